Background: an optimization exercise with open tools, aiming at small area, a short achievable clock period and few clock cycles per item. Do not read the settings as production practice.
At most, simulation tests tie the RTL to the original design; equivalence was not proved.
Runs are listed by start time; runs that overlapped did not see each other's results, and the first one shown may already differ from the original design.
Some runs may be left out. An edit can pass the tests and still lose a function that they never use.
For runs 1 and 2, only the layout was checked, not whether the RTL still works.
Power figures rest on the tool's default switching activity, not on a simulated workload.

**flow/design.v**
```verilog
`timescale 1ns / 1ps
package sdaq_pkg;
   localparam int QUEUE_DEPTH_DEF = 16;
   localparam int TIME_WIDTH_DEF  = 32;
   localparam int ID_W      = 8;
   localparam int DUR_W     = 16;
   localparam int NOW_W     = 32;
   localparam int TPU_W     = 10;
   localparam int PROD_W    = DUR_W + TPU_W;
   localparam int CNT_OUT_W = 5;
   localparam logic [TPU_W-1:0] TPU_RESET = TPU_W'(100);
   localparam int CSR_ADDR_W = 3;
   localparam int CSR_DATA_W = 32;
   localparam logic [0:0] REG_TICKS_PER_UNIT = 1'b0;
   localparam logic OP_SLEEP = 1'b0;
   localparam logic OP_CHECK = 1'b1;
   localparam logic STATUS_OK   = 1'b0;
   localparam logic STATUS_FULL = 1'b1;
   typedef struct packed {
      logic             operation;
      logic [ID_W-1:0]  waiter_id;
      logic [DUR_W-1:0] duration;
      logic [NOW_W-1:0] now;
   } req_type;
   typedef struct packed {
      logic                 woke;
      logic [ID_W-1:0]      woken_id;
      logic                 last;
      logic                 status;
      logic [CNT_OUT_W-1:0] waiting_count;
   } rsp_type;
   typedef enum logic [3:0] {
      S_IDLE,
      S_MUL,
      S_ADD,
      S_SCAN_RD,
      S_SCAN_CMP,
      S_SHIFT_RD,
      S_SHIFT_WR,
      S_INSERT,
      S_CHK_RD,
      S_CHK_CMP,
      S_REPLY
   } state_type;
endpackage
`timescale 1ns / 1ps
module sdaq_ram #(
   parameter int WIDTH = 8,
   parameter int DEPTH = 16
) (
   input  logic                     clock,
   input  logic                     we,
   input  logic [$clog2(DEPTH)-1:0] waddr,
   input  logic [WIDTH-1:0]         wdata,
   input  logic [$clog2(DEPTH)-1:0] raddr,
   output logic [WIDTH-1:0]         rdata
);
   logic [WIDTH-1:0] mem [DEPTH];
   logic [WIDTH-1:0] rdata_ff;
   always_ff @(posedge clock) begin
      if (we) begin
         mem[waddr] <= wdata;
      end
      rdata_ff <= mem[raddr];
   end
   assign rdata = rdata_ff;
endmodule
`timescale 1ns / 1ps
import sdaq_pkg::*;
module sorted_deadline_alarm_queue #(
   parameter int QUEUE_DEPTH = QUEUE_DEPTH_DEF,
   parameter int TIME_WIDTH  = TIME_WIDTH_DEF
) (
   input  logic                  clock,
   input  logic                  reset,
   input  logic                  req_valid,
   output logic                  req_stall,
   input  sdaq_pkg::req_type     req_data,
   output logic                  rsp_valid,
   input  logic                  rsp_stall,
   output sdaq_pkg::rsp_type     rsp_data,
   input  logic                  psel,
   input  logic                  penable,
   input  logic                  pwrite,
   input  logic [CSR_ADDR_W-1:0] paddr,
   input  logic [CSR_DATA_W-1:0] pwdata,
   output logic [CSR_DATA_W-1:0] prdata,
   output logic                  pready
);
   localparam int N     = QUEUE_DEPTH;
   localparam int TW    = TIME_WIDTH;
   localparam int CNT_W = $clog2(QUEUE_DEPTH + 1);
   localparam int REQ_W = 1 + ID_W + DUR_W + NOW_W;
   localparam int RSP_W = 1 + ID_W + 1 + 1 + CNT_OUT_W;
   localparam int CW = 1 << $clog2(TW);
   function automatic logic time_after(input logic [TW-1:0] a,
                                       input logic [TW-1:0] b);
      logic [CW-1:0] g, p;
      g = '0;
      p = '1;
      for (int i = 0; i < TW - 1; i++) begin
         g[i] = a[i] & ~b[i];
         p[i] = a[i] | ~b[i];
      end
      for (int w = CW / 2; w >= 1; w = w / 2) begin
         for (int j = 0; j < w; j++) begin
            g[j] = g[2*j+1] | (p[2*j+1] & g[2*j]);
            p[j] = p[2*j+1] & p[2*j];
         end
      end
      time_after = (a[TW-1] == b[TW-1]) ? g[0] : !(g[0] | p[0]);
   endfunction
   logic [TPU_W-1:0] tpu_ff;
   logic [TPU_W-1:0] prdata_ff;
   logic             pready_ff;
   logic             apb_access;
   assign apb_access = psel && penable;
   assign pready     = pready_ff;
   assign prdata     = CSR_DATA_W'(prdata_ff);
   always_ff @(posedge clock) begin
      if (reset) begin
         tpu_ff    <= TPU_RESET;
         pready_ff <= 1'b0;
      end else begin
         pready_ff <= apb_access && !pready_ff;
         if (apb_access && pready_ff && pwrite &&
             (paddr[CSR_ADDR_W-1:2] == REG_TICKS_PER_UNIT)) begin
            tpu_ff <= pwdata[TPU_W-1:0];
         end
      end
      prdata_ff <= (paddr[CSR_ADDR_W-1:2] == REG_TICKS_PER_UNIT) ? tpu_ff : '0;
   end
   logic             adv;           
   logic             s1_v, sk_v;
   logic [REQ_W-1:0] s1_d, sk_d;
   logic             accept;
   assign req_stall = sk_v;
   assign accept    = req_valid && !sk_v;
   always_ff @(posedge clock) begin
      if (reset) begin
         s1_v <= 1'b0;
         sk_v <= 1'b0;
      end else if (adv) begin
         s1_v <= sk_v || accept;
         sk_v <= 1'b0;
      end else if (accept) begin
         s1_v <= 1'b1;
         sk_v <= s1_v;
      end
   end
   always_ff @(posedge clock) begin
      if (adv || !s1_v) begin
         s1_d <= sk_v ? sk_d : REQ_W'(req_data);
      end
      if (!sk_v) begin
         sk_d <= REQ_W'(req_data);
      end
   end
   logic             s1_op;
   logic [ID_W-1:0]  s1_id;
   logic [DUR_W-1:0] s1_dur;
   logic [NOW_W-1:0] s1_now;
   assign {s1_op, s1_id, s1_dur, s1_now} = s1_d;
   logic              s2_v;
   logic              s2_op;
   logic [ID_W-1:0]   s2_id;
   logic [TW-1:0]     s2_now;
   logic [PROD_W-1:0] s2_prod;
   logic              s3_v;
   logic              s3_op;
   logic [ID_W-1:0]   s3_id;
   logic [TW-1:0]     s3_key;
   always_ff @(posedge clock) begin
      if (reset) begin
         s2_v <= 1'b0;
         s3_v <= 1'b0;
      end else if (adv) begin
         s2_v <= s1_v;
         s3_v <= s2_v;
      end
   end
   always_ff @(posedge clock) begin
      if (adv) begin
         s2_op   <= s1_op;
         s2_id   <= s1_id;
         s2_now  <= TW'(s1_now);
         s2_prod <= (s1_op == OP_SLEEP) ? PROD_W'(s1_dur) * PROD_W'(tpu_ff) : '0;
         s3_op   <= s2_op;
         s3_id   <= s2_id;
         s3_key  <= s2_now + TW'(s2_prod);
      end
   end
   logic [TW-1:0]    e_dl [N];
   logic [ID_W-1:0]  e_id [N];
   logic [CNT_W-1:0] count_ff;
   logic [N-1:0] v;         
   logic [N-1:0] lat;       
   logic [N-1:0] at_or_after;    
   logic         full, due0, due1;
   logic         out_ready, fire, do_ins, do_pop, s3_done;
   logic [RSP_W-1:0] res;
   always_comb begin
      for (int i = 0; i < N; i++) begin
         v[i]   = (count_ff > CNT_W'(i));
         lat[i] = time_after(e_dl[i], s3_key);
      end
      at_or_after[0] = !v[0] || lat[0];
      for (int i = 1; i < N; i++) begin
         at_or_after[i] = at_or_after[i-1] || !v[i] || lat[i];
      end
   end
   assign full    = v[N-1];
   assign due0    = v[0] && !lat[0];
   assign due1    = v[1] && !lat[1];
   assign fire    = s3_v && out_ready;
   assign do_ins  = fire && (s3_op == OP_SLEEP) && !full;
   assign do_pop  = fire && (s3_op == OP_CHECK) && due0;
   assign s3_done = !((s3_op == OP_CHECK) && due0 && due1);
   assign adv     = !s3_v || (out_ready && s3_done);
   always_comb begin
      if (s3_op == OP_SLEEP) begin
         res = {1'b0, ID_W'(0), 1'b1, full, CNT_OUT_W'(count_ff + CNT_W'(!full))};
      end else if (due0) begin
         res = {1'b1, e_id[0], !due1, STATUS_OK, CNT_OUT_W'(count_ff - 1'b1)};
      end else begin
         res = {1'b0, ID_W'(0), 1'b1, STATUS_OK, CNT_OUT_W'(count_ff)};
      end
   end
   always_ff @(posedge clock) begin
      if (reset) begin
         count_ff <= '0;
      end else if (do_ins) begin
         count_ff <= count_ff + 1'b1;
      end else if (do_pop) begin
         count_ff <= count_ff - 1'b1;
      end
   end
   for (genvar i = 0; i < N; i++) begin : g_ent
      always_ff @(posedge clock) begin
         if (do_pop) begin
            if (i < N - 1) begin
               e_dl[i] <= e_dl[(i < N - 1) ? i + 1 : i];
               e_id[i] <= e_id[(i < N - 1) ? i + 1 : i];
            end
         end else if (do_ins) begin
            if (i > 0 && at_or_after[(i > 0) ? i - 1 : 0]) begin
               e_dl[i] <= e_dl[(i > 0) ? i - 1 : 0];
               e_id[i] <= e_id[(i > 0) ? i - 1 : 0];
            end else if (at_or_after[i]) begin
               e_dl[i] <= s3_key;
               e_id[i] <= s3_id;
            end
         end
      end
   end
   logic             r_v, k_v;
   logic [RSP_W-1:0] r_d, k_d;
   logic             take;
   assign out_ready = !k_v;
   assign take      = r_v && !rsp_stall;
   assign rsp_valid = r_v;
   assign rsp_data  = r_d;
   always_ff @(posedge clock) begin
      if (reset) begin
         r_v <= 1'b0;
         k_v <= 1'b0;
      end else if (k_v) begin
         if (take) begin
            k_v <= 1'b0;
         end
      end else if (fire) begin
         r_v <= 1'b1;
         k_v <= r_v && !take;
      end else if (take) begin
         r_v <= 1'b0;
      end
   end
   always_ff @(posedge clock) begin
      if (k_v) begin
         if (take) begin
            r_d <= k_d;
         end
      end else if (!r_v || take) begin
         r_d <= res;
      end
      if (!k_v) begin
         k_d <= res;
      end
   end
endmodule
```
**flow/run.sh**
```bash
#!/bin/bash
# synth_recipe.tcl (not shown) runs the flow's synth.tcl, then flattens the netlist and writes it again
# the make line also repeats each setting of config.mk as NAME=value (left out here)
make -C /OpenROAD-flow-scripts/flow DESIGN_CONFIG=/design/flow/config.mk WORK_HOME=/design/flow/orfs CLKGATE_MAP_FILE= SYNTH_SCRIPT=/design/flow/synth_recipe.tcl finish
```
**flow/config.mk**
```make
export PLATFORM = sky130hd
export DESIGN_NAME = sorted_deadline_alarm_queue
export DESIGN_NICKNAME = sorted_deadline_alarm_queue
export VERILOG_FILES = /design/flow/design.v
export SDC_FILE = /design/flow/constraint.sdc
export NUM_CORES = 4
export LEC_CHECK = 0
export CAP_MARGIN = 20
export CORE_MARGIN = 2
export CORE_UTILIZATION = 40
export SLEW_MARGIN = 20
```
**flow/constraint.sdc**
```tcl
create_clock -name core_clock -period 8.0 [get_ports {clock}]
set_input_delay 1.6000 -clock core_clock [delete_from_list [all_inputs] [get_ports {clock}]]
set_output_delay 1.6000 -clock core_clock [all_outputs]
set_load 0.01 [all_outputs]
```
==> results of run 1 <==
[final cells by class]
cell class	count	area, µm²	share of cell area, %
Clock inverter	50	529	0.846
Sequential cell	926	26900	43.0
Multi-Input combinational cell	3959	26900	42.9
Clock buffer	142	2930	4.69
Inverter	280	1050	1.68
Tap cell	1876	2350	3.75
Timing Repair Buffer	205	1900	3.05
[cells in the mapped netlist, types with 30 or more instances]
cell type | count | area, µm²
o21ai_0 | 692 | 3460
inv_1 | 260 | 976
nand2b_1 | 107 | 669
a21oi_1 | 223 | 1120
nand3_1 | 48 | 240
nor2b_1 | 188 | 1180
nor2_1 | 253 | 950
nand2_1 | 790 | 2970
buf_2 | 41 | 205
a22oi_1 | 37 | 278
xor2_1 | 30 | 263
edfxtp_1 | 837 | 25100
o22ai_1 | 74 | 463
dfxtp_1 | 89 | 1780
ha_1 | 94 | 1180
buf_1 | 54 | 203
fa_1 | 111 | 2220
buf_4 | 51 | 383
and2_1 | 99 | 619
maj3_1 | 95 | 951
clkbuf_1 | 287 | 1080
o221ai_1 | 31 | 272
mux2i_1 | 455 | 4550
mux2_2 | 76 | 856
nor3_1 | 45 | 225
xnor2_1 | 36 | 315
[flip-flops by register name (all words and copies together), names as in the netlist, 8 cells and up]
name	count
s2_prod	26
sk_d	57
s3_id	8
prdata_ff	10
r_d	16
s2_now	32
s2_id	8
s1_d	57
s3_key	32
e_id	128
tpu_ff	10
e_dl	512
k_d	16
[where the power goes]
group,switching (mW),leakage (nW),internal [mW]
clock network,2.09,1.68,2.74
registers,0.187,8.68,5.46
logic,1.95,11.0,1.10
total,4.22,21.3,9.31
[routing by layer]
metal	routed length (µm)	track usage, %
met3	7110	2.14
met5	0	0
met2	66100	31.3
met1	66600	27.4
met4	4390	6.85
[worst max path at each step]
stage | endpoint | slack (ns) | cells past startpoint
CTS | s2_prod[24] | 1.38 | 20
detailed placement | s2_prod[24] | 1.36 | 20
global placement | s2_prod[24] | 1.40 | 20
finish | s2_prod[24] | 1.36 | 20
floorplan | e_dl[14][0] | 1.45 | 16
global route | s2_prod[24] | 1.05 | 20
[critical path, delay by kind of cell (launching register included)]
| family | cells | cell delay [ns] |
|---|---|---|
| buffers and inverters | 1 | 0.05 |
| AND/OR/NAND/NOR | 5 | 0.59 |
| adder cells (fa/ha/maj) | 6 | 2.84 |
| flip-flops | 1 | 0.74 |
| XOR/XNOR | 1 | 0.16 |
| AO/OA/AOI/OAI | 7 | 2.01 |
[stage by stage]
| step | setup WS, ns | instances | power [mW] | area [µm²] | utilization, % |
|---|---|---|---|---|---|
| after global placement | 1.40 | 7244 | 8.69 | 59000 | 42.3 |
| after CTS | 1.38 | 7436 | 13.6 | 62500 | 44.7 |
| after detailed placement | 1.36 | 7244 | 8.75 | 59000 | 42.3 |
| final | 1.36 | 7438 | 13.5 | 62500 | 44.8 |
| after global routing | 1.05 | 7438 | 14.1 | 62500 | 44.8 |
| after floorplan | 1.45 | 5601 | 7.80 | 56500 | - |
[cells by family (layout without fill, tap and decap cells)]
| group | Yosys count | in the layout | share of synthesized area (%) |
|---|---|---|---|
| DFF | 926 | 926 | 47.7 |
| AOI/OAI and AO/OA | 1388 | 1388 | 14.8 |
| adders and majority gates | 303 | 303 | 7.77 |
| other | 1 | 22 | 0.00665 |
| xor gates and xnor gates | 66 | 66 | 1.02 |
| muxes | 552 | 552 | 10.0 |
| and+or+nand+nor | 1628 | 1628 | 13.4 |
| buffers and inverters | 716 | 677 | 5.24 |
[placed cells by master, fill, tap and decap left out, types with 20 or more instances in the layout]
master / synthesis / layout
clkinv_1: 6 / 21
o21ai_1: 22 / 22
a21oi_1: 223 / 223
o211ai_1: 24 / 24
clkbuf_1: 287 / 24
mux2i_1: 455 / 454
clkdlybuf4s50_1: 0 / 102
nor2b_1: 188 / 188
mux2_2: 76 / 76
ha_1: 94 / 94
o22ai_1: 74 / 74
nand2_1: 790 / 788
buf_4: 51 / 93
o21ai_0: 692 / 680
nand2b_1: 107 / 107
a2111oi_0: 21 / 20
nor2_1: 253 / 251
dfxtp_1: 89 / 88
nor3_1: 45 / 45
xnor2_1: 36 / 36
a221oi_1: 20 / 20
nand3_1: 48 / 45
conb_1: 1 / 22
inv_1: 260 / 260
maj3_1: 95 / 95
a22oi_1: 37 / 37
xor2_1: 30 / 30
a222oi_1: 26 / 26
mux2_1: 21 / 21
a21o_1: 24 / 22
fa_1: 111 / 111
edfxtp_1: 837 / 837
and2_1: 99 / 96
clkbuf_16: 0 / 108
o221ai_1: 31 / 31
==> insert_results.sql, run 1 <==
INSERT INTO impl_metrics (metric_group, metric, value, unit) VALUES
('critical_path', 'timing.critical_path.mode_cell', 'fa_1', ''),
('timing', 'finalSetupTns', '0', 'ns'),
('critical_path', 'worst_setup_path_startpoint', 'tpu_ff[1]', ''),
('timing', 'drv_slew', '0', ''),
('timing', 'fin_hold_ws', '0.413', 'ns'),
('yosys', 'dominantRegCellSynth', 'edfxtp_1', ''),
('clock_network', 'clockRootBuffer', 'clkbuf_16', ''),
('yosys', 'synth_async_sr_flop_share', '0', '%'),
('timing', 'report.final.hold_viol_count', '0', ''),
('yosys', 'syn-instance-count', '5580', ''),
('timing', 'worstMarginPinSlew', '1.16', 'ns'),
('job', 'maxCapViolations', '0', ''),
('critical_path', 'setup.worst_path.start_class', 'flip-flop', ''),
('critical_path', 'crit_path_top_delay_cell', 'a2111oi_0', ''),
('clock_network', 'cts_max_level', '3', ''),
('min_path', 'hold_path_end', 's2_now[31]', ''),
('timing', 'layout_worst_path_cycle_share', '83.0', '%'),
('critical_path', 'cells_traversed_along_the_worst_timing_path', 'nand2_1, fa_1, fa_1, fa_1, fa_1, inv_1, fa_1, ha_1, o21a_1, nor2_1, a21oi_1, a41o_1, a2bb2oi_1, a2111oi_0, nor2_1, o21ai_0, nand2b_1, a31oi_1, xor2_1, nor2_1', ''),
('global_route', 'grt_start_max_net_pins', '293', ''),
('critical_path', 'cp_max_fo', '18', ''),
('placed_design', 'port-buffer-count', '103', ''),
('clock_network', 'post_cts_resize_count', '0', ''),
('clock_network', 'clockBufferDepth', '3', ''),
('yosys', 'synth-edff-count', '837', ''),
('power_and_ir_drop', 'ir_worst_vdd', '0.000174', 'V'),
('yosys', 'syn-mean-instance-area', '10.1', 'µm²'),
('yosys', 'ys_types', '93', ''),
('yosys', 'synth_sequential_area_ratio', '47.7', '%'),
('global_route', 'grt_pass1_wl', '228000', 'µm'),
('critical_path', 'critical_path.reg2reg.startpoint', 'tpu_ff[1]', ''),
('min_path', 'timing.hold.worst_path_depth', '0', ''),
('clock_network', 'clkTransAtPathRegs', '0.06', 'ns'),
('critical_path', 'cp.required', '8.47', 'ns'),
('global_route', 'vias_in_the_first_global_route', '40300', ''),
('routing', 'antenna_violating_nets_post_route', '0', ''),
('routing', 'num_vias', '40700', ''),
('critical_path', 'worstRegToRegCells', '20', ''),
('cells_and_area', 'drive_gt1_share', '7.32', '%'),
('cells_and_area', 'filler_cell_count', '13200', ''),
('placed_design', 'finalWeightedCongestion', '0.879', ''),
('min_path', 'worstHoldStart', 's1_d[31]', ''),
('floorplanning', 'row_count', '137', ''),
('power_and_ir_drop', 'power_density', '216', 'mW/mm²'),
('critical_path', 'critical_path.endpoint_type', 'flip-flop', ''),
('routing', 'wl_per_cell', '19.4', 'µm'),
('global_route', 'grt.total_usage', '19.5', '%'),
('cells_and_area', 'antenna_cells_inserted', '0', ''),
('clock_network', 'tritoncts.num_buffers', '105', ''),
('cells_and_area', 'nNetsFinal', '5781', ''),
('floorplanning', 'io-pin-count', '150', ''),
('critical_path', 'critical_path_class', 'reg2reg', ''),
('timing', 'timing.max_slew.rel_slack', '22.0', '%'),
('floorplanning', 'initial_utilization', '40.4', '%'),
('clock_network', 'clkLatencyLatePin', '0.72', 'ns'),
('routing', 'drt_pass1_iterations', '8', ''),
('placed_design', 'post-dp-hpwl', '105000', 'µm'),
('run_status', 'outcome', 'timing/DRC/antenna clean', ''),
('routing', 'route.detailed.vias_per_inst', '5.47', ''),
('critical_path', 'critPathMaxStageDelay', '0.76', 'ns'),
('timing', 'finClkSkew', '0.0540', 'ns'),
('floorplanning', 'die_h', '380', 'µm'),
('clock_network', 'cts.hold.buffers_added', '0', ''),
('global_route', 'initial_antenna_violation_count', '0', ''),
('routing', 'drt-initial-drc-count', '3676', ''),
('timing', 'setup_viol', '0', ''),
('clock_network', 'tritoncts', 'built', ''),
('cells_and_area', 'area_added_between_synthesis_and_finish', '10.9', '%'),
('timing', 'grt_setup_unrepaired', 'false', ''),
('global_route', 'overflow', '0', ''),
('yosys', 'synthesis.area', '0.0564', 'mm²'),
('critical_path', 'setup.reg_to_reg.worst_slack', '1.36', 'ns');
==> run 2, diff against run 1 <==
--- a/flow/design.v
+++ b/flow/design.v
@@ -136,2 +136,6 @@
    logic             accept;
+   logic [REQ_W-1:0] req_in;
+   assign req_in    = {req_data.operation, req_data.waiter_id,
+                       (req_data.operation == OP_SLEEP) ? req_data.duration : DUR_W'(0),
+                       req_data.now};
    assign req_stall = sk_v;
@@ -152,6 +156,6 @@
       if (adv || !s1_v) begin
-         s1_d <= sk_v ? sk_d : REQ_W'(req_data);
+         s1_d <= sk_v ? sk_d : req_in;
       end
       if (!sk_v) begin
-         sk_d <= REQ_W'(req_data);
+         sk_d <= req_in;
       end
@@ -163,2 +167,40 @@
    assign {s1_op, s1_id, s1_dur, s1_now} = s1_d;
+   function automatic logic [2*TW-1:0] csa(input logic [TW-1:0] a,
+                                           input logic [TW-1:0] b,
+                                           input logic [TW-1:0] c);
+      logic [TW-1:0] cy;
+      cy  = (a & b) | (a & c) | (b & c);
+      csa = {cy[TW-2:0], 1'b0, a ^ b ^ c};
+   endfunction
+   function automatic logic [TW-1:0] add_fast(input logic [TW-1:0] a,
+                                              input logic [TW-1:0] b);
+      logic [TW-1:0] g, p, hp;
+      g  = a & b;
+      p  = a | b;
+      hp = a ^ b;
+      for (int l = 0; (1 << l) < TW; l++) begin
+         for (int i = 0; i < TW; i++) begin
+            if (((i >> l) & 1) == 1) begin
+               g[i] = g[i] | (p[i] & g[((i >> l) << l) - 1]);
+               p[i] = p[i] & p[((i >> l) << l) - 1];
+            end
+         end
+      end
+      add_fast = hp ^ {g[TW-2:0], 1'b0};
+   endfunction
+   logic [TW-1:0]     pp [TPU_W];
+   logic [2*TW-1:0]   t0, t1, t2, u0, u1, v0, v1, w0, x0;
+   always_comb begin
+      for (int k = 0; k < TPU_W; k++) begin
+         pp[k] = tpu_ff[k] ? (TW'(s1_dur) << k) : '0;
+      end
+      t0 = csa(pp[0], pp[1], pp[2]);
+      t1 = csa(pp[3], pp[4], pp[5]);
+      t2 = csa(pp[6], pp[7], pp[8]);
+      u0 = csa(t0[TW-1:0], t0[2*TW-1:TW], t1[TW-1:0]);
+      u1 = csa(t1[2*TW-1:TW], t2[TW-1:0], t2[2*TW-1:TW]);
+      v0 = csa(u0[TW-1:0], u0[2*TW-1:TW], u1[TW-1:0]);
+      v1 = csa(u1[2*TW-1:TW], pp[9], TW'(s1_now));
+      w0 = csa(v0[TW-1:0], v0[2*TW-1:TW], v1[TW-1:0]);
+   end
    logic              s2_v;
@@ -166,4 +208,3 @@
    logic [ID_W-1:0]   s2_id;
-   logic [TW-1:0]     s2_now;
-   logic [PROD_W-1:0] s2_prod;
+   logic [3*TW-1:0]   s2_rows;
    logic              s3_v;
@@ -183,11 +224,13 @@
       if (adv) begin
-         s2_op   <= s1_op;
-         s2_id   <= s1_id;
-         s2_now  <= TW'(s1_now);
-         s2_prod <= (s1_op == OP_SLEEP) ? PROD_W'(s1_dur) * PROD_W'(tpu_ff) : '0;
-         s3_op   <= s2_op;
-         s3_id   <= s2_id;
-         s3_key  <= s2_now + TW'(s2_prod);
+         s2_op  <= s1_op;
+         s2_id  <= s1_id;
+         s2_rows <= {v1[2*TW-1:TW], w0};
+         s3_op  <= s2_op;
+         s3_id  <= s2_id;
+         s3_key <= add_fast(x0[TW-1:0], x0[2*TW-1:TW]);
       end
    end
+   assign x0 = csa(s2_rows[TW-1:0], s2_rows[2*TW-1:TW], s2_rows[3*TW-1:2*TW]);
+   localparam int ENT_W = TW + ID_W;
+   logic [ENT_W-1:0] ent [N];
    logic [TW-1:0]    e_dl [N];
@@ -195,7 +238,15 @@
    logic [CNT_W-1:0] count_ff;
-   logic [N-1:0] v;         
-   logic [N-1:0] lat;       
-   logic [N-1:0] at_or_after;    
+   logic             s4_v;
+   logic             s4_op;
+   logic [ID_W-1:0]  s4_id;
+   logic [TW-1:0]    s4_key;
+   logic [N-1:0]     s4_lat;      
+   logic [N-1:0] v;               
+   logic [N-1:0] raw_lat;         
+   logic         new_lat;         
+   logic [N-1:0] nxt_lat;         
+   logic [N-1:0] at_or_after;     
+   logic [N-1:0] sel_hold, sel_left, sel_right, sel_new;
    logic         full, due0, due1;
-   logic         out_ready, fire, do_ins, do_pop, s3_done;
+   logic         out_ready, fire, do_ins, do_pop, s4_done;
    logic [RSP_W-1:0] res;
@@ -203,8 +254,8 @@
       for (int i = 0; i < N; i++) begin
-         v[i]   = (count_ff > CNT_W'(i));
-         lat[i] = time_after(e_dl[i], s3_key);
+         raw_lat[i] = time_after(e_dl[i], s3_key);
       end
-      at_or_after[0] = !v[0] || lat[0];
+      new_lat = time_after(s4_key, s3_key);
+      at_or_after[0] = !v[0] || s4_lat[0];
       for (int i = 1; i < N; i++) begin
-         at_or_after[i] = at_or_after[i-1] || !v[i] || lat[i];
+         at_or_after[i] = at_or_after[i-1] || !v[i] || s4_lat[i];
       end
@@ -212,11 +263,45 @@
    assign full    = v[N-1];
-   assign due0    = v[0] && !lat[0];
-   assign due1    = v[1] && !lat[1];
-   assign fire    = s3_v && out_ready;
-   assign do_ins  = fire && (s3_op == OP_SLEEP) && !full;
-   assign do_pop  = fire && (s3_op == OP_CHECK) && due0;
-   assign s3_done = !((s3_op == OP_CHECK) && due0 && due1);
-   assign adv     = !s3_v || (out_ready && s3_done);
+   assign due0    = v[0] && !s4_lat[0];
+   assign due1    = v[1] && !s4_lat[1];
+   assign fire    = s4_v && out_ready;
+   assign do_ins  = fire && (s4_op == OP_SLEEP) && !full;
+   assign do_pop  = fire && (s4_op == OP_CHECK) && due0;
+   assign s4_done = !((s4_op == OP_CHECK) && due0 && due1);
+   assign adv     = !s4_v || (out_ready && s4_done);
+   always_comb begin
+      for (int i = 0; i < N; i++) begin
+         sel_left[i]  = (i > 0) && do_ins && at_or_after[(i > 0) ? i - 1 : 0];
+         sel_new[i]   = do_ins && at_or_after[i] &&
+                        !((i > 0) && at_or_after[(i > 0) ? i - 1 : 0]);
+         sel_right[i] = (i < N - 1) && do_pop;    
+         sel_hold[i]  = !do_pop && !(do_ins && at_or_after[i]);
+      end
+   end
    always_comb begin
-      if (s3_op == OP_SLEEP) begin
+      for (int i = 0; i < N; i++) begin
+         nxt_lat[i] = (sel_hold[i] && raw_lat[i])
+                    || (sel_left[i] && raw_lat[(i > 0) ? i - 1 : 0])
+                    || (sel_right[i] && raw_lat[(i < N - 1) ? i + 1 : i])
+                    || (sel_new[i] && new_lat);
+      end
+   end
+   always_ff @(posedge clock) begin
+      if (reset) begin
+         s4_v <= 1'b0;
+      end else if (adv) begin
+         s4_v <= s3_v;
+      end
+   end
+   always_ff @(posedge clock) begin
+      if (adv) begin
+         s4_op  <= s3_op;
+         s4_id  <= s3_id;
+         s4_key <= s3_key;
+         s4_lat <= nxt_lat;
+      end else if (do_pop) begin
+         s4_lat <= {1'b0, s4_lat[N-1:1]};
+      end
+   end
+   always_comb begin
+      if (s4_op == OP_SLEEP) begin
          res = {1'b0, ID_W'(0), 1'b1, full, CNT_OUT_W'(count_ff + CNT_W'(!full))};
@@ -231,6 +316,9 @@
          count_ff <= '0;
+         v        <= '0;
       end else if (do_ins) begin
          count_ff <= count_ff + 1'b1;
+         v        <= {v[N-2:0], 1'b1};
       end else if (do_pop) begin
          count_ff <= count_ff - 1'b1;
+         v        <= {1'b0, v[N-1:1]};
       end
@@ -238,18 +326,13 @@
    for (genvar i = 0; i < N; i++) begin : g_ent
+      logic [ENT_W-1:0] left_ent, right_ent;
+      assign left_ent  = (i > 0) ? ent[(i > 0) ? i - 1 : 0] : '0;
+      assign right_ent = (i < N - 1) ? ent[(i < N - 1) ? i + 1 : i] : '0;
       always_ff @(posedge clock) begin
-         if (do_pop) begin
-            if (i < N - 1) begin
-               e_dl[i] <= e_dl[(i < N - 1) ? i + 1 : i];
-               e_id[i] <= e_id[(i < N - 1) ? i + 1 : i];
-            end
-         end else if (do_ins) begin
-            if (i > 0 && at_or_after[(i > 0) ? i - 1 : 0]) begin
-               e_dl[i] <= e_dl[(i > 0) ? i - 1 : 0];
-               e_id[i] <= e_id[(i > 0) ? i - 1 : 0];
-            end else if (at_or_after[i]) begin
-               e_dl[i] <= s3_key;
-               e_id[i] <= s3_id;
-            end
-         end
+         ent[i] <= ({ENT_W{sel_hold[i]}}  & ent[i])
+                 | ({ENT_W{sel_left[i]}}  & left_ent)
+                 | ({ENT_W{sel_right[i]}} & right_ent)
+                 | ({ENT_W{sel_new[i]}}   & {s4_key, s4_id});
       end
+      assign e_dl[i] = ent[i][ENT_W-1:ID_W];
+      assign e_id[i] = ent[i][ID_W-1:0];
    end
--- a/flow/config.mk
+++ b/flow/config.mk
@@ -7,2 +7,3 @@
 export LEC_CHECK = 0
+export ABC_CLOCK_PERIOD_IN_PS = 3000
 export CAP_MARGIN = 20
@@ -10,2 +11,3 @@
 export CORE_UTILIZATION = 40
+export SETUP_SLACK_MARGIN = 4.8
 export SLEW_MARGIN = 20
==> run 2 against run 1 <==
Effect of this change: clock-buffer cell count grew 34; non-clock buffer count grew 185; die area shrank 2.1%; global-route usage grew 6.6 points; clock skew shrank 0.024 ns; fmax grew 91%; clock power grew 7.7%; setup slack gained 3.2 ns; power grew 16%; via count grew 21%; critical path depth shrank 10; area after synthesis shrank 2.1%; highest routed layer is now met5.
==> insert_results.sql, run 2 <==
INSERT INTO impl_metrics (metric_group, metric, value, unit) VALUES
('routing', 'route.detailed.drc', '0', ''),
('yosys', 'post-synth-top-count-cell', 'nand2_1', ''),
('yosys', 'ys_types', '98', ''),
('floorplanning', 'floorplan.die_area', '0.141', 'mm²'),
('critical_path', 'cp_max_fo', '3', ''),
('job', 'maxCapViolations', '0', ''),
('yosys', 'synth-edff-count', '270', ''),
('clock_network', 'tritoncts.num_buffers', '110', ''),
('clock_network', 'clockBufferDepth', '3', ''),
('clock_network', 'clockRootBuffer', 'clkbuf_16', ''),
('run_status', 'outcome', 'timing/DRC/antenna clean', ''),
('critical_path', 'worstRegToRegCells', '10', ''),
('critical_path', 'cp.required', '8.45', 'ns'),
('timing', 'timing.max_slew.rel_slack', '23.2', '%'),
('cells_and_area', 'nNetsFinal', '6302', ''),
('placed_design', 'post_dp_cell_area', '0.0578', 'mm²'),
('placed_design', 'finalWeightedCongestion', '0.910', ''),
('timing', 'grt_setup_unrepaired', 'true', ''),
('cells_and_area', 'layout_commonest_cell', 'nand2_1', ''),
('min_path', 'type_of_the_worst_min_delay_path', 'reg2reg', ''),
('cells_and_area', 'drive_gt1_share', '12.9', '%'),
('yosys', 'yosysWarnings', '5', ''),
('yosys', 'synthesis.area', '0.0552', 'mm²'),
('critical_path', 'setup.worst_path.start_class', 'flip-flop', ''),
('power_and_ir_drop', 'total_power', '15.6', 'mW'),
('floorplanning', 'die_h', '375', 'µm'),
('critical_path', 'crit_arrival', '3.93', 'ns'),
('global_route', 'grt.total_usage', '26.2', '%'),
('clock_network', 'clkTransAtPathRegs', '0.06', 'ns'),
('floorplanning', 'core-area', '0.137', 'mm²'),
('global_route', 'grt_pass1_wl', '289000', 'µm'),
('timing', 'drv_slew', '0', ''),
('min_path', 'timing.hold.worst_path_depth', '0', ''),
('routing', 'drt-initial-drc-count', '6939', ''),
('timing', 'max_freq', '0.288', 'GHz'),
('routing', 'routed_wl', '194000', 'µm'),
('routing', 'antenna_violating_nets_post_route', '0', ''),
('yosys', 'synth_async_sr_flop_share', '0', '%'),
('critical_path', 'critical_path_class', 'reg2reg', ''),
('yosys', 'synth_seq_cells', '1016', ''),
('routing', 'wl_per_cell', '24.6', 'µm'),
('floorplanning', 'row_count', '136', ''),
('cells_and_area', 'final_cell_mix', 'nand2_1, dfxtp_1, inv_1', ''),
('placed_design', 'port-buffer-count', '103', ''),
('yosys', 'synth.top_cells.by_count', 'nand2_1, dfxtp_1, clkbuf_1, inv_1, a222oi_1', ''),
('floorplanning', 'die-width', '375', 'µm'),
('global_route', 'overflow', '0', ''),
('timing', 'finClkSkew', '0.0298', 'ns'),
('yosys', 'synth.mux.area_fraction', '1.36', '%'),
('power_and_ir_drop', 'p_leak', '25.7', 'nW'),
('floorplanning', 'initial_utilization', '40.2', '%'),
('cells_and_area', 'largest_register', 'ent', ''),
('yosys', 'synth_comb_area_leader', 'compound AO/OA/AOI/OAI gates', ''),
('routing', 'num_vias', '49100', ''),
('global_route', 'vias_in_the_first_global_route', '46800', ''),
('yosys', 'simple_gate_area_share_of_the_yosys_netlist', '17.4', '%'),
('timing', 'setup_viol', '0', ''),
('clock_network', 'cts_max_level', '3', ''),
('yosys', 'post_synth_main_area_contributors', 'dfxtp_1, edfxtp_1, nand2_1', ''),
('timing', 'layout_worst_path_cycle_share', '43.5', '%'),
('clock_network', 'cts.sinks', '1016', ''),
('yosys', 'post_synth_xor_area_fraction', '0.793', '%'),
('yosys', 'synth-compound-area-share', '23.3', '%'),
('yosys', 'syn-mean-instance-area', '9.25', 'µm²'),
('clock_network', 'tritoncts', 'built', ''),
('cells_and_area', 'largestRegisters', 'ent x640, s2_rows x74', ''),
('routing', 'drt_pass1_iterations', '10', ''),
('yosys', 'dominantRegCellSynth', 'dfxtp_1', ''),
('cells_and_area', 'filler_cell_count', '12800', ''),
('timing', 'post-route-min-period', '3.48', 'ns'),
('yosys', 'synth_top_area_share', '27.1', '%'),
('power_and_ir_drop', 'power_density', '242', 'mW/mm²'),
('cells_and_area', 'area_added_between_synthesis_and_finish', '16.9', '%'),
('cells_and_area', 'largest_reg_flops', '640', ''),
('global_route', 'initial_antenna_violation_count', '6', ''),
('cells_and_area', 'finish.instance_area', '0.0645', 'mm²'),
('floorplanning', 'io-pin-count', '150', ''),
('routing', 'route.detailed.vias_per_inst', '6.24', ''),
('yosys', 'synth.largest_area_cell', 'dfxtp_1', ''),
('clock_network', 'clkLatencyLatePin', '0.75', 'ns'),
('critical_path', 'critical_path.endpoint_type', 'flip-flop', ''),
('power_and_ir_drop', 'ir_worst_vdd', '0.000181', 'V'),
('yosys', 'syn-instance-count', '5967', ''),
('yosys', 'synth-adder-area-share', '9.01', '%'),
('timing', 'finalSetupTns', '0', 'ns'),
('placed_design', 'post-dp-hpwl', '127000', 'µm'),
('timing', 'report.final.hold_viol_count', '0', ''),
('yosys', 'synth_sequential_area_ratio', '41.7', '%'),
('timing', 'worstMarginPinSlew', '1.15', 'ns'),
('global_route', 'grt_start_max_net_pins', '182', '');
run 2: cell types whose count changed after synthesis, sizes merged, moves of 117 or more:
cell	delta
edfxtp	-567
a221o	+145
a22oi	+198
a222oi	+305
mux2i	-442
nand2	+248
a22o	+117
dfxtp	+657
o21ai	-607
run 2: final timing paths:
path / startpoint / to / slack, ns
hold / removal: s2_id[4] / s3_id[4] / 0.41
setup reg to reg: s3_key[14] / s4_lat[10] / 4.52
setup / recovery: s3_key[14] / s4_lat[10] / 4.52
hold reg to reg: s2_id[4] / s3_id[4] / 0.41
run 2: through the flow:
stage	worst slack [ns]	std cells	hold WS (ns)	util, %
after floorplan	4.80	5988	0.400	-
after global placement	3.38	7498	0.401	42.1
after detailed placement	3.28	7498	0.405	42.1
after CTS	4.58	7801	0.412	46.3
after global routing	4.50	7870	0.422	47.0
final	4.52	7871	0.406	47.0
run 2: critical path: stages (launching register included):
cell and delay (ns):
edfxtp_1 0.42, buf_12 0.18, nor2b_4 0.14, or4_4 0.54
or3_4 0.36, nor4_4 0.48, a211o_1 0.29, or3_1 0.14
o211ai_1 0.13, a222oi_1 0.38, a31oi_1 0.12
run 2: repair_timing:
item	4_1_cts	5_1_grt
gates cloned	10	7
setup endpoints to repair	796	716
hold buffers	0	0
pin swaps	45	76
setup buffers	86	62
resized for setup	279	127
run 2: layer usage:
layer | vias to the layer above | part of all wire [%] | track usage (%)
met5 | - | 0.021 | 0
met4 | 6 | 4.3 | 10.4
met3 | 455 | 10 | 5.33
met2 | 2618 | 45 | 41.1
met1 | 23900 | 41 | 35.2
li1 | 22100 | - | -
run 2: cell families after synthesis:
logic type | count (synthesis)
flip-flops | 1016
adder cells (fa/ha/maj) | 335
AND/OR/NAND/NOR | 2030
other | 1
multiplexers | 68
XOR/XNOR | 50
AO/OA/AOI/OAI | 1568
buffers and inverters | 899
run 2: final cells by class:
| class | instances | area (µm²) | area share (%) |
|---|---|---|---|
| clock buffers | 176 | 3380 | 5.23 |
| well taps | 1794 | 2240 | 3.48 |
| multi-input cells | 4079 | 30100 | 46.6 |
| inverters | 380 | 1560 | 2.41 |
| repair inverters | 4 | 31.3 | 0.0485 |
| flip-flops and latches | 1016 | 23100 | 35.7 |
| clock inverters | 31 | 292 | 0.452 |
| repair buffers | 390 | 3860 | 5.99 |
| diodes | 1 | 2.50 | 0.00388 |
run 2: power breakdown:
group / switching, mW / internal, mW / total (mW)
clock: 2.22 / 2.98 / 5.20
sequential: 0.428 / 5.77 / 6.20
combinational: 2.68 / 1.57 / 4.24
==> run 3, diff against run 2 <==
--- a/flow/design.v
+++ b/flow/design.v
@@ -133,5 +133,5 @@
    logic             adv;           
-   logic             s1_v, sk_v;
-   logic [REQ_W-1:0] s1_d, sk_d;
-   logic             accept;
+   logic             up;            
+   logic             s1_v;
+   logic [REQ_W-1:0] s1_d;
    logic [REQ_W-1:0] req_in;
@@ -140,4 +140,2 @@
                        req_data.now};
-   assign req_stall = sk_v;
-   assign accept    = req_valid && !sk_v;
    always_ff @(posedge clock) begin
@@ -145,9 +143,4 @@
          s1_v <= 1'b0;
-         sk_v <= 1'b0;
-      end else if (adv) begin
-         s1_v <= sk_v || accept;
-         sk_v <= 1'b0;
-      end else if (accept) begin
-         s1_v <= 1'b1;
-         sk_v <= s1_v;
+      end else if (up) begin
+         s1_v <= req_valid;
       end
@@ -155,7 +148,4 @@
    always_ff @(posedge clock) begin
-      if (adv || !s1_v) begin
-         s1_d <= sk_v ? sk_d : req_in;
-      end
-      if (!sk_v) begin
-         sk_d <= req_in;
+      if (up) begin
+         s1_d <= req_in;
       end
@@ -209,6 +199,13 @@
    logic [3*TW-1:0]   s2_rows;
-   logic              s3_v;
-   logic              s3_op;
-   logic [ID_W-1:0]   s3_id;
-   logic [TW-1:0]     s3_key;
+   logic              s3_v, sk_v;
+   logic              s3_op, sk_op;
+   logic [ID_W-1:0]   s3_id, sk_id;
+   logic [TW-1:0]     s3_key, sk_key;
+   logic [TW-1:0]     s2_key;
+   logic              s3_take;        
+   assign x0        = csa(s2_rows[TW-1:0], s2_rows[2*TW-1:TW], s2_rows[3*TW-1:2*TW]);
+   assign s2_key    = add_fast(x0[TW-1:0], x0[2*TW-1:TW]);
+   assign up        = !sk_v;
+   assign req_stall = sk_v;
+   assign s3_take   = adv || !s3_v;
    always_ff @(posedge clock) begin
@@ -217,5 +214,13 @@
          s3_v <= 1'b0;
-      end else if (adv) begin
-         s2_v <= s1_v;
-         s3_v <= s2_v;
+         sk_v <= 1'b0;
+      end else begin
+         if (up) begin
+            s2_v <= s1_v;
+         end
+         if (s3_take) begin
+            s3_v <= sk_v || (up && s2_v);
+            sk_v <= 1'b0;
+         end else if (up && s2_v) begin
+            sk_v <= 1'b1;
+         end
       end
@@ -223,12 +228,16 @@
    always_ff @(posedge clock) begin
-      if (adv) begin
-         s2_op  <= s1_op;
-         s2_id  <= s1_id;
+      if (up) begin
+         s2_op   <= s1_op;
+         s2_id   <= s1_id;
          s2_rows <= {v1[2*TW-1:TW], w0};
-         s3_op  <= s2_op;
-         s3_id  <= s2_id;
-         s3_key <= add_fast(x0[TW-1:0], x0[2*TW-1:TW]);
+         sk_op   <= s2_op;
+         sk_id   <= s2_id;
+         sk_key  <= s2_key;
+      end
+      if (s3_take) begin
+         s3_op  <= sk_v ? sk_op : s2_op;
+         s3_id  <= sk_v ? sk_id : s2_id;
+         s3_key <= sk_v ? sk_key : s2_key;
       end
    end
-   assign x0 = csa(s2_rows[TW-1:0], s2_rows[2*TW-1:TW], s2_rows[3*TW-1:2*TW]);
    localparam int ENT_W = TW + ID_W;
==> run 3 against run 2 <==
Effect of this change: still clean; die area is 0.77% lower; critical path depth is 6 higher; register-to-register slack hardly changed; final area is 2.4% higher; worst hold slack better by 0.0097 ns; global-route usage is 2.7 points higher; largest cell class unchanged.
==> insert_results.sql, run 3 <==
INSERT INTO impl_metrics (metric_group, metric, value, unit) VALUES
('floorplanning', 'io-pin-count', '150', ''),
('min_path', 'timing.hold.worst_path_depth', '0', ''),
('cells_and_area', 'count_of_non_filler_cells_in_the_finished_layout', '7975', ''),
('clock_network', 'cts.sinks', '1000', ''),
('cells_and_area', 'largest_register', 'ent', ''),
('critical_path', 'critical_path.reg2reg.startpoint', 's2_rows[2]', ''),
('critical_path', 'capture_instance_of_the_worst_register_to_register_path', 's3_key[30]', ''),
('critical_path', 'setup.reg_to_reg.worst_slack', '4.51', 'ns'),
('routing', 'routed_wl', '216000', 'µm'),
('timing', 'layout_worst_path_cycle_share', '43.6', '%'),
('timing', 'worstMarginPinSlew', '1.18', 'ns'),
('placed_design', 'dpl.cell_count', '7481', ''),
('timing', 'timing.max_slew.rel_slack', '21.5', '%'),
('timing', 'grt_setup_unrepaired', 'true', ''),
('global_route', 'overflow', '0', ''),
('routing', 'wl_per_cell', '27.0', 'µm'),
('cells_and_area', 'filler_cell_count', '12500', ''),
('routing', 'drt-initial-drc-count', '8778', ''),
('cells_and_area', 'layout_commonest_cell', 'nand2_1', ''),
('routing', 'num_vias', '51700', ''),
('clock_network', 'cts_max_level', '3', ''),
('timing', 'report.final.hold_viol_count', '0', ''),
('power_and_ir_drop', 'p_leak', '25.7', 'nW'),
('placed_design', 'post-dp-hpwl', '134000', 'µm'),
('yosys', 'synth_async_sr_flop_share', '0', '%'),
('timing', 'max_freq', '0.287', 'GHz'),
('yosys', 'post_synth_main_area_contributors', 'dfxtp_1, edfxtp_1, a222oi_1', ''),
('global_route', 'grt.total_usage', '28.9', '%'),
('min_path', 'hold_path_end', 's4_id[0]', ''),
('critical_path', 'critical_path.endpoint_type', 'flip-flop', ''),
('yosys', 'synth.top_cells.by_count', 'nand2_1, dfxtp_1, inv_1, clkbuf_1, a222oi_1', ''),
('yosys', 'dominantRegCellSynth', 'dfxtp_1', ''),
('floorplanning', 'die_h', '374', 'µm'),
('cells_and_area', 'largest_reg_flops', '640', ''),
('yosys', 'synth_seq_cells', '1000', ''),
('routing', 'drt_pass1_iterations', '13', ''),
('clock_network', 'clockBufferDepth', '3', ''),
('clock_network', 'clockRootBuffer', 'clkbuf_16', ''),
('global_route', 'vias_in_the_first_global_route', '48200', ''),
('yosys', 'synth_top_area_share', '26.7', '%'),
('cells_and_area', 'seqCellArea', '0.0227', 'mm²'),
('yosys', 'synth_sequential_area_ratio', '41.5', '%'),
('power_and_ir_drop', 'total_power', '16.2', 'mW'),
('cells_and_area', 'final_core_utilization', '48.7', '%'),
('clock_network', 'tritoncts', 'built', ''),
('clock_network', 'tritoncts.num_buffers', '110', ''),
('clock_network', 'clkLatencyLatePin', '0.75', 'ns'),
('timing', 'finClkSkew', '0.0289', 'ns'),
('cells_and_area', 'final_cell_mix', 'nand2_1, dfxtp_1, inv_1', ''),
('floorplanning', 'initial_utilization', '40.4', '%'),
('placed_design', 'dpl_worst_slack', '3.38', 'ns'),
('yosys', 'post-synth-top-count-cell', 'nand2_1', ''),
('power_and_ir_drop', 'power_density', '245', 'mW/mm²'),
('critical_path', 'worstRegToRegCells', '16', ''),
('placed_design', 'post_dp_cell_area', '0.0572', 'mm²'),
('critical_path', 'cp_max_fo', '4', ''),
('critical_path', 'setup.worst_path.start_class', 'flip-flop', ''),
('yosys', 'syn-instance-count', '5973', ''),
('min_path', 'worstHoldStart', 's3_id[0]', ''),
('timing', 'finalSetupTns', '0', 'ns'),
('routing', 'antenna_violating_nets_post_route', '0', ''),
('critical_path', 'crit_arrival', '3.98', 'ns'),
('global_route', 'grt_pass1_wl', '312000', 'µm'),
('placed_design', 'port-buffer-count', '103', ''),
('global_route', 'grt_start_max_net_pins', '135', ''),
('yosys', 'synth-edff-count', '270', ''),
('yosys', 'synthesis.area', '0.0548', 'mm²'),
('yosys', 'yosysWarnings', '5', ''),
('yosys', 'syn-mean-instance-area', '9.17', 'µm²'),
('run_status', 'outcome', 'timing/DRC/antenna clean', ''),
('critical_path', 'critical_path_class', 'reg2reg', ''),
('yosys', 'ys_types', '109', ''),
('global_route', 'initial_antenna_violation_count', '6', ''),
('timing', 'fin_hold_ws', '0.416', 'ns'),
('cells_and_area', 'largestRegisters', 'ent x640, s2_rows x74, s1_d x57', ''),
('min_path', 'type_of_the_worst_min_delay_path', 'reg2reg', ''),
('timing', 'post-route-min-period', '3.49', 'ns'),
('job', 'maxCapViolations', '0', ''),
('placed_design', 'finalWeightedCongestion', '0.958', ''),
('cells_and_area', 'drive_gt1_share', '16.2', '%'),
('yosys', 'synth.largest_area_cell', 'dfxtp_1', ''),
('power_and_ir_drop', 'ir_worst_vdd', '0.000183', 'V'),
('cells_and_area', 'multi_input_area', '0.0306', 'mm²'),
('floorplanning', 'row_count', '135', ''),
('routing', 'route.detailed.vias_per_inst', '6.48', ''),
('cells_and_area', 'nNetsFinal', '6421', ''),
('clock_network', 'clkTransAtPathRegs', '0.06', 'ns'),
('critical_path', 'cp.required', '8.49', 'ns'),
('floorplanning', 'core-area', '0.136', 'mm²'),
('floorplanning', 'die-width', '374', 'µm'),
('routing', 'route.detailed.drc', '0', ''),
('cells_and_area', 'area_added_between_synthesis_and_finish', '20.6', '%'),
('timing', 'drv_slew', '0', ''),
('floorplanning', 'floorplan.die_area', '0.140', 'mm²'),
('timing', 'fin_ws', '4.51', 'ns'),
('timing', 'setup_viol', '0', ''),
('cells_and_area', 'finish.instance_area', '0.0661', 'mm²');
## run 3: cell types whose count changed in the layout (fill, tap and decap cells not counted), sizes merged, moves of 34 or more
cell / before / now
a21oi: 110 / 149
a221o: 157 / 92
a222oi: 331 / 365
a22o: 135 / 73
buf: 277 / 368
inv: 367 / 405
nand2: 1039 / 910
nand2b: 178 / 119
nand3: 155 / 222
nor2: 152 / 220
o21ai: 107 / 233
## run 3: worst max-delay path by stage
| stage | start | to | slack (ns) | depth (start not counted) |
|---|---|---|---|---|
| 2_1_floorplan | s2_rows[2] | s3_key[30] | 4.57 | 14 |
| 3_3_place_gp | s3_key[24] | s4_lat[1] | 3.44 | 10 |
| 3_5_place_dp | k_v | s4_lat[12] | 3.38 | 10 |
| 4_1_cts | s2_rows[34] | s3_key[30] | 4.38 | 16 |
| 5_1_grt | s2_rows[2] | s3_key[30] | 4.34 | 16 |
| 6_report | s2_rows[2] | s3_key[30] | 4.51 | 16 |
## run 3: area by class of cell
type	instances	area share (%)
diodes	1	0.00379
clock buffers	157	4.79
clock inverters	48	0.901
inverters	415	2.63
multi-input cells	4078	46.3
flip-flops and latches	1000	34.4
well taps	1781	3.37
repair buffers	489	7.54
repair inverters	6	0.0682
## run 3: cells by family after synthesis
kind of cell / after synthesis / synth area share (%)
compound gates: 1647 / 23.7
xor+xnor: 49 / 0.784
fa+ha+maj: 352 / 9.40
buf+inv: 921 / 6.68
flops: 1000 / 41.5
mux: 67 / 1.30
other cells: 1 / 0.00685
simple gates: 1936 / 16.6
## run 3: routing by layer
metal  wire, µm  up-vias  track usage [%]
met5         35        -                0
met4      13500        6             15.6
met3      25600      727             6.92
met2      92500     3359             43.6
met1      84000    25200             38.2
li1           -    22400                -
## run 3: repair_timing
item                                   CTS  global route
pin swaps                              111           154
setup endpoints to repair              731           360
gates resized for setup                364           261
hold buffers                             0             0
setup buffers                          173            91
cloned                                  14            10
endpoints found under the hold margin    0             0
## run 3: where the power goes
group | switching (mW) | internal (mW) | total (mW)
registers | 0.558 | 5.70 | 6.26
logic | 2.84 | 1.75 | 4.59
clock network | 2.25 | 3.11 | 5.36
total | 5.65 | 10.6 | 16.2
## run 3: worst max-delay path, stage by stage (launching register included)
cell	delay (ns)
edfxtp_1	0.36
ha_1	0.29
ha_1	0.13
inv_1	0.05
fa_2	0.36
o21bai_4	0.12
a21oi_2	0.07
o211ai_1	0.29
a311oi_2	0.20
o31ai_4	0.24
buf_12	0.16
a21oi_4	0.08
a211oi_4	0.27
buf_6	0.15
nand3_2	0.08
xnor2_1	0.13
mux2_4	0.26
Testbench counts for the RTL of run 3, summed over its fixed seeds: cycles 12,863, items 9,600.
==> run 4, diff against run 3 <==
--- a/flow/design.v
+++ b/flow/design.v
@@ -113,3 +113,3 @@
    logic [TPU_W-1:0] tpu_ff;
-   logic [TPU_W-1:0] prdata_ff;
+   logic             rd_tpu_ff;     
    logic             pready_ff;
@@ -118,3 +118,3 @@
    assign pready     = pready_ff;
-   assign prdata     = CSR_DATA_W'(prdata_ff);
+   assign prdata     = CSR_DATA_W'(rd_tpu_ff ? tpu_ff : '0);
    always_ff @(posedge clock) begin
@@ -130,3 +130,3 @@
       end
-      prdata_ff <= (paddr[CSR_ADDR_W-1:2] == REG_TICKS_PER_UNIT) ? tpu_ff : '0;
+      rd_tpu_ff <= (paddr[CSR_ADDR_W-1:2] == REG_TICKS_PER_UNIT);
    end
@@ -203,2 +203,3 @@
    logic [TW-1:0]     s3_key, sk_key;
+   logic [TW-1:0]     s3_nkey;        
    logic [TW-1:0]     s2_key;
@@ -239,3 +240,4 @@
          s3_id  <= sk_v ? sk_id : s2_id;
-         s3_key <= sk_v ? sk_key : s2_key;
+         s3_key  <= sk_v ? sk_key : s2_key;
+         s3_nkey <= ~(sk_v ? sk_key : s2_key);
       end
@@ -263,5 +265,6 @@
       for (int i = 0; i < N; i++) begin
-         raw_lat[i] = time_after(e_dl[i], s3_key);
+         raw_lat[i] = (i < N / 2) ? time_after(e_dl[i], s3_key)
+                                   : time_after(e_dl[i], ~s3_nkey);
       end
-      new_lat = time_after(s4_key, s3_key);
+      new_lat = time_after(s4_key, ~s3_nkey);
       at_or_after[0] = !v[0] || s4_lat[0];
@@ -347,7 +350,5 @@
    end
-   logic             r_v, k_v;
-   logic [RSP_W-1:0] r_d, k_d;
-   logic             take;
-   assign out_ready = !k_v;
-   assign take      = r_v && !rsp_stall;
+   logic             r_v;
+   logic [RSP_W-1:0] r_d;
+   assign out_ready = !r_v || !rsp_stall;
    assign rsp_valid = r_v;
@@ -357,12 +358,4 @@
          r_v <= 1'b0;
-         k_v <= 1'b0;
-      end else if (k_v) begin
-         if (take) begin
-            k_v <= 1'b0;
-         end
-      end else if (fire) begin
-         r_v <= 1'b1;
-         k_v <= r_v && !take;
-      end else if (take) begin
-         r_v <= 1'b0;
+      end else if (out_ready) begin
+         r_v <= fire;
       end
@@ -370,12 +363,5 @@
    always_ff @(posedge clock) begin
-      if (k_v) begin
-         if (take) begin
-            r_d <= k_d;
-         end
-      end else if (!r_v || take) begin
+      if (out_ready) begin
          r_d <= res;
       end
-      if (!k_v) begin
-         k_d <= res;
-      end
    end
--- a/flow/config.mk
+++ b/flow/config.mk
@@ -7,3 +7,2 @@
 export LEC_CHECK = 0
-export ABC_CLOCK_PERIOD_IN_PS = 3000
 export CAP_MARGIN = 20
==> run 4 against run 3 <==
Effect of this change: setup slack worse by 0.054 ns; clock power is 2% higher; via count is 4.7% lower; final area is 0.92% lower; fmax is 1.5% lower; global-route usage is 3.2 points lower; critical path type unchanged; critical endpoint is now s3_nkey[23].
==> insert_results.sql, run 4 <==
INSERT INTO impl_metrics (metric_group, metric, value, unit) VALUES
('run_status', 'outcome', 'timing/DRC/antenna clean', ''),
('critical_path', 'critPathMaxStageDelay', '0.51', 'ns'),
('cells_and_area', 'seqCellArea', '0.0230', 'mm²'),
('yosys', 'synth_top_area_share', '26.7', '%'),
('placed_design', 'post_dp_cell_area', '0.0564', 'mm²'),
('placed_design', 'port-buffer-count', '103', ''),
('yosys', 'synth-edff-count', '286', ''),
('cells_and_area', 'finish.instance_area', '0.0655', 'mm²'),
('job', 'maxCapViolations', '0', ''),
('critical_path', 'setup.worst_path.start_class', 'flip-flop', ''),
('routing', 'highest_routing_layer_actually_used', 'met4', ''),
('routing', 'route.detailed.vias_per_inst', '6.22', ''),
('floorplanning', 'die-width', '371', 'µm'),
('timing', 'report.final.hold_viol_count', '0', ''),
('floorplanning', 'die_h', '371', 'µm'),
('cells_and_area', 'nNetsFinal', '6385', ''),
('power_and_ir_drop', 'combPwrFrac', '26.0', '%'),
('routing', 'met3WireLength', '15300', 'µm'),
('clock_network', 'tritoncts.num_buffers', '110', ''),
('clock_network', 'cts.hold.buffers_added', '0', ''),
('min_path', 'type_of_the_worst_min_delay_path', 'reg2reg', ''),
('timing', 'drv_slew', '0', ''),
('timing', 'finalSetupTns', '0', 'ns'),
('placed_design', 'post-dp-hpwl', '119000', 'µm'),
('cells_and_area', 'area_added_between_synthesis_and_finish', '21.2', '%'),
('critical_path', 'critical_path_class', 'reg2reg', ''),
('critical_path', 'worstRegToRegCells', '13', ''),
('power_and_ir_drop', 'clockPowerShare', '34.3', '%'),
('yosys', 'dominantRegCellSynth', 'dfxtp_1', ''),
('critical_path', 'critical_path.endpoint_type', 'flip-flop', ''),
('critical_path', 'cells_traversed_along_the_worst_timing_path', 'fa_1, ha_1, nor2b_1, o21bai_1, a21oi_1, a311oi_4, nand2_2, buf_6, a311oi_4, o21ba_4, o21bai_1, xor2_1, mux2i_2', ''),
('cells_and_area', 'largestRegisters', 'ent x640, s2_rows x74, s1_d x57', ''),
('timing', 'max_freq', '0.282', 'GHz'),
('yosys', 'synth_sequential_area_ratio', '42.6', '%'),
('critical_path', 'crit_path_top_delay_cell', 'fa_1', ''),
('routing', 'wl_per_cell', '23.6', 'µm'),
('floorplanning', 'io-pin-count', '150', ''),
('cells_and_area', 'final_cell_mix', 'nand2_1, dfxtp_1, a222oi_1', ''),
('global_route', 'vias_in_the_first_global_route', '46800', ''),
('power_and_ir_drop', 'p_seq_share', '39.6', '%'),
('cells_and_area', 'drive_gt1_share', '16.0', '%'),
('yosys', 'post_synth_main_area_contributors', 'dfxtp_1, edfxtp_1, a222oi_1', ''),
('cells_and_area', 'antenna_cells_inserted', '0', ''),
('yosys', 'synth_async_sr_flop_share', '0', '%'),
('min_path', 'timing.hold.worst_path_depth', '0', ''),
('yosys', 'ys_types', '85', ''),
('routing', 'routed_wl', '187000', 'µm'),
('clock_network', 'cts.sinks', '1006', ''),
('timing', 'worstMarginPinSlew', '1.01', 'ns'),
('yosys', 'syn-instance-count', '5892', ''),
('global_route', 'grt.total_usage', '25.8', '%'),
('critical_path', 'critical_path.reg2reg.startpoint', 's2_rows[73]', ''),
('cells_and_area', 'multi_input_area', '0.0294', 'mm²'),
('global_route', 'overflow', '0', ''),
('critical_path', 'setup.reg_to_reg.worst_slack', '4.46', 'ns'),
('yosys', 'synthesis.area', '0.0540', 'mm²'),
('timing', 'setup_viol', '0', ''),
('clock_network', 'clockRootBuffer', 'clkbuf_16', ''),
('routing', 'num_vias', '49300', ''),
('cells_and_area', 'largest_register', 'ent', ''),
('clock_network', 'tritoncts', 'built', ''),
('floorplanning', 'row_count', '134', ''),
('yosys', 'synth_seq_cells', '1006', ''),
('critical_path', 'crit_arrival', '4.02', 'ns'),
('power_and_ir_drop', 'switching_share', '33.5', '%'),
('routing', 'met2WireLength', '85600', 'µm'),
('floorplanning', 'floorplan.die_area', '0.138', 'mm²'),
('clock_network', 'clockBufferDepth', '3', ''),
('min_path', 'worstHoldStart', 's1_d[29]', ''),
('yosys', 'syn-mean-instance-area', '9.17', 'µm²'),
('routing', 'm1WireLength', '74700', 'µm'),
('timing', 'layout_worst_path_cycle_share', '44.3', '%'),
('power_and_ir_drop', 'p_switching', '5.35', 'mW'),
('power_and_ir_drop', 'power_density', '244', 'mW/mm²'),
('routing', 'route.detailed.drc', '0', ''),
('min_path', 'hold_path_end', 's2_rows[29]', ''),
('critical_path', 'cp.required', '8.48', 'ns'),
('yosys', 'yosysWarnings', '5', ''),
('timing', 'timing.max_slew.rel_slack', '32.4', '%'),
('routing', 'drt_pass1_iterations', '12', ''),
('yosys', 'synth.largest_area_cell', 'dfxtp_1', ''),
('global_route', 'grt_start_max_net_pins', '78', ''),
('power_and_ir_drop', 'total_power', '15.9', 'mW'),
('yosys', 'post-synth-top-count-cell', 'nand2_1', ''),
('global_route', 'grt_pass1_wl', '280000', 'µm'),
('timing', 'finClkSkew', '0.0305', 'ns'),
('critical_path', 'cp_max_fo', '4', ''),
('clock_network', 'clkTransAtPathRegs', '0.06', 'ns'),
('cells_and_area', 'filler_cell_count', '12300', ''),
('cells_and_area', 'layout_commonest_cell', 'nand2_1', ''),
('routing', 'antenna_violating_nets_post_route', '0', ''),
('floorplanning', 'core-area', '0.134', 'mm²'),
('yosys', 'synth.top_cells.by_count', 'nand2_1, dfxtp_1, a222oi_1, clkbuf_1, inv_1', ''),
('timing', 'grt_setup_unrepaired', 'true', ''),
('power_and_ir_drop', 'internal_power', '10.6', 'mW'),
('clock_network', 'clkLatencyLatePin', '0.74', 'ns'),
('floorplanning', 'initial_utilization', '40.4', '%'),
('power_and_ir_drop', 'p_leak', '26.7', 'nW'),
('timing', 'post-route-min-period', '3.54', 'ns'),
('cells_and_area', 'largest_reg_flops', '640', ''),
('clock_network', 'cts_max_level', '3', ''),
('global_route', 'initial_antenna_violation_count', '4', ''),
('placed_design', 'finalWeightedCongestion', '0.906', ''),
('critical_path', 'worst_setup_path_startpoint', 's2_rows[73]', ''),
('routing', 'drt-initial-drc-count', '7474', ''),
('power_and_ir_drop', 'ir_worst_vdd', '0.000208', 'V'),
('critical_path', 'capture_instance_of_the_worst_register_to_register_path', 's3_nkey[23]', '');
run 4: changes by cell type in the layout (fill, tap and decap cells not counted), moves of 48 or more:
cell      previous run  this run
a22oi_1            206       138
o211ai_1            79        25
nand2_1            897      1027
o22ai_1             87       139
nand2b_1           115        67
nor2_1             176       235
a222oi_1           365       466
nor2b_1            136        79
buf_4              252       312
nand3_1            216       116
o21ai_0            193       140
run 4: worst max-delay path by stage:
stage | end | slack (ns)
final | s3_nkey[23] | 4.46
after CTS | s3_nkey[17] | 4.42
after global placement | s4_lat[12] | 2.79
after floorplan | s4_lat[9] | 4.67
after detailed placement | s4_lat[13] | 2.89
after global routing | s3_nkey[31] | 4.33
run 4: kinds of logic (layout without fill, tap and decap cells):
group                    count (synthesis)  count (layout)  synth area share (%)
adder cells (fa/ha/maj)                300             300                  8.52
AO/OA/AOI/OAI                         1634            1634                  24.4
multiplexers                            42              42                 0.832
AND/OR/NAND/NOR                       1961            1970                  16.5
buffers and inverters                  899            1137                  6.44
XOR/XNOR                                49              49                 0.795
flip-flops                            1006            1006                  42.6
other                                    1              22               0.00694
run 4: metal layers:
layer,vias up,GRT usage [%]
met5,-,0
met4,0,14.5
met3,421,3.60
met2,2452,41.0
met1,24000,33.6
li1,22400,-
run 4: cell type report:
class / count / share of cell area, %
Sequential cell: 1006 / 35.2
Inverter: 389 / 2.40
Clock inverter: 57 / 1.14
Timing Repair Buffer: 539 / 8.21
Timing Repair inverter: 1 / 0.0115
Clock buffer: 151 / 4.75
Tap cell: 1768 / 3.38
Multi-Input combinational cell: 4017 / 44.9
run 4: repair_timing:
| action | in CTS | in global routing |
|---|---|---|
| setup buffers | 230 | 89 |
| endpoints found under the setup margin | 881 | 510 |
| cloned | 23 | 8 |
| resized for setup | 337 | 202 |
| pin swaps | 95 | 119 |
run 4: per-stage QoR:
step | util, % | hold WS (ns) | worst slack [ns] | cells
floorplan | - | 0.400 | 4.67 | 5913
global placement | 42.2 | 0.403 | 2.79 | 7370
detailed placement | 42.2 | 0.405 | 2.89 | 7370
CTS | 47.7 | 0.419 | 4.42 | 7831
global route | 48.9 | 0.421 | 4.33 | 7928
finish | 48.9 | 0.414 | 4.46 | 7928
run 4: worst max-delay path: cells and delay by family (launching register included):
| family | cells | cell delay, ns |
|---|---|---|
| compound gates | 6 | 1.15 |
| mux | 1 | 0.40 |
| fa+ha+maj | 2 | 0.72 |
| xor+xnor | 1 | 0.17 |
| buf+inv | 1 | 0.17 |
| flops | 1 | 0.39 |
| simple gates | 2 | 0.30 |
run 4: power groups by stage:
stage                     clock network [mW]  registers [mW]  logic (mW)
after floorplan                            0            6.17        2.19
after global placement                     0            6.82        2.50
after detailed placement                   0            6.84        2.56
after CTS                               5.54            6.30        3.71
after global routing                    5.74            6.37        4.44
final                                   5.47            6.32        4.15
Testbench counts for the RTL of run 4, summed over its fixed seeds: cycles 12,863, items 9,600.
==> run 5, diff against run 4 <==
--- a/flow/design.v
+++ b/flow/design.v
@@ -133,5 +133,5 @@
    logic             adv;           
-   logic             up;            
-   logic             s1_v;
-   logic [REQ_W-1:0] s1_d;
+   logic             s1_v, sk_v;
+   logic [REQ_W-1:0] s1_d, sk_d;
+   logic             accept;
    logic [REQ_W-1:0] req_in;
@@ -140,2 +140,4 @@
                        req_data.now};
+   assign req_stall = sk_v;
+   assign accept    = req_valid && !sk_v;
    always_ff @(posedge clock) begin
@@ -143,4 +145,9 @@
          s1_v <= 1'b0;
-      end else if (up) begin
-         s1_v <= req_valid;
+         sk_v <= 1'b0;
+      end else if (adv) begin
+         s1_v <= sk_v || accept;
+         sk_v <= 1'b0;
+      end else if (accept) begin
+         s1_v <= 1'b1;
+         sk_v <= s1_v;
       end
@@ -148,4 +155,7 @@
    always_ff @(posedge clock) begin
-      if (up) begin
-         s1_d <= req_in;
+      if (adv || !s1_v) begin
+         s1_d <= sk_v ? sk_d : req_in;
+      end
+      if (!sk_v) begin
+         sk_d <= req_in;
       end
@@ -199,14 +209,10 @@
    logic [3*TW-1:0]   s2_rows;
-   logic              s3_v, sk_v;
-   logic              s3_op, sk_op;
-   logic [ID_W-1:0]   s3_id, sk_id;
-   logic [TW-1:0]     s3_key, sk_key;
+   logic              s3_v;
+   logic              s3_op;
+   logic [ID_W-1:0]   s3_id;
+   logic [TW-1:0]     s3_key;
    logic [TW-1:0]     s3_nkey;        
    logic [TW-1:0]     s2_key;
-   logic              s3_take;        
-   assign x0        = csa(s2_rows[TW-1:0], s2_rows[2*TW-1:TW], s2_rows[3*TW-1:2*TW]);
-   assign s2_key    = add_fast(x0[TW-1:0], x0[2*TW-1:TW]);
-   assign up        = !sk_v;
-   assign req_stall = sk_v;
-   assign s3_take   = adv || !s3_v;
+   assign x0     = csa(s2_rows[TW-1:0], s2_rows[2*TW-1:TW], s2_rows[3*TW-1:2*TW]);
+   assign s2_key = add_fast(x0[TW-1:0], x0[2*TW-1:TW]);
    always_ff @(posedge clock) begin
@@ -215,13 +221,5 @@
          s3_v <= 1'b0;
-         sk_v <= 1'b0;
-      end else begin
-         if (up) begin
-            s2_v <= s1_v;
-         end
-         if (s3_take) begin
-            s3_v <= sk_v || (up && s2_v);
-            sk_v <= 1'b0;
-         end else if (up && s2_v) begin
-            sk_v <= 1'b1;
-         end
+      end else if (adv) begin
+         s2_v <= s1_v;
+         s3_v <= s2_v;
       end
@@ -229,3 +227,3 @@
    always_ff @(posedge clock) begin
-      if (up) begin
+      if (adv) begin
          s2_op   <= s1_op;
@@ -233,11 +231,6 @@
          s2_rows <= {v1[2*TW-1:TW], w0};
-         sk_op   <= s2_op;
-         sk_id   <= s2_id;
-         sk_key  <= s2_key;
-      end
-      if (s3_take) begin
-         s3_op  <= sk_v ? sk_op : s2_op;
-         s3_id  <= sk_v ? sk_id : s2_id;
-         s3_key  <= sk_v ? sk_key : s2_key;
-         s3_nkey <= ~(sk_v ? sk_key : s2_key);
+         s3_op   <= s2_op;
+         s3_id   <= s2_id;
+         s3_key  <= s2_key;
+         s3_nkey <= ~s2_key;
       end
==> run 5 against run 4 <==
Effect of this change: largest cell class unchanged; first-iteration DRC count fell by 23%; sequential share of layout area rose by 0.52 points; global-route usage fell by 0.96 points; via count fell by 0.86%; worst hold slack improved by 0.0011 ns; sequential cell count rose by 16; largest power group unchanged; critical path depth rose by 2; critical path type unchanged; core utilization fell by 1.3 points; highest routed layer is now met5; synthesized cell count fell by 1.1%; clock power rose by 3%.
==> insert_results.sql, run 5 <==
INSERT INTO impl_metrics (metric_group, metric, value, unit) VALUES
('routing', 'num_vias', '48900', ''),
('clock_network', 'tritoncts', 'built', ''),
('floorplanning', 'die-width', '376', 'µm'),
('cells_and_area', 'largestRegisters', 'ent x640, s2_rows x74', ''),
('critical_path', 'critical_path.endpoint_type', 'flip-flop', ''),
('critical_path', 'cp.required', '8.53', 'ns'),
('clock_network', 'clkTransAtPathRegs', '0.06', 'ns'),
('floorplanning', 'io-pin-count', '150', ''),
('yosys', 'synth_seq_cells', '1022', ''),
('clock_network', 'cts.sinks', '1022', ''),
('critical_path', 'critical_path_class', 'reg2reg', ''),
('timing', 'finClkSkew', '0.0268', 'ns'),
('timing', 'max_freq', '0.294', 'GHz'),
('min_path', 'type_of_the_worst_min_delay_path', 'reg2reg', ''),
('global_route', 'overflow', '0', ''),
('yosys', 'synth.mux.area_fraction', '1.87', '%'),
('routing', 'routed_wl', '183000', 'µm'),
('clock_network', 'clockRootBuffer', 'clkbuf_16', ''),
('cells_and_area', 'nNetsFinal', '6223', ''),
('routing', 'drt_pass1_iterations', '13', ''),
('placed_design', 'port-buffer-count', '103', ''),
('placed_design', 'post_dp_cell_area', '0.0577', 'mm²'),
('clock_network', 'clkLatencyLatePin', '0.74', 'ns'),
('yosys', 'syn-mean-instance-area', '9.50', 'µm²'),
('cells_and_area', 'antenna_cells_inserted', '0', ''),
('timing', 'timing.max_slew.rel_slack', '29.5', '%'),
('power_and_ir_drop', 'p_leak', '25.6', 'nW'),
('critical_path', 'path_delay_family', 'compound AO/OA/AOI/OAI gates', ''),
('yosys', 'post_synth_xor_area_fraction', '0.871', '%'),
('global_route', 'grt.total_usage', '24.8', '%'),
('critical_path', 'critPathBufInv', '3', ''),
('job', 'maxCapViolations', '0', ''),
('floorplanning', 'initial_utilization', '40.3', '%'),
('placed_design', 'finalWeightedCongestion', '0.931', ''),
('yosys', 'ys_types', '107', ''),
('critical_path', 'cells_traversed_along_the_worst_timing_path', 'ha_1, ha_2, inv_2, fa_2, o21bai_4, a21oi_2, o211ai_1, buf_4, nand3_2, o211ai_1, buf_4, o21ba_2, o41a_1, a21oi_2, xor2_2', ''),
('yosys', 'synth-edff-count', '286', ''),
('global_route', 'vias_in_the_first_global_route', '46400', ''),
('yosys', 'synth_async_sr_flop_share', '0', '%'),
('yosys', 'post_synth_main_area_contributors', 'dfxtp_1, edfxtp_1, a221o_1', ''),
('cells_and_area', 'area_added_between_synthesis_and_finish', '18.2', '%'),
('clock_network', 'cts_max_level', '3', ''),
('yosys', 'synthesis.area', '0.0553', 'mm²'),
('cells_and_area', 'finish.instance_area', '0.0654', 'mm²'),
('yosys', 'synth.top_cells.by_count', 'nand2_1, dfxtp_1, clkbuf_1, inv_1, a221o_1', ''),
('timing', 'worstMarginPinSlew', '1.05', 'ns'),
('yosys', 'synth.largest_area_cell', 'dfxtp_1', ''),
('timing', 'grt_setup_unrepaired', 'true', ''),
('timing', 'fin_ws', '4.60', 'ns'),
('yosys', 'synth-compound-area-share', '26.6', '%'),
('yosys', 'synth_sequential_area_ratio', '42.2', '%'),
('power_and_ir_drop', 'power_density', '236', 'mW/mm²'),
('yosys', 'post-synth-top-count-cell', 'nand2_1', ''),
('run_status', 'outcome', 'timing/DRC/antenna clean', ''),
('cells_and_area', 'filler_cell_count', '12500', ''),
('routing', 'antenna_violating_nets_post_route', '0', ''),
('cells_and_area', 'final_cell_mix', 'nand2_1, dfxtp_1, a221o_1', ''),
('timing', 'setup_viol', '0', ''),
('global_route', 'grt_start_max_net_pins', '147', ''),
('cells_and_area', 'final_core_utilization', '47.6', '%'),
('cells_and_area', 'layout_commonest_cell', 'nand2_1', ''),
('clock_network', 'clockBufferDepth', '3', ''),
('critical_path', 'cp_max_fo', '5', ''),
('placed_design', 'post-dp-hpwl', '119000', 'µm'),
('floorplanning', 'core-area', '0.137', 'mm²'),
('cells_and_area', 'multi_input_area', '0.0298', 'mm²'),
('critical_path', 'setup.worst_path.start_class', 'flip-flop', ''),
('power_and_ir_drop', 'total_power', '15.5', 'mW'),
('timing', 'post-route-min-period', '3.40', 'ns'),
('placed_design', 'dpl_worst_slack', '2.70', 'ns'),
('cells_and_area', 'drive_gt1_share', '14.0', '%'),
('critical_path', 'critPathMaxStageDelay', '0.43', 'ns'),
('power_and_ir_drop', 'ir_worst_vdd', '0.000180', 'V'),
('yosys', 'synth-adder-area-share', '7.98', '%'),
('critical_path', 'crit_arrival', '3.93', 'ns'),
('routing', 'wl_per_cell', '23.5', 'µm'),
('floorplanning', 'die_h', '376', 'µm'),
('timing', 'report.final.hold_viol_count', '0', ''),
('global_route', 'grt_pass1_wl', '278000', 'µm'),
('global_route', 'initial_antenna_violation_count', '2', ''),
('cells_and_area', 'largest_reg_flops', '640', ''),
('critical_path', 'crit_path_top_delay_cell', 'o41a_1', ''),
('timing', 'layout_worst_path_cycle_share', '42.5', '%'),
('clock_network', 'cts.hold.buffers_added', '0', ''),
('yosys', 'syn-instance-count', '5826', ''),
('yosys', 'simple_gate_area_share_of_the_yosys_netlist', '14.4', '%'),
('cells_and_area', 'largest_register', 'ent', ''),
('routing', 'route.detailed.drc', '0', ''),
('yosys', 'dominantRegCellSynth', 'dfxtp_1', ''),
('floorplanning', 'floorplan.die_area', '0.141', 'mm²'),
('cells_and_area', 'seqCellArea', '0.0234', 'mm²'),
('yosys', 'synth_top_area_share', '26.6', '%'),
('timing', 'drv_slew', '0', ''),
('timing', 'finalSetupTns', '0', 'ns'),
('yosys', 'yosysWarnings', '5', ''),
('floorplanning', 'row_count', '136', ''),
('clock_network', 'tritoncts.num_buffers', '113', ''),
('routing', 'drt-initial-drc-count', '5749', ''),
('yosys', 'synth_comb_area_leader', 'compound AO/OA/AOI/OAI gates', ''),
('routing', 'route.detailed.vias_per_inst', '6.27', '');
run 5: cell count changes in the layout (fill, tap and decap cells not counted), sizes merged, moves of 35 or more:
cell	change
a222oi	-211
mux2i	+35
a22o	+187
nand2	-234
inv	-46
buf	-88
a221o	+173
run 5: area by class of cell:
type                            count  area share [%]
Sequential cell                  1022            35.7
Timing Repair inverter              1          0.0172
Clock inverter                     72            1.41
Inverter                          336            2.06
Multi-Input combinational cell   3970            45.5
Tap cell                         1794            3.43
Timing Repair Buffer              458            7.11
Clock buffer                      143            4.74
run 5: worst register-to-register path, delay by kind of cell (launching register included):
kind / cells / cell delay, ns
AOI/OAI and AO/OA: 7 / 1.33
adders and majority gates: 3 / 0.68
DFF: 1 / 0.38
buffers and inverters: 3 / 0.39
xor gates and xnor gates: 1 / 0.33
and+or+nand+nor: 1 / 0.08
run 5: cell families after synthesis:
logic type	after synthesis
other	1
adders and majority gates	281
AOI/OAI and AO/OA	1806
xor gates and xnor gates	55
and+or+nand+nor	1703
buffers and inverters	860
DFF	1022
muxes	98
run 5: worst paths after layout:
kind | from | to | slack, ns | cells after the start
hold / removal | s3_op | s4_op | 0.41 | 0
setup reg to reg | s2_rows[2] | s3_nkey[21] | 4.60 | 15
hold reg to reg | s3_op | s4_op | 0.41 | 0
setup / recovery | s2_rows[2] | s3_nkey[21] | 4.60 | 15
run 5: where the power goes:
group | leakage, nW | internal (mW) | switching [mW] | total (mW)
Sequential | 9.09 | 5.74 | 0.366 | 6.11
Combinational | 14.5 | 1.32 | 2.39 | 3.71
Clock | 1.98 | 3.34 | 2.30 | 5.64
Total | 25.6 | 10.4 | 5.05 | 15.5
run 5: through the flow:
step	hold WS, ns	instances
after floorplan	0.400	5847
after global placement	0.401	7319
after detailed placement	0.405	7320
after CTS	0.416	7705
after global routing	0.422	7796
final	0.415	7796
run 5: repair_timing:
action / 4_1_cts / 5_1_grt
resized for setup: 207 / 129
setup endpoints to repair: 887 / 337
pin swaps: 41 / 70
setup buffers: 148 / 89
gates cloned: 22 / 2
run 5: layer usage:
metal  track usage (%)  up-vias  share of wire, %  wire, µm
met2              39.2     2386                45     83000
met1              33.5    23800                42     76500
met4              11.5        4               4.5      8220
met5                 0        -             0.013        24
met3              3.56      416               8.4     15300
li1                  -    22200                 -         -
Testbench counts for the RTL of run 5, summed over its fixed seeds: cycles 12,863, items 9,600.
==> run 6, diff against run 5 <==
--- a/flow/config.mk
+++ b/flow/config.mk
@@ -9,3 +9,4 @@
 export CORE_MARGIN = 2
-export CORE_UTILIZATION = 40
+export CORE_UTILIZATION = 50
+export CTS_BUF_LIST = sky130_fd_sc_hd__clkbuf_4 sky130_fd_sc_hd__clkbuf_8
 export SETUP_SLACK_MARGIN = 4.8
==> run 6 against run 5 <==
Effect of this change: still clean on timing, DRC and antenna; setup slack better by 0.030 ns; final area down 0.95%; global-route usage up 5.8 points; register-to-register slack better by 0.03 ns; non-clock buffer count up 3; clock power down 7.4%; sequential power about the same; cell count down 2.4%; die area down 20%; combinational power about the same; critical endpoint is now s3_nkey[23]; largest cell class unchanged; largest power group unchanged; highest routed layer is now met4.
==> insert_results.sql, run 6 <==
INSERT INTO impl_metrics (metric_group, metric, value, unit) VALUES
('run_status', 'outcome', 'timing/DRC/antenna clean', ''),
('clock_network', 'tritoncts', 'built', ''),
('floorplanning', 'initial_utilization', '50.2', '%'),
('cells_and_area', 'largestRegisters', 'ent x640, s2_rows x74', ''),
('timing', 'drv_slew', '0', ''),
('clock_network', 'tritoncts.num_buffers', '180', ''),
('yosys', 'synth_async_sr_flop_share', '0', '%'),
('yosys', 'synth_top_area_share', '26.6', '%'),
('critical_path', 'critical_path_class', 'reg2reg', ''),
('placed_design', 'dpl.cell_count', '7015', ''),
('timing', 'setup_viol', '0', ''),
('clock_network', 'cts_max_level', '4', ''),
('clock_network', 'clockBufferDepth', '3', ''),
('power_and_ir_drop', 'ir_worst_vdd', '0.000152', 'V'),
('routing', 'route.detailed.vias_per_inst', '6.41', ''),
('timing', 'grt_setup_unrepaired', 'true', ''),
('placed_design', 'post-dp-hpwl', '118000', 'µm'),
('timing', 'timing.max_slew.rel_slack', '27.9', '%'),
('yosys', 'synth.largest_area_cell', 'dfxtp_1', ''),
('critical_path', 'capture_instance_of_the_worst_register_to_register_path', 's3_nkey[23]', ''),
('cells_and_area', 'largest_reg_flops', '640', ''),
('yosys', 'syn-instance-count', '5826', ''),
('timing', 'max_freq', '0.297', 'GHz'),
('yosys', 'post_synth_main_area_contributors', 'dfxtp_1, edfxtp_1, a221o_1', ''),
('floorplanning', 'die_h', '337', 'µm'),
('yosys', 'synth_seq_cells', '1022', ''),
('cells_and_area', 'filler_cell_count', '9515', ''),
('job', 'maxCapViolations', '0', ''),
('floorplanning', 'io-pin-count', '150', ''),
('cells_and_area', 'multi_input_area', '0.0299', 'mm²'),
('floorplanning', 'row_count', '122', ''),
('cells_and_area', 'drive_gt1_share', '15.9', '%'),
('cells_and_area', 'final_cell_mix', 'nand2_1, dfxtp_1, inv_1, a221o_1, a22o_1', ''),
('global_route', 'grt_pass1_wl', '272000', 'µm'),
('global_route', 'grt_start_max_net_pins', '162', ''),
('placed_design', 'port-buffer-count', '103', ''),
('global_route', 'grt.total_usage', '30.6', '%'),
('critical_path', 'setup.reg_to_reg.worst_slack', '4.63', 'ns'),
('timing', 'report.final.hold_viol_count', '0', ''),
('critical_path', 'cells_traversed_along_the_worst_timing_path', 'fa_1, inv_1, ha_1, inv_1, a21oi_1, nor4_4, nand3_2, o211ai_1, buf_4, o21ba_4, o41a_1, a21oi_2, xor2_2', ''),
('yosys', 'synth-edff-count', '286', ''),
('cells_and_area', 'largest_register', 'ent', ''),
('power_and_ir_drop', 'power_density', '233', 'mW/mm²'),
('power_and_ir_drop', 'p_leak', '25.5', 'nW'),
('routing', 'drt-initial-drc-count', '6301', ''),
('timing', 'fin_ws', '4.63', 'ns'),
('clock_network', 'cts.sinks', '1022', ''),
('yosys', 'synth_sequential_area_ratio', '42.2', '%'),
('critical_path', 'worstRegToRegCells', '13', ''),
('clock_network', 'clkTransAtPathRegs', '0.06', 'ns'),
('critical_path', 'timing.critical_path.mode_cell', 'inv_1', ''),
('placed_design', 'finalWeightedCongestion', '0.930', ''),
('yosys', 'ys_types', '107', ''),
('critical_path', 'critical_path.endpoint_type', 'flip-flop', ''),
('global_route', 'vias_in_the_first_global_route', '46100', ''),
('yosys', 'syn-mean-instance-area', '9.50', 'µm²'),
('cells_and_area', 'seqCellArea', '0.0234', 'mm²'),
('clock_network', 'clkLatencyLatePin', '0.90', 'ns'),
('routing', 'route.detailed.drc', '0', ''),
('critical_path', 'setup.worst_path.start_class', 'flip-flop', ''),
('yosys', 'synthesis.area', '0.0553', 'mm²'),
('yosys', 'yosysWarnings', '5', ''),
('timing', 'post-route-min-period', '3.37', 'ns'),
('yosys', 'dominantRegCellSynth', 'dfxtp_1', ''),
('routing', 'antenna_violating_nets_post_route', '0', ''),
('cells_and_area', 'count_of_non_filler_cells_in_the_finished_layout', '7609', ''),
('placed_design', 'dpl_worst_slack', '2.61', 'ns'),
('cells_and_area', 'area_added_between_synthesis_and_finish', '17.1', '%'),
('timing', 'worstMarginPinSlew', '1.08', 'ns'),
('global_route', 'initial_antenna_violation_count', '5', ''),
('cells_and_area', 'layout_commonest_cell', 'nand2_1', ''),
('critical_path', 'crit_arrival', '4.04', 'ns'),
('min_path', 'timing.hold.worst_path_depth', '0', ''),
('min_path', 'worstHoldStart', 's2_id[4]', ''),
('cells_and_area', 'nNetsFinal', '6290', ''),
('timing', 'finalSetupTns', '0', 'ns'),
('clock_network', 'clockRootBuffer', 'clkbuf_8', ''),
('critical_path', 'cp_max_fo', '5', ''),
('cells_and_area', 'final_core_utilization', '58.8', '%'),
('floorplanning', 'die-width', '337', 'µm'),
('timing', 'finClkSkew', '0.0408', 'ns'),
('min_path', 'type_of_the_worst_min_delay_path', 'reg2reg', ''),
('min_path', 'hold_path_end', 's3_id[4]', ''),
('critical_path', 'cp.required', '8.67', 'ns'),
('floorplanning', 'floorplan.die_area', '0.113', 'mm²'),
('timing', 'layout_worst_path_cycle_share', '42.2', '%'),
('global_route', 'overflow', '0', ''),
('yosys', 'synth.top_cells.by_count', 'nand2_1, dfxtp_1, clkbuf_1, inv_1, a221o_1', ''),
('critical_path', 'critPathMaxStageDelay', '0.55', 'ns'),
('floorplanning', 'core-area', '0.110', 'mm²'),
('routing', 'wl_per_cell', '23.7', 'µm'),
('critical_path', 'critical_path.reg2reg.startpoint', 's2_rows[8]', ''),
('routing', 'drt_pass1_iterations', '10', ''),
('yosys', 'post-synth-top-count-cell', 'nand2_1', ''),
('power_and_ir_drop', 'total_power', '15.1', 'mW'),
('critical_path', 'crit_path_top_delay_cell', 'fa_1', ''),
('routing', 'num_vias', '48800', ''),
('clock_network', 'cts.hold.buffers_added', '0', ''),
('routing', 'routed_wl', '180000', 'µm');
run 6: cell counts after synthesis:
Identical to the previous run, type by type.
run 6: routing by layer:
metal  up-vias  track usage [%]  wire, µm  part of all wire [%]
li1      22400                -         -                     -
met2      2188             47.2     81300                    45
met5         -                0         0                     0
met3       357             4.65     14200                   7.9
met4         0             12.9      7730                   4.3
met1     23900             42.7     77000                    43
run 6: repair_timing:
item | 4_1_cts | 5_1_grt
setup buffers | 129 | 119
gates resized for setup | 245 | 158
pin swaps | 38 | 83
cloned | 7 | 5
endpoints found under the setup margin | 829 | 453
endpoints found under the hold margin | 0 | 0
run 6: how the worst max path moves through the flow:
stage,start,slack [ns],cells after the start,endpoint
detailed placement,rsp_stall,2.61,11,s4_lat[11]
global route,s2_rows[2],4.46,16,s3_nkey[28]
floorplan,rsp_stall,4.75,8,ent[11][29]
global placement,rsp_stall,2.60,11,s4_lat[11]
CTS,s2_rows[34],4.55,15,s3_nkey[23]
finish,s2_rows[8],4.63,13,s3_nkey[23]
run 6: where the power goes:
group,internal (mW),total [mW],switching [mW]
registers,5.75,6.14,0.391
logic,1.37,3.71,2.34
clock network,2.90,5.22,2.32
run 6: cell families after synthesis:
kind of cell | Yosys count | share of synthesized area, %
AO/OA/AOI/OAI | 1806 | 26.6
AND/OR/NAND/NOR | 1703 | 14.4
flip-flops | 1022 | 42.2
buffers and inverters | 860 | 6.17
adder cells (fa/ha/maj) | 281 | 7.98
multiplexers | 98 | 1.87
XOR/XNOR | 55 | 0.871
other | 1 | 0.00678
run 6: final cells by class:
class                           count  area share [%]
Sequential cell                  1022            36.1
Tap cell                         1488            2.87
Multi-Input combinational cell   3968            46.2
Inverter                          336            2.09
Timing Repair Buffer              461            6.77
Antenna cell                        3          0.0116
Clock inverter                     63           0.902
Clock buffer                      268            5.11
run 6: metrics by stage:
| stage | cell area (µm²) | hold slack, ns |
|---|---|---|
| 2_1_floorplan | 55600 | 0.400 |
| 3_3_place_gp | 57300 | 0.401 |
| 3_5_place_dp | 57300 | 0.405 |
| 4_1_cts | 63100 | 0.418 |
| 5_1_grt | 64800 | 0.428 |
| 6_report | 64800 | 0.414 |
run 6: worst max-delay path, delay by kind of cell (launching register included):
family	cells	cell delay, ns
AO/OA/AOI/OAI	5	1.26
adder cells (fa/ha/maj)	2	0.69
flip-flops	1	0.39
XOR/XNOR	1	0.33
buffers and inverters	3	0.30
AND/OR/NAND/NOR	2	0.18
==> run 7, diff against run 6 <==
--- a/flow/config.mk
+++ b/flow/config.mk
@@ -7,7 +7,7 @@
 export LEC_CHECK = 0
-export CAP_MARGIN = 20
+export CAP_MARGIN = 10
 export CORE_MARGIN = 2
-export CORE_UTILIZATION = 50
+export CORE_UTILIZATION = 55
 export CTS_BUF_LIST = sky130_fd_sc_hd__clkbuf_4 sky130_fd_sc_hd__clkbuf_8
-export SETUP_SLACK_MARGIN = 4.8
-export SLEW_MARGIN = 20
+export SETUP_SLACK_MARGIN = 5.0
+export SLEW_MARGIN = 10
==> run 7 against run 6 <==
Effect of this change: wire length grew 3.6%; final area increased by 3.0%; highest routed layer is now met5; still clean; via count up 3.1%; clock power fell by 3%; power rose by 0.65%; non-clock buffer count grew 141; clock skew about the same; register-to-register slack got worse by 0.02 ns; area after synthesis unchanged; clock-buffer cell count rose by 19.
==> insert_results.sql, run 7 <==
INSERT INTO impl_metrics (metric_group, metric, value, unit) VALUES
('run_status', 'outcome', 'timing/DRC/antenna clean', ''),
('power_and_ir_drop', 'switching_share', '34.1', '%'),
('yosys', 'syn-instance-count', '5826', ''),
('timing', 'fin_ws', '4.61', 'ns'),
('cells_and_area', 'filler_cell_count', '7998', ''),
('yosys', 'synth_sequential_area_ratio', '42.2', '%'),
('routing', 'route.detailed.drc', '0', ''),
('global_route', 'grt_pass1_wl', '275000', 'µm'),
('yosys', 'synth.mux.area_fraction', '1.87', '%'),
('critical_path', 'critical_path_class', 'reg2reg', ''),
('timing', 'grt_setup_unrepaired', 'true', ''),
('timing', 'timing.max_slew.rel_slack', '20.3', '%'),
('power_and_ir_drop', 'combPwrFrac', '26.2', '%'),
('timing', 'layout_worst_path_cycle_share', '42.4', '%'),
('power_and_ir_drop', 'total_power', '15.2', 'mW'),
('power_and_ir_drop', 'p_leak', '26.5', 'nW'),
('cells_and_area', 'largestRegisters', 'ent x640, s2_rows x74', ''),
('routing', 'drt_pass1_iterations', '10', ''),
('timing', 'worstMarginPinSlew', '1.19', 'ns'),
('routing', 'drt-initial-drc-count', '6850', ''),
('yosys', 'synth-edff-count', '286', ''),
('placed_design', 'dpl_worst_slack', '2.76', 'ns'),
('cells_and_area', 'final_cell_mix', 'nand2_1, dfxtp_1, buf_4', ''),
('power_and_ir_drop', 'power_density', '227', 'mW/mm²'),
('global_route', 'grt.total_usage', '33.9', '%'),
('global_route', 'overflow', '0', ''),
('min_path', 'hold_path_end', 's4_id[2]', ''),
('routing', 'antenna_violating_nets_post_route', '0', ''),
('routing', 'wl_per_cell', '24.7', 'µm'),
('power_and_ir_drop', 'p_seq_share', '40.4', '%'),
('min_path', 'timing.hold.worst_path_depth', '0', ''),
('placed_design', 'port-buffer-count', '103', ''),
('yosys', 'post-synth-top-count-cell', 'nand2_1', ''),
('cells_and_area', 'layout_commonest_cell', 'nand2_1', ''),
('cells_and_area', 'area_added_between_synthesis_and_finish', '20.6', '%'),
('min_path', 'type_of_the_worst_min_delay_path', 'reg2reg', ''),
('yosys', 'synth-compound-area-share', '26.6', '%'),
('routing', 'route.detailed.vias_per_inst', '6.66', ''),
('yosys', 'post_synth_xor_area_fraction', '0.871', '%'),
('power_and_ir_drop', 'ir_worst_vdd', '0.000161', 'V'),
('cells_and_area', 'seqCellArea', '0.0234', 'mm²'),
('critical_path', 'worstRegToRegCells', '15', ''),
('yosys', 'synth_top_area_share', '26.6', '%'),
('clock_network', 'clockRootBuffer', 'clkbuf_8', ''),
('clock_network', 'cts.hold.buffers_added', '0', ''),
('placed_design', 'finalWeightedCongestion', '0.930', ''),
('clock_network', 'clkTransAtPathRegs', '0.06', 'ns'),
('yosys', 'syn-mean-instance-area', '9.50', 'µm²'),
('routing', 'num_vias', '50300', ''),
('timing', 'report.final.hold_viol_count', '0', ''),
('yosys', 'synth.largest_area_cell', 'dfxtp_1', ''),
('timing', 'drv_slew', '0', ''),
('yosys', 'synthesis.area', '0.0553', 'mm²'),
('clock_network', 'cts.sinks', '1022', ''),
('yosys', 'synth_async_sr_flop_share', '0', '%'),
('yosys', 'dominantRegCellSynth', 'dfxtp_1', ''),
('yosys', 'simple_gate_area_share_of_the_yosys_netlist', '14.4', '%'),
('placed_design', 'post-dp-hpwl', '117000', 'µm'),
('timing', 'finClkSkew', '0.0407', 'ns'),
('timing', 'setup_viol', '0', ''),
('power_and_ir_drop', 'clockPowerShare', '33.3', '%'),
('timing', 'fin_hold_ws', '0.411', 'ns'),
('timing', 'finalSetupTns', '0', 'ns'),
('floorplanning', 'row_count', '116', ''),
('power_and_ir_drop', 'internal_power', '10.0', 'mW'),
('cells_and_area', 'nNetsFinal', '6429', ''),
('floorplanning', 'die_h', '321', 'µm'),
('min_path', 'worstHoldStart', 's3_id[2]', ''),
('critical_path', 'setup.reg_to_reg.worst_slack', '4.61', 'ns'),
('floorplanning', 'initial_utilization', '55.4', '%'),
('routing', 'routed_wl', '187000', 'µm'),
('critical_path', 'cp.required', '8.66', 'ns'),
('critical_path', 'critical_path.endpoint_type', 'flip-flop', ''),
('floorplanning', 'io-pin-count', '150', ''),
('yosys', 'synth_seq_cells', '1022', ''),
('floorplanning', 'die-width', '321', 'µm'),
('critical_path', 'setup.worst_path.start_class', 'flip-flop', ''),
('critical_path', 'cp_max_fo', '6', ''),
('clock_network', 'clockBufferDepth', '3', ''),
('yosys', 'yosysWarnings', '5', ''),
('job', 'maxCapViolations', '0', ''),
('yosys', 'synth-adder-area-share', '7.98', '%'),
('global_route', 'grt_start_max_net_pins', '105', ''),
('global_route', 'initial_antenna_violation_count', '4', ''),
('cells_and_area', 'largest_register', 'ent', ''),
('power_and_ir_drop', 'p_switching', '5.17', 'mW'),
('floorplanning', 'floorplan.die_area', '0.103', 'mm²'),
('clock_network', 'cts_max_level', '4', ''),
('clock_network', 'tritoncts.num_buffers', '175', ''),
('yosys', 'synth_comb_area_leader', 'compound AO/OA/AOI/OAI gates', ''),
('clock_network', 'clkLatencyLatePin', '0.91', 'ns'),
('cells_and_area', 'final_core_utilization', '66.8', '%'),
('critical_path', 'critical_path.reg2reg.startpoint', 's2_rows[2]', ''),
('clock_network', 'tritoncts', 'built', ''),
('critical_path', 'crit_arrival', '4.05', 'ns'),
('timing', 'post-route-min-period', '3.39', 'ns'),
('timing', 'max_freq', '0.295', 'GHz'),
('cells_and_area', 'drive_gt1_share', '20.6', '%'),
('yosys', 'ys_types', '107', ''),
('yosys', 'post_synth_main_area_contributors', 'dfxtp_1, edfxtp_1, a221o_1', ''),
('global_route', 'vias_in_the_first_global_route', '47000', ''),
('floorplanning', 'core-area', '0.0999', 'mm²'),
('cells_and_area', 'largest_reg_flops', '640', ''),
('yosys', 'synth.top_cells.by_count', 'nand2_1, dfxtp_1, clkbuf_1, inv_1, a221o_1', ''),
('cells_and_area', 'multi_input_area', '0.0306', 'mm²'),
('critical_path', 'capture_instance_of_the_worst_register_to_register_path', 's3_nkey[21]', '');
==> run 7: cell types whose count changed in the layout (fill, tap and decap cells not counted), moves of 11 or more <==
cell,change
o21ai_1,+11
and2_4,+39
clkinv_1,-12
o21ai_0,-12
inv_2,+20
fa_2,+19
and2_1,-39
clkdlybuf4s15_1,-16
inv_1,-18
fa_1,-19
buf_4,+84
buf_6,+46
clkbuf_4,+18
==> run 7: what timing repair did <==
| action | 4_1_cts | 5_1_grt |
|---|---|---|
| setup buffers | 269 | 97 |
| pin swaps | 118 | 159 |
| gates cloned | 18 | 16 |
| gates resized for setup | 490 | 240 |
| endpoints found under the setup margin | 932 | 490 |
==> run 7: metrics by stage <==
step	std cells	instance area, µm²
2_1_floorplan	5847	55700
3_3_place_gp	6829	57100
3_5_place_dp	6829	57100
4_1_cts	7444	64600
5_1_grt	7559	66700
6_report	7559	66700
==> run 7: cell type report <==
cell class / instances / share of cell area (%)
Clock buffer: 287 / 5.18
Sequential cell: 1022 / 35.0
Clock inverter: 41 / 0.469
Antenna cell: 2 / 0.00750
Inverter: 336 / 2.06
Timing Repair inverter: 1 / 0.0113
Multi-Input combinational cell: 3970 / 45.9
Timing Repair Buffer: 602 / 8.93
Tap cell: 1298 / 2.43
==> run 7: logic make-up (layout without fill, tap and decap cells) <==
| kind of cell | count (synthesis) | after routing |
|---|---|---|
| AO/OA/AOI/OAI | 1806 | 1807 |
| XOR/XNOR | 55 | 55 |
| adder cells (fa/ha/maj) | 281 | 281 |
| other | 1 | 24 |
| buffers and inverters | 860 | 1267 |
| multiplexers | 98 | 98 |
| flip-flops | 1022 | 1022 |
| AND/OR/NAND/NOR | 1703 | 1707 |
==> run 7: routing by layer <==
layer	global-route usage [%]	share of wire, %	wire length, µm
met5	0	0.0059	11
met4	16.3	5.4	10100
met3	5.94	9.3	17400
met2	52.3	45	84200
met1	46.3	40	75000
==> run 7: worst max-delay path by stage <==
| stage | startpoint | to | slack [ns] | depth (start not counted) |
|---|---|---|---|---|
| 2_1_floorplan | rsp_stall | s4_lat[1] | 4.77 | 8 |
| 3_3_place_gp | rsp_stall | s4_lat[12] | 2.79 | 10 |
| 3_5_place_dp | rsp_stall | s4_lat[12] | 2.76 | 10 |
| 4_1_cts | s2_rows[34] | s3_nkey[21] | 4.57 | 15 |
| 5_1_grt | s2_rows[2] | s3_nkey[22] | 4.53 | 15 |
| 6_report | s2_rows[2] | s3_nkey[21] | 4.61 | 15 |
==> run 7: worst max-delay path, stage by stage, from the launching register on <==
cell	delay (ns)
edfxtp_1	0.38
ha_1	0.30
ha_2	0.17
inv_2	0.05
fa_2	0.20
o21bai_2	0.07
a21oi_2	0.17
o211ai_1	0.09
buf_4	0.16
nand3_2	0.07
o211ai_1	0.08
buf_4	0.16
o21ba_4	0.19
o41a_1	0.45
a21oi_2	0.25
xor2_2	0.34
==> run 7: power by group through the flow <==
stage | logic [mW] | registers, mW | clock network (mW)
after floorplan | 2.05 | 6.04 | 0
after global placement | 2.46 | 6.52 | 0
after detailed placement | 2.51 | 6.54 | 0
after CTS | 3.48 | 6.14 | 5.11
after global routing | 4.19 | 6.16 | 5.33
final | 3.98 | 6.13 | 5.05
==> run 8, diff against run 7 <==
--- a/flow/design.v
+++ b/flow/design.v
@@ -181,7 +181,5 @@
       for (int l = 0; (1 << l) < TW; l++) begin
-         for (int i = 0; i < TW; i++) begin
-            if (((i >> l) & 1) == 1) begin
-               g[i] = g[i] | (p[i] & g[((i >> l) << l) - 1]);
-               p[i] = p[i] & p[((i >> l) << l) - 1];
-            end
+         for (int i = TW - 1; i >= (1 << l); i--) begin
+            g[i] = g[i] | (p[i] & g[i - (1 << l)]);
+            p[i] = p[i] & p[i - (1 << l)];
          end
--- a/flow/config.mk
+++ b/flow/config.mk
@@ -7,7 +7,7 @@
 export LEC_CHECK = 0
-export CAP_MARGIN = 10
+export CAP_MARGIN = 20
 export CORE_MARGIN = 2
-export CORE_UTILIZATION = 55
+export CORE_UTILIZATION = 50
 export CTS_BUF_LIST = sky130_fd_sc_hd__clkbuf_4 sky130_fd_sc_hd__clkbuf_8
-export SETUP_SLACK_MARGIN = 5.0
-export SLEW_MARGIN = 10
+export SETUP_SLACK_MARGIN = 4.8
+export SLEW_MARGIN = 20
==> run 8 against run 7 <==
Effect of this change: still clean; non-clock buffer count decreased by 86; die area increased by 9.0%; cell count increased by 2.9%; sequential power increased by 0.7%; largest cell class unchanged; clock-buffer cell count decreased by 14; clock power about the same; wire length increased by 0.14%; power increased by 1.3%; first-iteration DRC count increased by 4.2%; critical path depth decreased by 1; setup slack got worse by 0.098 ns; global-route usage decreased by 2.4 points.
==> insert_results.sql, run 8 <==
INSERT INTO impl_metrics (metric_group, metric, value, unit) VALUES
('yosys', 'synth_seq_cells', '1022', ''),
('clock_network', 'tritoncts.num_buffers', '179', ''),
('power_and_ir_drop', 'p_seq_share', '40.1', '%'),
('cells_and_area', 'filler_cell_count', '9338', ''),
('cells_and_area', 'layout_commonest_cell', 'nand2_1', ''),
('critical_path', 'cp_max_fo', '5', ''),
('power_and_ir_drop', 'internal_power', '10.1', 'mW'),
('power_and_ir_drop', 'p_switching', '5.26', 'mW'),
('cells_and_area', 'largest_reg_flops', '640', ''),
('timing', 'report.final.hold_viol_count', '0', ''),
('cells_and_area', 'drive_gt1_share', '18.1', '%'),
('power_and_ir_drop', 'ir_worst_vdd', '0.000158', 'V'),
('timing', 'fin_ws', '4.51', 'ns'),
('yosys', 'synthesis.area', '0.0549', 'mm²'),
('power_and_ir_drop', 'clockPowerShare', '32.9', '%'),
('timing', 'setup_viol', '0', ''),
('yosys', 'post_synth_main_area_contributors', 'dfxtp_1, edfxtp_1, a222oi_1', ''),
('routing', 'drt-initial-drc-count', '7141', ''),
('routing', 'route.detailed.vias_per_inst', '6.46', ''),
('clock_network', 'clockBufferDepth', '3', ''),
('power_and_ir_drop', 'total_power', '15.4', 'mW'),
('cells_and_area', 'area_added_between_synthesis_and_finish', '18.4', '%'),
('job', 'maxCapViolations', '0', ''),
('floorplanning', 'die_h', '335', 'µm'),
('routing', 'route.detailed.drc', '0', ''),
('yosys', 'synth-edff-count', '286', ''),
('placed_design', 'post_dp_cell_area', '0.0567', 'mm²'),
('floorplanning', 'core-area', '0.109', 'mm²'),
('yosys', 'yosysWarnings', '5', ''),
('placed_design', 'finalWeightedCongestion', '0.887', ''),
('floorplanning', 'floorplan.die_area', '0.112', 'mm²'),
('yosys', 'synth_sequential_area_ratio', '42.5', '%'),
('cells_and_area', 'finish.instance_area', '0.0650', 'mm²'),
('cells_and_area', 'final_core_utilization', '59.7', '%'),
('placed_design', 'dpl_worst_slack', '2.69', 'ns'),
('global_route', 'grt.total_usage', '31.5', '%'),
('routing', 'antenna_violating_nets_post_route', '0', ''),
('clock_network', 'clkTransAtPathRegs', '0.06', 'ns'),
('critical_path', 'critical_path.endpoint_type', 'flip-flop', ''),
('power_and_ir_drop', 'p_leak', '26.7', 'nW'),
('run_status', 'outcome', 'timing/DRC/antenna clean', ''),
('power_and_ir_drop', 'power_density', '236', 'mW/mm²'),
('clock_network', 'cts.hold.buffers_added', '0', ''),
('timing', 'worstMarginPinSlew', '1.23', 'ns'),
('critical_path', 'setup.worst_path.start_class', 'flip-flop', ''),
('floorplanning', 'initial_utilization', '50.4', '%'),
('yosys', 'syn-instance-count', '5993', ''),
('routing', 'routed_wl', '187000', 'µm'),
('yosys', 'post-synth-top-count-cell', 'nand2_1', ''),
('yosys', 'synth.top_cells.by_count', 'nand2_1, dfxtp_1, a222oi_1, clkbuf_1, inv_1', ''),
('placed_design', 'port-buffer-count', '103', ''),
('global_route', 'grt_start_max_net_pins', '157', ''),
('timing', 'timing.max_slew.rel_slack', '17.9', '%'),
('cells_and_area', 'largest_register', 'ent', ''),
('timing', 'grt_setup_unrepaired', 'true', ''),
('timing', 'drv_slew', '0', ''),
('timing', 'finalSetupTns', '0', 'ns'),
('critical_path', 'cp.required', '8.62', 'ns'),
('global_route', 'vias_in_the_first_global_route', '46800', ''),
('routing', 'wl_per_cell', '24.0', 'µm'),
('cells_and_area', 'largestRegisters', 'ent x640, s2_rows x74', ''),
('clock_network', 'clkLatencyLatePin', '0.88', 'ns'),
('floorplanning', 'row_count', '121', ''),
('global_route', 'overflow', '0', ''),
('yosys', 'syn-mean-instance-area', '9.16', 'µm²'),
('timing', 'post-route-min-period', '3.49', 'ns'),
('yosys', 'synth.largest_area_cell', 'dfxtp_1', ''),
('timing', 'max_freq', '0.287', 'GHz'),
('global_route', 'grt_pass1_wl', '280000', 'µm'),
('yosys', 'synth_top_area_share', '26.8', '%'),
('timing', 'finClkSkew', '0.0389', 'ns'),
('min_path', 'type_of_the_worst_min_delay_path', 'reg2reg', ''),
('routing', 'drt_pass1_iterations', '10', ''),
('critical_path', 'crit_arrival', '4.11', 'ns'),
('critical_path', 'critical_path_class', 'reg2reg', ''),
('clock_network', 'cts.sinks', '1022', ''),
('floorplanning', 'io-pin-count', '150', ''),
('floorplanning', 'die-width', '335', 'µm'),
('global_route', 'initial_antenna_violation_count', '4', ''),
('yosys', 'synth_async_sr_flop_share', '0', '%'),
('clock_network', 'tritoncts', 'built', ''),
('power_and_ir_drop', 'combPwrFrac', '27.0', '%'),
('yosys', 'dominantRegCellSynth', 'dfxtp_1', ''),
('routing', 'num_vias', '50300', ''),
('timing', 'layout_worst_path_cycle_share', '43.6', '%'),
('yosys', 'ys_types', '106', ''),
('placed_design', 'post-dp-hpwl', '118000', 'µm'),
('clock_network', 'cts_max_level', '4', ''),
('cells_and_area', 'nNetsFinal', '6539', ''),
('power_and_ir_drop', 'switching_share', '34.2', '%'),
('cells_and_area', 'final_cell_mix', 'nand2_1, dfxtp_1, a222oi_1', ''),
('clock_network', 'clockRootBuffer', 'clkbuf_8', '');
[run 8: cell types whose count changed after synthesis, moves of 40 or more]
cell,change
a221o_1,-241
a222oi_1,+238
a22o_1,-227
a22oi_1,+68
inv_1,+63
mux2i_1,-40
nand2_1,+354
o21ai_0,-43
[run 8: cells by family (layout without fill, tap and decap cells)]
logic type,Yosys count,in the layout,share of synthesized area [%]
and+or+nand+nor,2043,2065,16.7
AOI/OAI and AO/OA,1585,1587,23.3
DFF,1022,1022,42.5
buffers and inverters,908,1231,6.66
adders and majority gates,318,318,8.69
xor gates and xnor gates,58,58,0.926
muxes,58,58,1.16
other,1,25,0.00683
[run 8: layout make-up]
| class | count | area (µm²) | area share, % |
|---|---|---|---|
| Antenna cell | 3 | 7.51 | 0.0115 |
| Clock buffer | 273 | 3360 | 5.17 |
| Clock inverter | 50 | 348 | 0.535 |
| Inverter | 391 | 1550 | 2.38 |
| Multi-Input combinational cell | 4108 | 29800 | 45.8 |
| Sequential cell | 1022 | 23400 | 36.0 |
| Tap cell | 1414 | 1770 | 2.72 |
| Timing Repair Buffer | 516 | 4790 | 7.38 |
| Timing Repair inverter | 1 | 5.00 | 0.00770 |
[run 8: path summary, 6_finish.rpt]
check	end	slack (ns)	depth (start not counted)	from
max	s3_nkey[31]	4.51	14	s2_rows[6]
min	s3_id[5]	0.39	0	s2_id[5]
max reg2reg	s3_nkey[31]	4.51	14	s2_rows[6]
min reg2reg	s3_id[5]	0.39	0	s2_id[5]
[run 8: per-layer routing]
metal,global-route usage [%],part of all wire (%)
met1,43.4,42
met2,50.1,46
met3,4.63,8.5
met4,12.2,3.8
met5,0,0
[run 8: per-stage QoR]
step                hold slack [ns]  instances
finish                        0.394       7778
global route                  0.408       7777
CTS                           0.404       7632
detailed placement            0.405       7109
global placement              0.401       7106
floorplan                     0.400       6014
[run 8: worst max-delay path: stages (launching register included)]
cell and delay (ns):
edfxtp_1 0.36, ha_1 0.33, inv_1 0.07, ha_2 0.21, inv_2 0.05, a221oi_4 0.34, a21oi_4 0.11, o31ai_2 0.26
a21oi_2 0.12, or4b_4 0.54, nand2_8 0.11, o211ai_1 0.10, buf_4 0.16, a211o_1 0.27, and3_4 0.21
[run 8: what timing repair did]
| item | in CTS | in global routing |
|---|---|---|
| gates cloned | 23 | 15 |
| gates resized for setup | 317 | 224 |
| setup endpoints to repair | 936 | 708 |
| pin swaps | 56 | 136 |
| setup buffers | 177 | 128 |
[run 8: power groups by stage]
stage,logic (mW),clock network (mW),registers (mW)
CTS,3.53,5.14,6.19
global route,4.40,5.36,6.21
finish,4.15,5.05,6.17
floorplan,2.12,0,6.12
detailed placement,2.70,0,6.53
global placement,2.65,0,6.52
Testbench counts for the RTL of run 8, summed over its fixed seeds: cycles 12,863, items 9,600.
==> run 9, diff against run 8 <==
--- a/flow/config.mk
+++ b/flow/config.mk
@@ -9,3 +9,3 @@
 export CORE_MARGIN = 2
-export CORE_UTILIZATION = 50
+export CORE_UTILIZATION = 55
 export CTS_BUF_LIST = sky130_fd_sc_hd__clkbuf_4 sky130_fd_sc_hd__clkbuf_8
==> run 9 against run 8 <==
Effect of this change: core utilization up 5.9 points; sequential share of layout area up 0.12 points; wire length down 2.3%; sequential cell count unchanged; via count down 0.13%; still clean; setup slack better by 0.055 ns; clock power down 0.8%; register-to-register slack better by 0.06 ns; critical path type unchanged; synthesized cell count unchanged; cell count down 1.7%; critical path depth unchanged; largest power group unchanged.
==> insert_results.sql, run 9 <==
INSERT INTO impl_metrics (metric_group, metric, value, unit) VALUES
('critical_path', 'crit_arrival', '4.02', 'ns'),
('power_and_ir_drop', 'ir_worst_vdd', '0.000154', 'V'),
('yosys', 'synth_seq_cells', '1022', ''),
('critical_path', 'worst_setup_path_startpoint', 's2_rows[5]', ''),
('cells_and_area', 'largestRegisters', 'ent x640, s2_rows x74', ''),
('yosys', 'syn-mean-instance-area', '9.16', 'µm²'),
('global_route', 'initial_antenna_violation_count', '4', ''),
('min_path', 'type_of_the_worst_min_delay_path', 'reg2reg', ''),
('global_route', 'vias_in_the_first_global_route', '47000', ''),
('floorplanning', 'die-width', '320', 'µm'),
('routing', 'antenna_violating_nets_post_route', '0', ''),
('routing', 'num_vias', '50200', ''),
('global_route', 'grt.total_usage', '34.3', '%'),
('routing', 'wl_per_cell', '23.9', 'µm'),
('timing', 'max_freq', '0.291', 'GHz'),
('floorplanning', 'die_h', '320', 'µm'),
('job', 'maxCapViolations', '0', ''),
('placed_design', 'post-dp-hpwl', '117000', 'µm'),
('floorplanning', 'floorplan.die_area', '0.102', 'mm²'),
('cells_and_area', 'area_added_between_synthesis_and_finish', '18.1', '%'),
('critical_path', 'setup.worst_path.start_class', 'flip-flop', ''),
('yosys', 'syn-instance-count', '5993', ''),
('placed_design', 'port-buffer-count', '103', ''),
('cells_and_area', 'final_cell_mix', 'nand2_1, dfxtp_1, a222oi_1', ''),
('timing', 'worstMarginPinSlew', '1.10', 'ns'),
('yosys', 'synth_top_area_share', '26.8', '%'),
('timing', 'timing.max_slew.rel_slack', '26.3', '%'),
('yosys', 'synth.largest_area_cell', 'dfxtp_1', ''),
('yosys', 'post_synth_main_area_contributors', 'dfxtp_1, edfxtp_1, a222oi_1', ''),
('clock_network', 'cts.hold.buffers_added', '0', ''),
('timing', 'setup_viol', '0', ''),
('yosys', 'post-synth-top-count-cell', 'nand2_1', ''),
('run_status', 'outcome', 'timing/DRC/antenna clean', ''),
('routing', 'routed_wl', '183000', 'µm'),
('critical_path', 'cp_max_fo', '5', ''),
('cells_and_area', 'drive_gt1_share', '18.4', '%'),
('power_and_ir_drop', 'internal_power', '10.1', 'mW'),
('power_and_ir_drop', 'combPwrFrac', '26.8', '%'),
('global_route', 'overflow', '0', ''),
('power_and_ir_drop', 'switching_share', '33.7', '%'),
('floorplanning', 'core-area', '0.0987', 'mm²'),
('global_route', 'grt_pass1_wl', '277000', 'µm'),
('power_and_ir_drop', 'power_density', '236', 'mW/mm²'),
('timing', 'finClkSkew', '0.0393', 'ns'),
('power_and_ir_drop', 'p_seq_share', '40.4', '%'),
('floorplanning', 'io-pin-count', '150', ''),
('routing', 'drt_pass1_iterations', '9', ''),
('cells_and_area', 'largest_register', 'ent', ''),
('yosys', 'synth-edff-count', '286', ''),
('power_and_ir_drop', 'clockPowerShare', '32.8', '%'),
('yosys', 'synth_sequential_area_ratio', '42.5', '%'),
('critical_path', 'worstRegToRegCells', '14', ''),
('routing', 'route.detailed.vias_per_inst', '6.56', ''),
('placed_design', 'finalWeightedCongestion', '0.905', ''),
('yosys', 'dominantRegCellSynth', 'dfxtp_1', ''),
('clock_network', 'tritoncts', 'built', ''),
('cells_and_area', 'seqCellArea', '0.0234', 'mm²'),
('clock_network', 'tritoncts.num_buffers', '176', ''),
('cells_and_area', 'largest_reg_flops', '640', ''),
('critical_path', 'capture_instance_of_the_worst_register_to_register_path', 's3_nkey[31]', ''),
('timing', 'drv_slew', '0', ''),
('placed_design', 'dpl.cell_count', '6985', ''),
('yosys', 'ys_types', '106', ''),
('cells_and_area', 'layout_commonest_cell', 'nand2_1', ''),
('timing', 'post-route-min-period', '3.43', 'ns'),
('routing', 'drt-initial-drc-count', '7480', ''),
('cells_and_area', 'nNetsFinal', '6542', ''),
('critical_path', 'critical_path.reg2reg.startpoint', 's2_rows[5]', ''),
('timing', 'grt_setup_unrepaired', 'true', ''),
('clock_network', 'clockBufferDepth', '3', ''),
('power_and_ir_drop', 'p_leak', '26.7', 'nW'),
('clock_network', 'cts_max_level', '4', ''),
('critical_path', 'critPathMaxStageDelay', '0.50', 'ns'),
('clock_network', 'clkTransAtPathRegs', '0.06', 'ns'),
('critical_path', 'critical_path_class', 'reg2reg', ''),
('critical_path', 'critical_path.endpoint_type', 'flip-flop', ''),
('floorplanning', 'row_count', '115', ''),
('yosys', 'synth.top_cells.by_count', 'nand2_1, dfxtp_1, a222oi_1, clkbuf_1, inv_1', ''),
('cells_and_area', 'filler_cell_count', '8136', ''),
('critical_path', 'cp.required', '8.59', 'ns'),
('critical_path', 'setup.reg_to_reg.worst_slack', '4.57', 'ns'),
('routing', 'route.detailed.drc', '0', ''),
('global_route', 'grt_start_max_net_pins', '101', ''),
('clock_network', 'clkLatencyLatePin', '0.88', 'ns'),
('yosys', 'synth_async_sr_flop_share', '0', '%'),
('power_and_ir_drop', 'p_switching', '5.14', 'mW'),
('critical_path', 'critPathCapture', 's3_nkey[31]', ''),
('yosys', 'synthesis.area', '0.0549', 'mm²'),
('cells_and_area', 'multi_input_area', '0.0299', 'mm²'),
('timing', 'report.final.hold_viol_count', '0', ''),
('timing', 'finalSetupTns', '0', 'ns'),
('floorplanning', 'initial_utilization', '55.6', '%'),
('critical_path', 'cells_traversed_along_the_worst_timing_path', 'ha_1, inv_1, ha_2, nor2_2, a221oi_4, a21oi_4, o31ai_4, a21oi_2, or4b_4, nand2_4, o211ai_1, buf_4, a211o_1, and3_4', ''),
('yosys', 'yosysWarnings', '5', ''),
('cells_and_area', 'count_of_non_filler_cells_in_the_finished_layout', '7647', ''),
('critical_path', 'crit_path_top_delay_cell', 'or4b_4', ''),
('timing', 'layout_worst_path_cycle_share', '42.9', '%'),
('clock_network', 'clockRootBuffer', 'clkbuf_8', ''),
('clock_network', 'cts.sinks', '1022', '');
-- run 9: cell counts after synthesis --
Identical to the previous run, type by type.
-- run 9: worst min-delay path by stage --
stage               startpoint           to  slack (ns)  cells past startpoint
floorplan             s1_d[48]     s2_id[0]        0.40                      0
global placement      s1_d[48]     s2_id[0]        0.40                      0
detailed placement    s2_id[1]     s3_id[1]        0.40                      0
CTS                   s1_d[26]  s2_rows[26]        0.42                      0
global route          s1_d[51]     s2_id[3]        0.42                      0
finish                s1_d[52]     s2_id[4]        0.41                      0
-- run 9: timing repair --
item,in CTS,in global routing
pin swaps,77,153
setup buffers,211,101
gates cloned,31,2
endpoints found under the setup margin,832,237
gates resized for setup,348,220
-- run 9: critical path: cells and delay by family (launching register included) --
kind                     cells  cell delay (ns)
adder cells (fa/ha/maj)      2             0.52
flip-flops                   1             0.37
AO/OA/AOI/OAI                6             1.14
buffers and inverters        2             0.24
AND/OR/NAND/NOR              4             0.91
-- run 9: layout make-up --
cell class | count | area share (%)
multi-input cells | 4110 | 46.1
clock inverters | 39 | 0.494
flip-flops and latches | 1022 | 36.1
diodes | 3 | 0.0116
repair inverters | 1 | 0.0135
repair buffers | 520 | 7.20
well taps | 1287 | 2.49
inverters | 391 | 2.43
clock buffers | 274 | 5.19
-- run 9: cells by family after synthesis --
group	Yosys count	synth area share, %
AND/OR/NAND/NOR	2043	16.7
AO/OA/AOI/OAI	1585	23.3
flip-flops	1022	42.5
buffers and inverters	908	6.66
adder cells (fa/ha/maj)	318	8.69
XOR/XNOR	58	0.926
multiplexers	58	1.16
other	1	0.00683
-- run 9: power groups by stage --
stage,Sequential [mW],Clock (mW),Combinational (mW)
2_1_floorplan,6.12,0,2.12
3_3_place_gp,6.48,0,2.69
3_5_place_dp,6.49,0,2.75
4_1_cts,6.20,5.08,3.51
5_1_grt,6.21,5.31,4.33
6_report,6.17,5.01,4.09
-- run 9: stage by stage --
step / cell area [µm²] / utilization [%] / setup WS [ns] / hold slack (ns) / power [mW]
detailed placement: 56500 / 57.3 / 2.51 / 0.405 / 9.24
global placement: 56500 / 57.2 / 2.56 / 0.400 / 9.17
finish: 64800 / 65.6 / 4.57 / 0.412 / 15.3
global route: 64800 / 65.6 / 4.44 / 0.419 / 15.9
floorplan: 55200 / - / 4.75 / 0.400 / 8.24
CTS: 63100 / 63.9 / 4.54 / 0.416 / 14.8
-- run 9: per-layer routing --
metal,GRT usage (%),vias to the layer above,routed length (µm)
met4,15.8,2,8260
li1,-,22800,-
met2,54.5,2673,83800
met5,0,-,11
met3,4.72,449,15900
met1,46.7,24300,74600
==> run 10, diff against run 9 <==
--- a/flow/design.v
+++ b/flow/design.v
@@ -181,5 +181,7 @@
       for (int l = 0; (1 << l) < TW; l++) begin
-         for (int i = TW - 1; i >= (1 << l); i--) begin
-            g[i] = g[i] | (p[i] & g[i - (1 << l)]);
-            p[i] = p[i] & p[i - (1 << l)];
+         for (int i = 0; i < TW; i++) begin
+            if (((i >> l) & 1) == 1) begin
+               g[i] = g[i] | (p[i] & g[((i >> l) << l) - 1]);
+               p[i] = p[i] & p[((i >> l) << l) - 1];
+            end
          end
--- a/flow/config.mk
+++ b/flow/config.mk
@@ -9,5 +9,5 @@
 export CORE_MARGIN = 2
-export CORE_UTILIZATION = 55
+export CORE_UTILIZATION = 50
 export CTS_BUF_LIST = sky130_fd_sc_hd__clkbuf_4 sky130_fd_sc_hd__clkbuf_8
-export SETUP_SLACK_MARGIN = 4.8
+export SETUP_SLACK_MARGIN = 4.6
 export SLEW_MARGIN = 20
==> run 10 against run 9 <==
Effect of this change: still clean on timing, DRC and antenna; core utilization fell by 8.1 points; non-clock buffer count decreased by 135; setup slack improved by 0.039 ns; cell count shrank 1.5%; synthesized cell count shrank 2.8%; sequential power rose by 0.6%; clock-buffer cell count rose by 1; clock skew down 0.0064 ns; worst hold slack about the same.
==> insert_results.sql, run 10 <==
INSERT INTO impl_metrics (metric_group, metric, value, unit) VALUES
('run_status', 'outcome', 'timing/DRC/antenna clean', ''),
('yosys', 'post-synth-top-count-cell', 'nand2_1', ''),
('power_and_ir_drop', 'power_density', '232', 'mW/mm²'),
('routing', 'num_vias', '48100', ''),
('placed_design', 'post-dp-hpwl', '118000', 'µm'),
('cells_and_area', 'largest_reg_flops', '640', ''),
('timing', 'worstMarginPinSlew', '1.25', 'ns'),
('routing', 'drt_pass1_iterations', '10', ''),
('global_route', 'grt_start_max_net_pins', '144', ''),
('timing', 'post-route-min-period', '3.39', 'ns'),
('placed_design', 'dpl.cell_count', '7016', ''),
('routing', 'drt-initial-drc-count', '5236', ''),
('placed_design', 'dpl_worst_slack', '2.44', 'ns'),
('routing', 'route.detailed.drc', '0', ''),
('timing', 'report.final.hold_viol_count', '0', ''),
('routing', 'route.detailed.vias_per_inst', '6.39', ''),
('timing', 'setup_viol', '0', ''),
('clock_network', 'clockRootBuffer', 'clkbuf_8', ''),
('floorplanning', 'io-pin-count', '150', ''),
('cells_and_area', 'final_cell_mix', 'nand2_1, dfxtp_1, inv_1', ''),
('cells_and_area', 'drive_gt1_share', '13.9', '%'),
('yosys', 'dominantRegCellSynth', 'dfxtp_1', ''),
('cells_and_area', 'largestRegisters', 'ent x640, s2_rows x74', ''),
('yosys', 'synthesis.area', '0.0553', 'mm²'),
('clock_network', 'cts.hold.buffers_added', '0', ''),
('critical_path', 'crit_arrival', '4.01', 'ns'),
('yosys', 'synth_top_area_share', '26.6', '%'),
('cells_and_area', 'nNetsFinal', '6217', ''),
('power_and_ir_drop', 'p_leak', '25.0', 'nW'),
('timing', 'max_freq', '0.295', 'GHz'),
('timing', 'fin_ws', '4.61', 'ns'),
('yosys', 'yosysWarnings', '5', ''),
('yosys', 'synth.largest_area_cell', 'dfxtp_1', ''),
('routing', 'routed_wl', '176000', 'µm'),
('global_route', 'grt.total_usage', '30.0', '%'),
('yosys', 'synth_async_sr_flop_share', '0', '%'),
('power_and_ir_drop', 'ir_worst_vdd', '0.000224', 'V'),
('yosys', 'synth-edff-count', '286', ''),
('yosys', 'post_synth_main_area_contributors', 'dfxtp_1, edfxtp_1, a221o_1', ''),
('yosys', 'synth.top_cells.by_count', 'nand2_1, dfxtp_1, clkbuf_1, inv_1, a221o_1', ''),
('clock_network', 'tritoncts.num_buffers', '179', ''),
('clock_network', 'cts.sinks', '1022', ''),
('cells_and_area', 'area_added_between_synthesis_and_finish', '14.7', '%'),
('timing', 'finalSetupTns', '0', 'ns'),
('timing', 'layout_worst_path_cycle_share', '42.4', '%'),
('critical_path', 'critical_path.endpoint_type', 'flip-flop', ''),
('job', 'maxCapViolations', '0', ''),
('power_and_ir_drop', 'total_power', '14.7', 'mW'),
('routing', 'wl_per_cell', '23.3', 'µm'),
('timing', 'finClkSkew', '0.0328', 'ns'),
('yosys', 'synth_sequential_area_ratio', '42.2', '%'),
('critical_path', 'cp.required', '8.62', 'ns'),
('floorplanning', 'core-area', '0.110', 'mm²'),
('timing', 'grt_setup_unrepaired', 'true', ''),
('global_route', 'grt_pass1_wl', '269000', 'µm'),
('clock_network', 'clkLatencyLatePin', '0.89', 'ns'),
('floorplanning', 'die_h', '337', 'µm'),
('yosys', 'synth_seq_cells', '1022', ''),
('yosys', 'syn-mean-instance-area', '9.50', 'µm²'),
('cells_and_area', 'largest_register', 'ent', ''),
('clock_network', 'clkTransAtPathRegs', '0.06', 'ns'),
('global_route', 'initial_antenna_violation_count', '5', ''),
('cells_and_area', 'finish.instance_area', '0.0635', 'mm²'),
('cells_and_area', 'final_core_utilization', '57.6', '%'),
('timing', 'fin_hold_ws', '0.412', 'ns'),
('cells_and_area', 'layout_commonest_cell', 'nand2_1', ''),
('min_path', 'type_of_the_worst_min_delay_path', 'reg2reg', ''),
('clock_network', 'cts_max_level', '4', ''),
('global_route', 'vias_in_the_first_global_route', '45900', ''),
('placed_design', 'port-buffer-count', '103', ''),
('global_route', 'overflow', '0', ''),
('clock_network', 'clockBufferDepth', '3', ''),
('floorplanning', 'initial_utilization', '50.2', '%'),
('cells_and_area', 'count_of_non_filler_cells_in_the_finished_layout', '7532', ''),
('clock_network', 'tritoncts', 'built', ''),
('critical_path', 'setup.worst_path.start_class', 'flip-flop', ''),
('floorplanning', 'die-width', '337', 'µm'),
('placed_design', 'post_dp_cell_area', '0.0572', 'mm²'),
('floorplanning', 'floorplan.die_area', '0.113', 'mm²'),
('yosys', 'syn-instance-count', '5826', ''),
('placed_design', 'finalWeightedCongestion', '0.931', ''),
('routing', 'antenna_violating_nets_post_route', '0', ''),
('timing', 'timing.max_slew.rel_slack', '16.5', '%'),
('timing', 'drv_slew', '0', ''),
('critical_path', 'critical_path_class', 'reg2reg', ''),
('critical_path', 'cp_max_fo', '5', ''),
('floorplanning', 'row_count', '122', ''),
('yosys', 'ys_types', '107', '');
run 10: cell count changes after synthesis, moves of 34 or more:
cell | previous run | this run
a221o_1 | 61 | 302
inv_1 | 381 | 318
a21oi_1 | 164 | 128
o21ai_0 | 103 | 146
mux2i_1 | 14 | 54
a22o_1 | 69 | 296
a22oi_1 | 203 | 135
maj3_1 | 89 | 55
nand2_1 | 1156 | 802
a222oi_1 | 493 | 255
run 10: worst paths after layout:
check	start	slack [ns]	end	cells after the start
worst max-delay path	s2_rows[2]	4.61	s3_key[21]	17
worst max register to register	s2_rows[2]	4.61	s3_key[21]	17
worst min register to register	s1_d[27]	0.41	s2_rows[27]	0
worst min-delay path	s1_d[27]	0.41	s2_rows[27]	0
run 10: cells by family after synthesis:
kind of cell | after synthesis | share of synthesized area, %
adder cells (fa/ha/maj) | 281 | 7.98
XOR/XNOR | 55 | 0.871
flip-flops | 1022 | 42.2
AO/OA/AOI/OAI | 1806 | 26.6
buffers and inverters | 860 | 6.17
AND/OR/NAND/NOR | 1703 | 14.4
multiplexers | 98 | 1.87
other | 1 | 0.00678
run 10: layout make-up:
| class | instances | area [µm²] |
|---|---|---|
| Antenna cell | 3 | 7.51 |
| Fill cell | 9706 | 46700 |
| Tap cell | 1488 | 1860 |
| Clock inverter | 51 | 430 |
| Multi-Input combinational cell | 3972 | 29600 |
| Sequential cell | 1022 | 23400 |
| Timing Repair Buffer | 385 | 3540 |
| Clock buffer | 275 | 3370 |
| Inverter | 336 | 1320 |
run 10: what timing repair did:
action / in CTS / in global routing
setup buffers: 80 / 94
gates cloned: 9 / 3
gates resized for setup: 147 / 71
endpoints found under the setup margin: 827 / 353
pin swaps: 25 / 25
run 10: metal layers:
layer  vias to the layer above  global-route usage, %  share of wire, %  routed length, µm
met1                     23500                   41.4                43              75700
met3                       320                   4.09               7.7              13600
met2                      2102                   47.3                45              79900
met5                         -                      0                 0                  0
met4                         0                   12.3               3.7               6590
li1                      22200                      -                 -                  -
run 10: worst max-delay path, cell delays in order, from the launching register on:
cell      delay (ns)
edfxtp_1        0.37
ha_1            0.31
ha_2            0.19
inv_2           0.05
fa_2            0.19
o21bai_1        0.08
a21oi_2         0.19
o211ai_1        0.10
buf_4           0.16
nand3_2         0.07
o211ai_1        0.09
buf_4           0.18
o21ba_4         0.20
o41a_1          0.40
buf_4           0.18
a21oi_4         0.21
buf_6           0.14
xnor2_2         0.05
run 10: power breakdown:
part           internal [mW]  leakage [nW]  switching (mW)  total, mW
sequential              5.75          9.09           0.464       6.21
clock                   2.85          2.02            2.25       5.10
combinational           1.23          13.9            2.16       3.39
total                   9.84          25.0            4.87       14.7
Testbench counts for the RTL of run 10, summed over its fixed seeds: cycles 12,863, items 9,600.
==> run 11, diff against run 10 <==
--- a/flow/config.mk
+++ b/flow/config.mk
@@ -11,3 +11,3 @@
 export CTS_BUF_LIST = sky130_fd_sc_hd__clkbuf_4 sky130_fd_sc_hd__clkbuf_8
-export SETUP_SLACK_MARGIN = 4.6
+export SETUP_SLACK_MARGIN = 4.4
 export SLEW_MARGIN = 20
==> run 11 against run 10 <==
Effect of this change: still clean; power decreased by 2.3%; global-route usage is 0.43 points lower; worst hold slack better by 0.00084 ns; core utilization down 1.0 points; via count fell by 0.90%; sequential share of layout area grew 0.65 points; area after synthesis unchanged; sequential power increased by 3%; synthesized cell count did not move; sequential cell count is the same; critical path type unchanged; critical endpoint is now s4_lat[10].
==> insert_results.sql, run 11 <==
INSERT INTO impl_metrics (metric_group, metric, value, unit) VALUES
('yosys', 'syn-mean-instance-area', '9.50', 'µm²'),
('cells_and_area', 'final_cell_mix', 'nand2_1, dfxtp_1, inv_1', ''),
('global_route', 'overflow', '0', ''),
('clock_network', 'tritoncts.num_buffers', '178', ''),
('critical_path', 'cells_traversed_along_the_worst_timing_path', 'o22ai_1, nor4_1, o211ai_1, nor4_1, nor2_1, nand3_1, o211a_1, o21ai_0, o32a_1', ''),
('yosys', 'post-synth-top-count-cell', 'nand2_1', ''),
('clock_network', 'tritoncts', 'built', ''),
('min_path', 'type_of_the_worst_min_delay_path', 'reg2reg', ''),
('run_status', 'outcome', 'timing/DRC/antenna clean', ''),
('timing', 'report.final.hold_viol_count', '0', ''),
('cells_and_area', 'final_core_utilization', '56.6', '%'),
('floorplanning', 'core-area', '0.110', 'mm²'),
('yosys', 'post_synth_main_area_contributors', 'dfxtp_1, edfxtp_1, a221o_1', ''),
('yosys', 'synth_sequential_area_ratio', '42.2', '%'),
('timing', 'setup_viol', '0', ''),
('floorplanning', 'row_count', '122', ''),
('yosys', 'synth-edff-count', '286', ''),
('floorplanning', 'die_h', '337', 'µm'),
('routing', 'drt-initial-drc-count', '5476', ''),
('placed_design', 'port-buffer-count', '103', ''),
('timing', 'timing.max_slew.rel_slack', '11.3', '%'),
('placed_design', 'post-dp-hpwl', '118000', 'µm'),
('routing', 'met3WireLength', '13400', 'µm'),
('floorplanning', 'initial_utilization', '50.2', '%'),
('floorplanning', 'io-pin-count', '150', ''),
('min_path', 'timing.hold.worst_path_depth', '0', ''),
('critical_path', 'critical_path_class', 'reg2reg', ''),
('clock_network', 'clockBufferDepth', '3', ''),
('critical_path', 'critPathBufInv', '0', ''),
('routing', 'drt_pass1_iterations', '10', ''),
('routing', 'routed_wl', '174000', 'µm'),
('timing', 'layout_worst_path_cycle_share', '45.8', '%'),
('global_route', 'grt_start_max_net_pins', '152', ''),
('cells_and_area', 'largestRegisters', 'ent x640, s2_rows x74', ''),
('cells_and_area', 'area_added_between_synthesis_and_finish', '12.7', '%'),
('global_route', 'vias_in_the_first_global_route', '45100', ''),
('yosys', 'synth_async_sr_flop_share', '0', '%'),
('critical_path', 'worstRegToRegCells', '9', ''),
('critical_path', 'capture_instance_of_the_worst_register_to_register_path', 's4_lat[10]', ''),
('routing', 'antenna_violating_nets_post_route', '0', ''),
('global_route', 'grt_pass1_wl', '266000', 'µm'),
('yosys', 'synth_top_area_share', '26.6', '%'),
('power_and_ir_drop', 'p_leak', '24.3', 'nW'),
('critical_path', 'cp.required', '8.61', 'ns'),
('global_route', 'grt.total_usage', '29.5', '%'),
('clock_network', 'clkTransAtPathRegs', '0.06', 'ns'),
('cells_and_area', 'drive_gt1_share', '11.6', '%'),
('cells_and_area', 'layout_commonest_cell', 'nand2_1', ''),
('clock_network', 'clockRootBuffer', 'clkbuf_8', ''),
('min_path', 'worstHoldStart', 's1_d[53]', ''),
('critical_path', 'setup.reg_to_reg.worst_slack', '4.34', 'ns'),
('timing', 'fin_hold_ws', '0.413', 'ns'),
('placed_design', 'dpl_worst_slack', '2.62', 'ns'),
('power_and_ir_drop', 'ir_worst_vdd', '0.000153', 'V'),
('critical_path', 'path_delay_family', 'simple AND/OR/NAND/NOR gates', ''),
('yosys', 'dominantRegCellSynth', 'dfxtp_1', ''),
('timing', 'worstMarginPinSlew', '1.33', 'ns'),
('routing', 'num_vias', '47700', ''),
('yosys', 'yosysWarnings', '5', ''),
('global_route', 'initial_antenna_violation_count', '1', ''),
('yosys', 'synthesis.area', '0.0553', 'mm²'),
('critical_path', 'crit_path_top_delay_cell', 'nor4_1', ''),
('timing', 'max_freq', '0.273', 'GHz'),
('clock_network', 'cts_max_level', '4', ''),
('timing', 'drv_slew', '0', ''),
('min_path', 'hold_path_end', 's2_id[5]', ''),
('clock_network', 'clkLatencyLatePin', '0.88', 'ns'),
('yosys', 'syn-instance-count', '5826', ''),
('critical_path', 'timing.critical_path.mode_cell', 'nor4_1', ''),
('clock_network', 'cts.sinks', '1022', ''),
('critical_path', 'setup.worst_path.start_class', 'flip-flop', ''),
('power_and_ir_drop', 'power_density', '230', 'mW/mm²'),
('floorplanning', 'floorplan.die_area', '0.113', 'mm²'),
('critical_path', 'cp_max_fo', '25', ''),
('routing', 'highest_routing_layer_actually_used', 'met4', ''),
('routing', 'route.detailed.drc', '0', ''),
('cells_and_area', 'largest_reg_flops', '640', ''),
('placed_design', 'finalWeightedCongestion', '0.920', ''),
('cells_and_area', 'count_of_non_filler_cells_in_the_finished_layout', '7430', ''),
('yosys', 'synth.top_cells.by_count', 'nand2_1, dfxtp_1, clkbuf_1, inv_1, a221o_1', ''),
('cells_and_area', 'filler_cell_count', '9840', ''),
('routing', 'm1WireLength', '74600', 'µm'),
('clock_network', 'cts.hold.buffers_added', '0', ''),
('cells_and_area', 'largest_register', 'ent', ''),
('routing', 'wl_per_cell', '23.4', 'µm'),
('timing', 'post-route-min-period', '3.66', 'ns'),
('yosys', 'synth_seq_cells', '1022', ''),
('job', 'maxCapViolations', '0', ''),
('timing', 'fin_ws', '4.34', 'ns'),
('yosys', 'synth.largest_area_cell', 'dfxtp_1', ''),
('critical_path', 'critical_path.reg2reg.startpoint', 's3_nkey[8]', ''),
('timing', 'finalSetupTns', '0', 'ns'),
('routing', 'met2WireLength', '79200', 'µm'),
('critical_path', 'critPathMaxStageDelay', '0.94', 'ns'),
('critical_path', 'critical_path.endpoint_type', 'flip-flop', ''),
('timing', 'grt_setup_unrepaired', 'true', ''),
('cells_and_area', 'nNetsFinal', '6113', ''),
('placed_design', 'dpl.cell_count', '7016', ''),
('yosys', 'ys_types', '107', ''),
('floorplanning', 'die-width', '337', 'µm'),
('critical_path', 'crit_arrival', '4.27', 'ns'),
('timing', 'finClkSkew', '0.0406', 'ns'),
('routing', 'route.detailed.vias_per_inst', '6.42', '');
==> run 11: stage by stage <==
step | cell area [µm²] | power (mW)
after detailed placement | 57200 | 9.07
after global routing | 62400 | 15.0
final | 62400 | 14.4
after global placement | 57200 | 9.01
after floorplan | 55400 | 8.09
after CTS | 61700 | 14.2
==> run 11: final cells by class <==
cell class / count / area [µm²] / area share (%)
Antenna cell: 1 / 2.50 / 0.00401
Clock buffer: 278 / 3430 / 5.49
Tap cell: 1488 / 1860 / 2.99
Inverter: 336 / 1300 / 2.08
Sequential cell: 1022 / 23400 / 37.5
Timing Repair Buffer: 283 / 2680 / 4.30
Multi-Input combinational cell: 3971 / 29300 / 47.0
Clock inverter: 51 / 422 / 0.676
==> run 11: logic make-up after synthesis <==
| group | count (synthesis) | share of synthesized area, % |
|---|---|---|
| mux | 98 | 1.87 |
| other cells | 1 | 0.00678 |
| xor+xnor | 55 | 0.871 |
| fa+ha+maj | 281 | 7.98 |
| flops | 1022 | 42.2 |
| compound gates | 1806 | 26.6 |
| simple gates | 1703 | 14.4 |
| buf+inv | 860 | 6.17 |
==> run 11: power by group <==
part | internal (mW) | switching, mW
clock | 2.85 | 2.29
combinational | 0.991 | 1.85
sequential | 5.75 | 0.643
==> run 11: metal layers <==
layer / global-route usage (%) / vias up
li1: - / 22000
met1: 40.8 / 23300
met2: 46.5 / 2068
met3: 4.21 / 361
met4: 12.2 / 0
met5: 0 / -
==> run 11: how the worst max path moves through the flow <==
stage | from | to | cells after the start
CTS | rsp_stall | s4_lat[10] | 9
detailed placement | rsp_stall | s4_lat[13] | 9
finish | s3_nkey[8] | s4_lat[10] | 9
floorplan | rsp_stall | s4_lat[10] | 8
global route | s3_nkey[8] | s4_lat[10] | 9
global placement | rsp_stall | ent[4][36] | 9
==> run 11: worst register-to-register path, stage by stage, from the launching register on <==
cell and delay [ns]:
edfxtp_1 0.93, o22ai_1 0.14, nor4_1 0.22, o211ai_1 0.24, nor4_1 0.94, nor2_1 0.08
nand3_1 0.12, o211a_1 0.26, o21ai_0 0.11, o32a_1 0.36
==> run 11: repair_timing <==
action                                  4_1_cts  5_1_grt
hold endpoints to repair                      0        0
resized for setup                            78       43
setup buffers                                32       43
endpoints found under the setup margin      585      357
cloned                                        5        4
pin swaps                                    18       17

## re-timing with driven ports
Ports are ideal in the flow. The routed layouts listed here were re-timed in OpenROAD. Step 1 (the two cells are an assumption about what drives the block):
set clk [get_ports {clock}]
set_driving_cell -lib_cell sky130_fd_sc_hd__clkbuf_16 $clk
set_driving_cell -lib_cell sky130_fd_sc_hd__buf_2 [delete_from_list [all_inputs] $clk]
Step 2 moves the port delays by t, midway between the first and last clock arrival at a register: inputs arrive t later, outputs are due t later. That takes back most of the time a late clock gives input paths. a / b / c = no drivers / after step 1 / after step 2; a / b = the first two.
run | t, ns | slack for setup (ns) | worst data-port slew with drivers (ns)
run 1 | 0.770 | 1.360 / 1.360 / 1.360 | 0.07
run 2 | 0.815 | 4.522 / 4.522 / 4.522 | 0.10
run 3 | 0.818 | 4.514 / 4.514 / 4.514 | 0.08
run 4 | 0.796 | 4.460 / 4.460 / 4.009 | 0.07
run 5 | 0.811 | 4.597 / 4.597 / 4.040 | 0.10
run 6 | 0.961 | 4.628 / 4.628 / 3.889 | 0.08
run 7 | 0.958 | 4.610 / 4.610 / 3.972 | 0.07
run 8 | 0.935 | 4.512 / 4.512 / 3.875 | 0.07
run 9 | 0.925 | 4.567 / 4.567 / 3.970 | 0.06
run 10 | 0.937 | 4.606 / 4.605 / 3.853 | 0.06
run 11 | 0.932 | 4.340 / 4.340 / 3.522 | 0.06
After both steps every run listed still meets setup and hold. For run 11, which loses most, drivers alone change the setup slack by 0.000 ns; drivers and shift together by -0.818 ns.
